Source: an optimization exercise on an open RTL-to-GDS flow (aim: small area and a short achievable clock period). Production flows keep margins and buffers that such runs may drop. Only simulation tests tie the RTL to the original design; equivalence was not proved. The runs stand in the order in which they began. Some may have run side by side, so a run need not build on the results above it, and the first need not be the original design. Some runs may be left out. An edit can pass the tests and still lose a function that they never use. No activity file was given, so power comes from the tool's default toggle rates.

### flow/design.v
module coeff_table_loader #(
  parameter int ADDR_W = 6,
  parameter int A_W    = 18,
  parameter int B_W    = 18,
  parameter int C_W    = 18
) (
  input  logic                     clk,
  input  logic                     rst,
  input  logic                     load_start,
  input  logic                     wr_valid,
  output logic                     wr_ready,
  input  logic [A_W+B_W+C_W-1:0]   wr_data,
  output logic                     load_busy,
  output logic                     table_valid,
  output logic                     load_err,
  input  logic                     rd_en,
  input  logic [ADDR_W-1:0]        rd_addr,
  output logic                     rd_valid,
  output logic [A_W-1:0]           a,
  output logic [B_W-1:0]           b,
  output logic [C_W-1:0]           c
);
  localparam int DEPTH = 2**ADDR_W;
  localparam int REC_W = A_W + B_W + C_W;
  localparam logic [ADDR_W-1:0] LAST_ADDR = ADDR_W'(DEPTH - 1);
  typedef enum logic [1:0] {S_IDLE, S_LOAD, S_CHECK} state_t;
  state_t             state, state_nxt;
  logic [ADDR_W-1:0]  wr_addr;
  logic [REC_W-1:0]   mem [DEPTH];
  logic               rec_beat_p0;
  logic               rec_last_p0;
  logic               rd_hit_p0;
  assign rec_beat_p0 = (state == S_LOAD) && wr_valid && !load_start;
  assign rec_last_p0 = rec_beat_p0 && (wr_addr == LAST_ADDR);
  assign rd_hit_p0   = rd_en && table_valid;
  always_ff @(posedge clk or posedge rst) begin
    if (rst) state <= S_IDLE;
    else     state <= state_nxt;
  end
  always_comb begin
    state_nxt = state;
    wr_ready  = 1'b0;
    load_busy = (state != S_IDLE);
    case (state)
      S_IDLE: begin
        if (load_start) state_nxt = S_LOAD;
      end
      S_LOAD: begin
        wr_ready = 1'b1;
        if (load_start) begin
          state_nxt = S_LOAD;
        end else if (rec_last_p0) begin
          state_nxt = S_CHECK;
        end
      end
      S_CHECK: begin
        wr_ready = 1'b1;
        if (load_start)    state_nxt = S_LOAD;
        else if (wr_valid) state_nxt = S_IDLE;
      end
      default: state_nxt = S_IDLE;
    endcase
  end
  logic [REC_W-1:0] acc;
  logic             err_q;
  always_ff @(posedge clk or posedge rst) begin
    if (rst) begin
      wr_addr     <= '0;
      acc         <= '0;
      table_valid <= 1'b0;
      err_q       <= 1'b0;
    end else if (load_start) begin
      wr_addr     <= '0;
      acc         <= '0;
      table_valid <= 1'b0;
      err_q       <= 1'b0;
    end else if (rec_beat_p0) begin
      wr_addr     <= wr_addr + ADDR_W'(1);
      acc         <= acc ^ wr_data;
    end else if ((state == S_CHECK) && wr_valid) begin
      table_valid <= (wr_data == acc);
      err_q       <= (wr_data != acc);
    end
  end
  assign load_err = err_q;
  always_ff @(posedge clk) begin
    if (rec_beat_p0) mem[wr_addr] <= wr_data;
  end
  always_ff @(posedge clk or posedge rst) begin
    if (rst) begin
      rd_valid <= 1'b0;
      a        <= '0;
      b        <= '0;
      c        <= '0;
    end else begin
      rd_valid <= rd_hit_p0;
      if (rd_hit_p0) {a, b, c} <= mem[rd_addr];
    end
  end
endmodule
### flow/run.sh
#!/bin/bash
# synth_recipe.tcl (not shown) runs the flow's synth.tcl, then flattens the netlist and writes it again
# the make line also repeats each setting of config.mk as NAME=value (left out here)
make -C /OpenROAD-flow-scripts/flow DESIGN_CONFIG=/design/flow/config.mk WORK_HOME=/design/flow/orfs CLKGATE_MAP_FILE= SYNTH_SCRIPT=/design/flow/synth_recipe.tcl finish
### flow/config.mk
export PLATFORM = sky130hd
export DESIGN_NAME = coeff_table_loader
export DESIGN_NICKNAME = coeff_table_loader
export VERILOG_FILES = /design/flow/design.v
export SDC_FILE = /design/flow/constraint.sdc
export NUM_CORES = 4
export LEC_CHECK = 0
export CAP_MARGIN = 20
export CORE_MARGIN = 2
export CORE_UTILIZATION = 40
export SLEW_MARGIN = 20
### flow/constraint.sdc
create_clock -name core_clock -period 4.0 [get_ports {clk}]
set_input_delay 0.8000 -clock core_clock [delete_from_list [all_inputs] [get_ports {clk}]]
set_output_delay 0.8000 -clock core_clock [all_outputs]
set_load 0.01 [all_outputs]
==> out/metrics.json, run 1 <==
{
  "p_leak": {"value": 53.3, "unit": "nW"},
  "synth_cell_type_count": {"value": 44},
  "port-buffer-count": {"value": 123},
  "design.portCount": {"value": 124},
  "initial_utilization": {"value": 40.2, "unit": "%"},
  "final_max_slew_viol_count": {"value": 0},
  "worst_case_vdd_ir_drop": {"value": 0.372, "unit": "mV"},
  "placedCellCount": {"value": 11400},
  "cts.clk_slew.worst_paths": {"value": 0.06, "unit": "ns"},
  "area_growth_syn_to_fin": {"value": 16.2, "unit": "%"},
  "final_critical_path_setup_slack": {"value": 0.576, "unit": "ns"},
  "startpoint_type": {"value": "register"},
  "cts_buffer_depth": {"value": 4},
  "worst_pin_slew": {"value": 1.14, "unit": "ns"},
  "place_worst_setup_slack": {"value": 0.327, "unit": "ns"},
  "die_area": {"value": 350000, "unit": "um^2"},
  "wl_per_cell": {"value": 32.5, "unit": "um"},
  "synth_top_area_share": {"value": 75.1, "unit": "%"},
  "grt_max_degree": {"value": 74},
  "achievable-frequency": {"value": 292, "unit": "MHz"},
  "cts_tree": {"value": "done"},
  "stdcell_area": {"value": 160000, "unit": "um^2"},
  "period_minus_slack": {"value": 3.42, "unit": "ns"},
  "core_region_area": {"value": 344000, "unit": "um^2"},
  "timing.setup.critical_path_class": {"value": "reg -> reg"},
  "drt_drc_violations_left": {"value": 0},
  "final-instance-count-excl-fill": {"value": 12100},
  "synth-compound-area-share": {"value": 2.88, "unit": "%"},
  "max-slew-margin-rel": {"value": 23.8, "unit": "%"},
  "detailed_place_hpwl": {"value": 217000, "unit": "um"},
  "cts-htree-levels": {"value": 5},
  "num_vias": {"value": 70900},
  "yosys-top-cells-count": {"value": "edfxtp_1, mux2i_1, mux4_2, a22oi_1, nand2_1"},
  "synth_comb_area_leader": {"value": "multiplexers"},
  "clock_tree.root_cell": {"value": "clkbuf_16"},
  "grt_antenna_before_repair": {"value": 22},
  "synthMostInstantiatedCell": {"value": "edfxtp_1"},
  "grt_overflow_total": {"value": 0},
  "slowest_stage": {"value": "nor2_4"},
  "async_flop_share": {"value": 3.33, "unit": "%"},
  "maxCapViolCount": {"value": 0},
  "insertion_delay": {"value": 0.96, "unit": "ns"},
  "min_period_over_period": {"value": 85.6, "unit": "%"},
  "postCtsHoldBufs": {"value": 0},
  "placed_cell_area": {"value": 148000, "unit": "um^2"},
  "hold_viol": {"value": 0},
  "cp_cell_sequence": {"value": "inv_1 -> ha_1 -> and2_2 -> nor2b_1 -> nand2_1 -> nor2_4 -> buf_4"},
  "vias_per_cell": {"value": 5.84},
  "setup.worst_path.end_class": {"value": "register"},
  "synthesis.yosys.warnings": {"value": 1},
  "synth_largest_area_cell": {"value": "edfxtp_1"},
  "gr_util_all_layers": {"value": 22.2, "unit": "%"},
  "ant_nets": {"value": 0},
  "cts_resized": {"value": 0},
  "post_synth_fa_ha_maj_area_fraction": {"value": 0.0453, "unit": "%"},
  "number_of_synthesized_flops_with_an_enable_pin": {"value": 3456},
  "grt_first_pass_wirelength": {"value": 549000, "unit": "um"},
  "syn-num-nets": {"value": 6840},
  "post_synth_mux_area_share": {"value": 15.8, "unit": "%"},
  "synth_xor_area_share": {"value": 0.710, "unit": "%"},
  "post_cts.repair.setup_buffers": {"value": 0},
  "fp-row-count": {"value": 215},
  "totalWireLength": {"value": 394000, "unit": "um"},
  "power.density": {"value": 500, "unit": "nW/um^2"},
  "total_power": {"value": 0.0802, "unit": "W"},
  "fp.dieW": {"value": 592, "unit": "um"},
  "critPathMaxStageDelay": {"value": 0.80, "unit": "ns"},
  "post_synth_main_area_contributors": {"value": "edfxtp_1, mux4_2, mux2i_1, dfrtp_1, a22oi_1"},
  "tritoncts_num_sinks": {"value": 3575},
  "worstPathArrival": {"value": 4.05, "unit": "ns"},
  "netlist_area": {"value": 138000, "unit": "um^2"},
  "syn_inst": {"value": 6770},
  "required_time_of_the_critical_path": {"value": 4.63, "unit": "ns"},
  "tritoncts.num_buffers": {"value": 365},
  "syn-mean-instance-area": {"value": 20.4, "unit": "um^2"},
  "min-delay-path-class": {"value": "in -> reg"},
  "setup_repair_after_global_routing_missed_its_margin": {"value": "false"},
  "design.final.nets": {"value": 7320},
  "grt_pass1_vias": {"value": 70500},
  "drt_pre_antenna_iters": {"value": 8},
  "drive_above_1_share": {"value": 20.4, "unit": "%"},
  "die_y": {"value": 592, "unit": "um"},
  "finClkSkew": {"value": 0.0507, "unit": "ns"},
  "gpl.final_weighted_congestion": {"value": 0.812},
  "post_synth_and_or_nand_nor_area_fraction": {"value": 1.88, "unit": "%"},
  "drtIter0Drc": {"value": 8381},
  "synth.ff_latch_count": {"value": 3575},
  "synth-seq-area-share": {"value": 77.3, "unit": "%"},
  "synth-main-ff-cell": {"value": "edfxtp_1"},
  "outcome": {"value": "complete, no violations"},
  "critical_path.max_fanout": {"value": 7},
  "timing.final.setup_violations": {"value": 0}
}
[sequential cells by signal (all words and copies together), names as in the netlist]
| name | count |
|---|---|
| c | 18 |
| state | 2 |
| rd_valid | 1 |
| a | 18 |
| b | 18 |
| wr_addr | 6 |
| acc | 54 |
| table_valid | 1 |
| err_q | 1 |
| mem | 3456 |
[kinds of logic (layout without fill, tap and decap cells)]
| logic type | Yosys count | after routing |
|---|---|---|
| mux | 1567 | 1567 |
| compound gates | 549 | 549 |
| flops | 3575 | 3575 |
| other cells | 0 | 13 |
| xor+xnor | 112 | 112 |
| buf+inv | 393 | 1180 |
| fa+ha+maj | 5 | 5 |
| simple gates | 569 | 569 |
[per-layer routing]
metal	share of wire, %	GRT usage, %	vias up
met2	47	35.7	3138
met1	41	31.2	38300
met3	8.5	4.05	590
met5	0.0086	0	-
li1	-	-	28800
met4	3.0	6.30	6
[report_power, final]
group	total (W)	leakage [nW]	internal, W	switching (W)
clock	0.0344	5.91	0.0199	0.0145
combinational	0.00436	14.7	0.00155	0.00281
sequential	0.0414	32.7	0.0413	0.000141
total	0.0802	53.3	0.0627	0.0175
[through the flow]
step / setup TNS (ns) / hold slack, ns / util (%)
2_1_floorplan: -1332.06 / 0.525 / -
5_1_grt: 0 / 0.206 / 46.7
4_1_cts: 0 / 0.176 / 46.7
6_report: 0 / 0.228 / 46.7
3_3_place_gp: 0 / 0.515 / 43.2
3_5_place_dp: 0 / 0.531 / 43.2
[layout by cell type (no fill, tap or decap), types with 4 or more instances in the layout]
cell,synthesis,final
edfxtp_1,3456,3456
clkbuf_16,0,370
clkinvlp_4,0,18
nor2_4,0,66
a221oi_1,54,54
inv_1,6,5
nor2b_1,7,4
dfrtp_1,119,119
o21ai_0,56,56
clkinv_8,0,5
clkbuf_1,136,76
inv_6,0,6
diode_2,0,13
buf_4,44,216
nand3_1,168,168
mux4_2,486,486
buf_2,154,55
clkbuf_8,0,22
nand2_1,172,170
buf_12,0,159
ha_1,5,5
a22o_1,53,53
xor2_1,57,57
clkdlybuf4s50_1,0,64
nand4_1,71,71
clkinv_1,0,60
bufinv_16,0,37
a221o_1,53,53
clkinv_2,0,65
nor2_1,130,65
xnor2_1,55,54
mux2i_1,1080,1080
a21oi_1,110,110
a22oi_1,217,217
clkinv_16,0,13
[worst max-delay path: cells and delay by family (launching register included)]
kind / cells / cell delay, ns
buf+inv: 2 / 0.39
flops: 1 / 0.41
simple gates: 4 / 1.83
fa+ha+maj: 1 / 0.46
[worst paths after layout]
kind,slack (ns),to,from,cells past startpoint
max,0.58,mem[20][25],state[1],7
min,0.23,mem[28][4],wr_data[4],1
max reg2reg,0.58,mem[20][25],state[1],7
min reg2reg,0.54,err_q,err_q,1
max in group asynchronous,2.80,a[12],rst,3
min in group asynchronous,0.35,acc[17],rst,2
[area by class of cell]
type / count / area, um^2
multi-input cells: 2802 / 30000
clock buffers: 467 / 9830
fillers: 28200 / 183000
repair buffers: 499 / 5810
well taps: 4557 / 5700
inverters: 7 / 36.3
clock inverters: 207 / 2370
flip-flops and latches: 3575 / 107000
diodes: 13 / 32.5
==> run 2, diff against run 1 <==
==> flow/design.v (replaced) <==
module coeff_table_loader #(
  parameter int ADDR_W = 6,
  parameter int A_W    = 18,
  parameter int B_W    = 18,
  parameter int C_W    = 18
) (
  input  logic                     clk,
  input  logic                     rst,
  input  logic                     load_start,
  input  logic                     wr_valid,
  output logic                     wr_ready,
  input  logic [A_W+B_W+C_W-1:0]   wr_data,
  output logic                     load_busy,
  output logic                     table_valid,
  output logic                     load_err,
  input  logic                     rd_en,
  input  logic [ADDR_W-1:0]        rd_addr,
  output logic                     rd_valid,
  output logic [A_W-1:0]           a,
  output logic [B_W-1:0]           b,
  output logic [C_W-1:0]           c
);
  localparam int DEPTH = 2**ADDR_W;
  localparam int REC_W = A_W + B_W + C_W;
  logic               busy, chk;
  logic [ADDR_W-1:0]  wr_addr;
  logic [REC_W-1:0]   mem [DEPTH];
  logic               in_load;
  logic               rec_beat;
  logic               rd_hit;
  assign in_load  = busy && !chk;
  assign rec_beat = in_load && wr_valid && !load_start;
  assign rd_hit   = rd_en && table_valid;
  assign wr_ready  = busy;
  assign load_busy = busy;
  logic [REC_W-1:0] acc;
  logic [REC_W-1:0] acc_x;
  logic             err_q;
  assign acc_x = acc ^ wr_data;
  always_ff @(posedge clk or posedge rst) begin
    if (rst) begin
      busy        <= 1'b0;
      chk         <= 1'b0;
      wr_addr     <= '0;
      table_valid <= 1'b0;
      err_q       <= 1'b0;
    end else if (load_start) begin
      busy        <= 1'b1;
      chk         <= 1'b0;
      wr_addr     <= '0;
      table_valid <= 1'b0;
      err_q       <= 1'b0;
    end else if (rec_beat) begin
      wr_addr     <= wr_addr + ADDR_W'(1);
      if (&wr_addr) chk <= 1'b1;
    end else if (chk && wr_valid) begin
      busy        <= 1'b0;
      chk         <= 1'b0;
      table_valid <= ~|acc_x;
      err_q       <= |acc_x;
    end
  end
  always_ff @(posedge clk) begin
    if (load_start)    acc <= '0;
    else if (rec_beat) acc <= acc_x;
  end
  assign load_err = err_q;
  for (genvar k = 0; k < DEPTH; k++) begin : g_row
    always_ff @(posedge clk) begin
      if (in_load && (wr_addr == ADDR_W'(k))) mem[k] <= wr_data;
    end
  end
  logic [DEPTH-1:0] rsel;
  logic [REC_W-1:0] rd_nxt;
  for (genvar k = 0; k < DEPTH; k++) begin : g_rsel
    assign rsel[k] = (rd_addr == ADDR_W'(k));
  end
  always_comb begin
    rd_nxt = '0;
    for (int k = 0; k < DEPTH; k++) rd_nxt = rd_nxt | (mem[k] & {REC_W{rsel[k]}});
  end
  always_ff @(posedge clk or posedge rst) begin
    if (rst) begin
      rd_valid  <= 1'b0;
      {a, b, c} <= '0;
    end else begin
      rd_valid <= rd_hit;
      if (rd_hit) {a, b, c} <= rd_nxt;
    end
  end
endmodule
==> run 2 against run 1 <==
Critical path depth up 4. Via count grew 25%. Still clean on timing, DRC and antenna. Hold slack better by 0.060 ns. Sequential share of layout area grew 2.3 points.
==> out/metrics.json, run 2 <==
{
  "die_area": {"value": 330000, "unit": "um^2", "change": "-5.9%"},
  "critical_path.max_fanout": {"value": 16, "change": "+9"},
  "hold_viol": {"value": 0, "change": "unchanged"},
  "insertion_delay": {"value": 0.93, "unit": "ns", "change": "-0.03 ns"},
  "final_core_utilization": {"value": 47.8, "unit": "%", "change": "+1.0 points"},
  "final_max_slew_viol_count": {"value": 0, "change": "unchanged"},
  "clock_tree.root_cell": {"value": "clkbuf_16"},
  "setup.worst_path.end_class": {"value": "register"},
  "cts-htree-levels": {"value": 5, "change": "unchanged"},
  "number_of_synthesized_flops_with_an_enable_pin": {"value": 3456, "change": "unchanged"},
  "syn-num-nets": {"value": 7193, "change": "+5.2%"},
  "met3_length": {"value": 108000, "unit": "um", "change": "+220%"},
  "async_flop_share": {"value": 1.82, "unit": "%", "change": "-1.5 points"},
  "maxCapViolCount": {"value": 0, "change": "unchanged"},
  "design.portCount": {"value": 124, "change": "unchanged"},
  "post_cts.repair.setup_buffers": {"value": 0, "change": "unchanged"},
  "synthesis.yosys.warnings": {"value": 2, "change": "+1"},
  "totalWireLength": {"value": 612000, "unit": "um", "change": "+55%"},
  "drtIter0Drc": {"value": 22100, "change": "+160%"},
  "largest_reg_flops": {"value": 3456, "change": "unchanged"},
  "grt_pass1_vias": {"value": 79800, "change": "+13%"},
  "gr_util_all_layers": {"value": 36.2, "unit": "%", "change": "+14 points"},
  "drt_pre_antenna_iters": {"value": 6, "change": "-2"},
  "syn_inst": {"value": 7124, "change": "+5.2%"},
  "syn-mean-instance-area": {"value": 18.2, "unit": "um^2", "change": "-11%"},
  "placedCellCount": {"value": 11800, "change": "+3.1%"},
  "tritoncts.num_buffers": {"value": 359, "change": "-1.6%"},
  "largest_register": {"value": "mem"},
  "met1Wirelength": {"value": 201000, "unit": "um", "change": "+24%"},
  "timing.setup.critical_path_class": {"value": "in -> reg"},
  "startpoint_type": {"value": "input pin"},
  "cts.clk_slew.worst_paths": {"value": 0.06, "unit": "ns", "change": "about the same"},
  "worst_pin_slew": {"value": 1.28, "unit": "ns", "change": "+0.142 ns"},
  "r2r_cells": {"value": 4, "change": "-3"},
  "grt_antenna_before_repair": {"value": 60, "change": "+170%"},
  "finClkSkew": {"value": 0.0593, "unit": "ns", "change": "+0.00853 ns"},
  "power.density": {"value": 506, "unit": "nW/um^2", "change": "+1.3%"},
  "sequential_cell_fraction_of_total_power": {"value": 52.8, "unit": "%", "change": "+1.2 points"},
  "layout_common_cells": {"value": "edfxtp_1, a22oi_1, buf_4, clkbuf_16, nand4_1"},
  "worst_case_vdd_ir_drop": {"value": 0.337, "unit": "mV", "change": "-9.5%"},
  "synth_largest_area_cell": {"value": "edfxtp_1"},
  "setup_repair_after_global_routing_missed_its_margin": {"value": "false"},
  "port-buffer-count": {"value": 123, "change": "unchanged"},
  "min_period_over_period": {"value": 91.1, "unit": "%", "change": "+5.5 points"},
  "grt_overflow_total": {"value": 0, "change": "unchanged"},
  "area_growth_syn_to_fin": {"value": 18.9, "unit": "%"},
  "top_layer": {"value": "met5"},
  "achievable-frequency": {"value": 274, "unit": "MHz", "change": "-6.1%"},
  "drt_drc_violations_left": {"value": 0, "change": "unchanged"},
  "reg.largest.list": {"value": "mem x3456, acc x54"},
  "initial_utilization": {"value": 40.2, "unit": "%", "change": "-0.066 points"},
  "share_comb_of_total_power": {"value": 3.5, "unit": "%", "change": "-1.9 points"},
  "fp-row-count": {"value": 209, "change": "-2.8%"},
  "cts_buffer_depth": {"value": 4, "change": "unchanged"},
  "power_switching_share": {"value": 21.5, "unit": "%", "change": "-0.27 points"},
  "gpl.final_weighted_congestion": {"value": 0.935, "change": "+15%"},
  "worstPathArrival": {"value": 4.38, "unit": "ns", "change": "+0.33 ns"},
  "die_y": {"value": 574, "unit": "um", "change": "-3.0%"},
  "p_sw": {"value": 0.0168, "unit": "W", "change": "-3.7%"},
  "num_vias": {"value": 88900, "change": "+25%"},
  "drive_above_1_share": {"value": 17.4, "unit": "%", "change": "-3.0 points"},
  "timing.hold.worst_path_depth": {"value": 1, "change": "unchanged"},
  "detailed_place_hpwl": {"value": 338000, "unit": "um", "change": "+56%"},
  "core_region_area": {"value": 324000, "unit": "um^2", "change": "-5.8%"},
  "cts_tree": {"value": "done"},
  "max-slew-margin-rel": {"value": 13.7, "unit": "%", "change": "-10 points"},
  "fp.dieW": {"value": 574, "unit": "um", "change": "-3.0%"},
  "cts_resized": {"value": 0, "change": "unchanged"},
  "yosys-top-cells-count": {"value": "edfxtp_1, a22oi_1, nand4_1, nand2_1, nor2_1"},
  "post_synth_main_area_contributors": {"value": "edfxtp_1, a22oi_1, nand4_1, dfrtp_1, dfxtp_1"},
  "vias_per_cell": {"value": 7.12, "change": "+22%"},
  "final-instance-count-excl-fill": {"value": 12500, "change": "+3.0%"},
  "required_time_of_the_critical_path": {"value": 4.73, "unit": "ns", "change": "+0.10 ns"},
  "grt_max_degree": {"value": 66, "change": "-11%"},
  "layout_commonest_cell": {"value": "edfxtp_1"},
  "grt_first_pass_wirelength": {"value": 784000, "unit": "um", "change": "+43%"},
  "min-delay-path-class": {"value": "in -> reg"},
  "synth.ff_latch_count": {"value": 3575, "change": "unchanged"},
  "timing.final.setup_violations": {"value": 0, "change": "unchanged"},
  "netlist_area": {"value": 130000, "unit": "um^2", "change": "-5.9%"},
  "synth-main-ff-cell": {"value": "edfxtp_1"},
  "p_leak": {"value": 49.2, "unit": "nW", "change": "-7.7%"},
  "period_minus_slack": {"value": 3.65, "unit": "ns", "change": "+0.222 ns"},
  "synth_top_area_share": {"value": 79.8, "unit": "%", "change": "+4.7 points"},
  "design.final.nets": {"value": 7895, "change": "+7.9%"},
  "wl_per_cell": {"value": 48.9, "unit": "um", "change": "+51%"},
  "ant_nets": {"value": 0, "change": "unchanged"},
  "synth_cell_type_count": {"value": 72, "change": "+64%"},
  "synthMostInstantiatedCell": {"value": "edfxtp_1"},
  "postCtsHoldBufs": {"value": 0, "change": "unchanged"},
  "met2RoutedLength": {"value": 256000, "unit": "um", "change": "+37%"},
  "outcome": {"value": "complete, no violations"},
  "pwr-share-clk": {"value": 43.7, "unit": "%", "change": "+0.8 points"},
  "synth-seq-area-share": {"value": 81.9, "unit": "%", "change": "+4.6 points"},
  "tritoncts_num_sinks": {"value": 3575, "change": "unchanged"},
  "power.internal": {"value": 0.0614, "unit": "W", "change": "-2.1%"}
}
run 2: cell families after synthesis:
family / Yosys count / synth area share, %
AND/OR/NAND/NOR: 1172 / 4.85
multiplexers: 83 / 0.658
buffers and inverters: 424 / 1.58
AO/OA/AOI/OAI: 1754 / 10.2
XOR/XNOR: 112 / 0.755
flip-flops: 3575 / 81.9
adder cells (fa/ha/maj): 4 / 0.0385
run 2: power by group through the flow:
stage	Combinational, W	Sequential (W)	Clock, W
4_1_cts	0.00257	0.0414	0.0339
3_5_place_dp	0.00256	0.0422	0
2_1_floorplan	0.000750	0.0422	0
5_1_grt	0.00270	0.0414	0.0354
6_report	0.00274	0.0414	0.0342
3_3_place_gp	0.00252	0.0421	0
run 2: area by class of cell:
class | count | area (um^2)
Fill cell | 26900 | 169000
Sequential cell | 3575 | 106000
Multi-Input combinational cell | 3125 | 22500
Clock buffer | 483 | 10000
Timing Repair Buffer | 761 | 8380
Tap cell | 4325 | 5410
Clock inverter | 173 | 1740
Antenna cell | 49 | 123
Inverter | 4 | 22.5
run 2: critical path, cell delays in order:
cell	delay (ns)
buf_2	0.40
buf_4	0.35
nand4bb_2	0.43
nor2_4	0.24
buf_4	0.28
a2111oi_0	0.59
buf_4	0.25
nand3_1	0.11
nor4_1	0.55
buf_4	0.21
a41oi_1	0.13
run 2: worst paths after layout:
kind	startpoint	endpoint	slack, ns
max in group asynchronous	rst	c[14]	2.48
worst min register to register	acc[13]	acc[13]	0.53
min in group asynchronous	rst	b[13]	0.54
worst max register to register	busy	mem[7][35]	0.61
worst min-delay path	wr_data[43]	mem[56][43]	0.29
worst max-delay path	rd_addr[1]	b[5]	0.35
run 2: metal layers:
metal	track usage (%)	up-vias
li1	-	31200
met2	51.8	10400
met5	0	-
met1	47.0	45100
met4	22.2	36
met3	13.0	2156
run 2: through the flow:
step	hold WS (ns)	cell area (um^2)	worst slack [ns]	TNS (ns)	total power (W)
floorplan	0.498	130000	-0.238	-135.62	0.0429
global placement	0.512	143000	-0.323	-1.93	0.0447
detailed placement	0.520	143000	-0.352	-1.21	0.0447
CTS	0.249	154000	0.573	0	0.0778
global route	0.257	155000	0.410	0	0.0794
finish	0.287	155000	0.354	0	0.0783
==> run 3, diff against run 2 <==
--- a/flow/config.mk
+++ b/flow/config.mk
@@ -5,7 +5,11 @@
 export SDC_FILE = /design/flow/constraint.sdc
 export NUM_CORES = 4
 export LEC_CHECK = 0
+export ABC_CLOCK_PERIOD_IN_PS = 2500
 export CAP_MARGIN = 20
 export CORE_MARGIN = 2
-export CORE_UTILIZATION = 40
+export CORE_UTILIZATION = 60
+export CTS_CLUSTER_DIAMETER = 100
+export CTS_CLUSTER_SIZE = 30
+export SETUP_SLACK_MARGIN = 1.6
 export SLEW_MARGIN = 20
==> run 3 against run 2 <==
Still clean on timing, DRC and antenna. Power decreased by 20%. Register-to-register slack improved by 0.88 ns. Setup slack improved by 1.1 ns. Final cell count decreased by 13%. Core utilization increased by 22 points. Non-clock buffer count increased by 247. Fmax increased by 44%. Routed wire length decreased by 2.1%. Sequential share of layout area increased by 2.3 points. Sequential power about the same. Synthesized cell count unchanged. Hold slack improved by 0.013 ns. Critical endpoint is now a[7]. Largest cell class unchanged.
==> out/metrics.json, run 3 <==
{
  "cpMostUsedCell": {"value": "buf_12"},
  "timing.setup.critical_path_class": {"value": "in -> reg"},
  "met1Wirelength": {"value": 185000, "unit": "um", "change": "-8.1%"},
  "detailed_place_hpwl": {"value": 332000, "unit": "um", "change": "-1.8%"},
  "setup_repair_after_global_routing_missed_its_margin": {"value": "true"},
  "gr_util_all_layers": {"value": 53.3, "unit": "%", "change": "+17 points"},
  "synth-main-ff-cell": {"value": "edfxtp_1"},
  "cp_cell_sequence": {"value": "buf_12 -> buf_6 -> nand2b_4 -> buf_12 -> buf_12 -> nor2_4 -> clkbuf_16 -> buf_4 -> a22oi_1 -> nand4_1 -> nor4_1 -> a31oi_1"},
  "grt_first_pass_wirelength": {"value": 759000, "unit": "um", "change": "-3.1%"},
  "synth_cell_type_count": {"value": 72, "change": "unchanged"},
  "grt_max_degree": {"value": 66, "change": "unchanged"},
  "drive_above_1_share": {"value": 18.2, "unit": "%", "change": "+0.81 points"},
  "finClkSkew": {"value": 0.0383, "unit": "ns", "change": "-0.0210 ns"},
  "grt_overflow_total": {"value": 0, "change": "unchanged"},
  "maxCapViolCount": {"value": 0, "change": "unchanged"},
  "power.density": {"value": 421, "unit": "nW/um^2", "change": "-17%"},
  "drt_pre_antenna_iters": {"value": 7, "change": "+1"},
  "tritoncts_num_sinks": {"value": 3575, "change": "unchanged"},
  "cts-htree-levels": {"value": 4, "change": "-1"},
  "ant_nets": {"value": 0, "change": "unchanged"},
  "initial_utilization": {"value": 60.5, "unit": "%", "change": "+20 points"},
  "yosys-top-cells-count": {"value": "edfxtp_1, a22oi_1, nand4_1, nand2_1, nor2_1"},
  "startpoint_type": {"value": "input pin"},
  "drt_drc_violations_left": {"value": 0, "change": "unchanged"},
  "final_critical_path_setup_slack": {"value": 1.46, "unit": "ns", "change": "+1.11 ns"},
  "area_growth_syn_to_fin": {"value": 15.2, "unit": "%"},
  "worst-r2r-setup-slack": {"value": 1.49, "unit": "ns", "change": "+0.88 ns"},
  "layout_common_cells": {"value": "edfxtp_1, a22oi_1, buf_4, nand4_1, buf_12"},
  "post_synth_main_area_contributors": {"value": "edfxtp_1, a22oi_1, nand4_1, dfrtp_1, dfxtp_1"},
  "fp-row-count": {"value": 170, "change": "-19%"},
  "hold_viol": {"value": 0, "change": "unchanged"},
  "die_y": {"value": 469, "unit": "um", "change": "-18%"},
  "stdcell_area": {"value": 150000, "unit": "um^2", "change": "-3.2%"},
  "met3_length": {"value": 122000, "unit": "um", "change": "+13%"},
  "synth_top_area_share": {"value": 79.8, "unit": "%", "change": "unchanged"},
  "slowest_stage": {"value": "nor2_4"},
  "synthMostInstantiatedCell": {"value": "edfxtp_1"},
  "netlist_area": {"value": 130000, "unit": "um^2", "change": "unchanged"},
  "largest_reg_flops": {"value": 3456, "change": "unchanged"},
  "design.portCount": {"value": 124, "change": "unchanged"},
  "synth_largest_area_cell": {"value": "edfxtp_1"},
  "final_core_utilization": {"value": 69.6, "unit": "%", "change": "+22 points"},
  "critPathMaxStageDelay": {"value": 0.54, "unit": "ns", "change": "-0.05 ns"},
  "grt_antenna_before_repair": {"value": 51, "change": "-15%"},
  "worst_pin_slew": {"value": 1.23, "unit": "ns", "change": "-0.0579 ns"},
  "wl_per_cell": {"value": 55.2, "unit": "um", "change": "+13%"},
  "design.final.nets": {"value": 7922, "change": "+0.34%"},
  "critical_path.max_fanout": {"value": 20, "change": "+4"},
  "fp.dieW": {"value": 469, "unit": "um", "change": "-18%"},
  "combined_flip_flop_and_latch_cell_area": {"value": 107000, "unit": "um^2", "change": "about the same"},
  "syn-mean-instance-area": {"value": 18.2, "unit": "um^2", "change": "unchanged"},
  "number_of_synthesized_flops_with_an_enable_pin": {"value": 3456, "change": "unchanged"},
  "clock_tree.root_cell": {"value": "clkbuf_16"},
  "insertion_delay": {"value": 0.88, "unit": "ns", "change": "-0.05 ns"},
  "num_vias": {"value": 89000, "change": "+0.16%"},
  "drtIter0Drc": {"value": 23700, "change": "+7.1%"},
  "layout_commonest_cell": {"value": "edfxtp_1"},
  "synth-seq-area-share": {"value": 81.9, "unit": "%", "change": "unchanged"},
  "vias_per_cell": {"value": 8.21, "change": "+15%"},
  "synthesis.yosys.warnings": {"value": 2, "change": "unchanged"},
  "cp_num_buf_inv": {"value": 6, "change": "+1"},
  "tritoncts.num_buffers": {"value": 139, "change": "-61%"},
  "totalWireLength": {"value": 599000, "unit": "um", "change": "-2.1%"},
  "syn-num-nets": {"value": 7193, "change": "unchanged"},
  "period_minus_slack": {"value": 2.54, "unit": "ns", "change": "-1.11 ns"},
  "critical_path.top_delay_family": {"value": "buffers and inverters"},
  "postCtsHoldBufs": {"value": 0, "change": "unchanged"},
  "async_flop_share": {"value": 1.82, "unit": "%", "change": "unchanged"},
  "cts_tree": {"value": "done"},
  "final_max_slew_viol_count": {"value": 0, "change": "unchanged"},
  "syn_inst": {"value": 7124, "change": "unchanged"},
  "worst_case_vdd_ir_drop": {"value": 0.478, "unit": "mV", "change": "+42%"},
  "top_layer": {"value": "met5"},
  "timing.final.setup_violations": {"value": 0, "change": "unchanged"},
  "max-slew-margin-rel": {"value": 17.4, "unit": "%", "change": "+3.7 points"},
  "p_leak": {"value": 47.7, "unit": "nW", "change": "-3.0%"},
  "final.fill_count": {"value": 13800, "change": "-49%"},
  "largest_register": {"value": "mem"},
  "place_worst_setup_slack": {"value": -0.135, "unit": "ns", "change": "+0.216 ns"},
  "synth.ff_latch_count": {"value": 3575, "change": "unchanged"},
  "cts_buffer_depth": {"value": 3, "change": "-1"},
  "achievable-frequency": {"value": 394, "unit": "MHz", "change": "+44%"},
  "min-delay-path-class": {"value": "in -> reg"},
  "port-buffer-count": {"value": 123, "change": "unchanged"},
  "outcome": {"value": "complete, no violations"},
  "placed_cell_area": {"value": 141000, "unit": "um^2", "change": "-1.1%"},
  "min_period_over_period": {"value": 63.5, "unit": "%", "change": "-28 points"},
  "core_region_area": {"value": 215000, "unit": "um^2", "change": "-34%"},
  "gpl.final_weighted_congestion": {"value": 0.965, "change": "+3.2%"},
  "worstPathArrival": {"value": 3.32, "unit": "ns", "change": "-1.06 ns"},
  "cts.clk_slew.worst_paths": {"value": 0.11, "unit": "ns", "change": "+0.05 ns"},
  "final-instance-count-excl-fill": {"value": 10800, "change": "-13%"},
  "placedCellCount": {"value": 10300, "change": "-12%"},
  "die_area": {"value": 220000, "unit": "um^2", "change": "-33%"},
  "setup.worst_path.end_class": {"value": "register"},
  "multi_input_gate_area": {"value": 23400, "unit": "um^2", "change": "+4.2%"},
  "grt_pass1_vias": {"value": 78600, "change": "-1.4%"},
  "required_time_of_the_critical_path": {"value": 4.78, "unit": "ns", "change": "+0.05 ns"},
  "reg.largest.list": {"value": "mem x3456, acc x54"},
  "met2RoutedLength": {"value": 242000, "unit": "um", "change": "-5.7%"}
}
==> run 3: what timing repair did <==
action | 4_1_cts | 5_1_grt
pin swaps | 52 | 27
resized for setup | 362 | 134
setup buffers | 138 | 56
setup endpoints to repair | 2469 | 661
cloned | 13 | 11
==> run 3: final cells by class <==
cell class | instances | area share [%]
antenna | 42 | 0.0702
clock inverter | 16 | 0.163
clock buffer | 236 | 2.69
multi-input combinational | 3125 | 15.6
sequential | 3575 | 71.1
timing repair buffer | 1008 | 7.92
inverter | 4 | 0.0134
tap | 2838 | 2.37
==> run 3: cells by family after synthesis <==
| logic type | share of synthesized area [%] |
|---|---|
| buf+inv | 1.58 |
| mux | 0.658 |
| compound gates | 10.2 |
| xor+xnor | 0.755 |
| fa+ha+maj | 0.0385 |
| flops | 81.9 |
| simple gates | 4.85 |
==> run 3: worst reg2reg max path: cells and delay by family, from the launching register on <==
| family | cells | cell delay (ns) |
|---|---|---|
| AND/OR/NAND/NOR | 3 | 0.79 |
| buffers and inverters | 3 | 0.64 |
| flip-flops | 1 | 0.46 |
==> run 3: where the power goes <==
| group | switching (W) | internal (W) |
|---|---|---|
| combinational | 0.00225 | 0.000715 |
| clock | 0.0114 | 0.00728 |
| sequential | 0.0000856 | 0.0412 |
| total | 0.0138 | 0.0492 |
==> run 3: worst paths after layout <==
path                             startpoint          end  cells after the start
worst max-delay path             rd_addr[0]         a[7]                     12
worst min-delay path            wr_data[39]  mem[43][39]                      1
worst max register to register          chk   mem[4][43]                      6
worst min register to register         a[0]         a[0]                      1
max in group asynchronous               rst        c[11]                      3
min in group asynchronous               rst         busy                      2
==> run 3: through the flow <==
stage | hold slack [ns] | TNS, ns | total power (W)
finish | 0.300 | 0 | 0.0630
global route | 0.264 | 0 | 0.0638
CTS | 0.258 | 0 | 0.0623
detailed placement | 0.517 | -0.402 | 0.0447
global placement | 0.512 | -6.34 | 0.0446
floorplan | 0.498 | 0 | 0.0429
==> run 3: per-layer routing <==
layer / vias up / GRT usage, %
met2: 11000 / 72.1
li1: 31000 / -
met5: - / 0
met1: 44500 / 70.5
met3: 2473 / 23.9
met4: 46 / 33.7
==> run 4, diff against run 3 <==
--- a/flow/design.v
+++ b/flow/design.v
@@ -22,13 +22,13 @@
 );
   localparam int DEPTH = 2**ADDR_W;
   localparam int REC_W = A_W + B_W + C_W;
-  logic               busy, chk;
+  logic               busy, ld, chk;
   logic [ADDR_W-1:0]  wr_addr;
   logic [REC_W-1:0]   mem [DEPTH];
   logic               in_load;
   logic               rec_beat;
   logic               rd_hit;
-  assign in_load  = busy && !chk;
+  assign in_load  = ld;
   assign rec_beat = in_load && wr_valid && !load_start;
   assign rd_hit   = rd_en && table_valid;
   assign wr_ready  = busy;
@@ -40,19 +40,24 @@
   always_ff @(posedge clk or posedge rst) begin
     if (rst) begin
       busy        <= 1'b0;
+      ld          <= 1'b0;
       chk         <= 1'b0;
       wr_addr     <= '0;
       table_valid <= 1'b0;
       err_q       <= 1'b0;
     end else if (load_start) begin
       busy        <= 1'b1;
+      ld          <= 1'b1;
       chk         <= 1'b0;
       wr_addr     <= '0;
       table_valid <= 1'b0;
       err_q       <= 1'b0;
     end else if (rec_beat) begin
       wr_addr     <= wr_addr + ADDR_W'(1);
-      if (&wr_addr) chk <= 1'b1;
+      if (&wr_addr) begin
+        ld  <= 1'b0;
+        chk <= 1'b1;
+      end
     end else if (chk && wr_valid) begin
       busy        <= 1'b0;
       chk         <= 1'b0;
@@ -65,19 +70,30 @@
     else if (rec_beat) acc <= acc_x;
   end
   assign load_err = err_q;
-  for (genvar k = 0; k < DEPTH; k++) begin : g_row
-    always_ff @(posedge clk) begin
-      if (in_load && (wr_addr == ADDR_W'(k))) mem[k] <= wr_data;
+  always_ff @(posedge clk) begin
+    if (rec_beat) begin
+      mem[0] <= wr_data;
+      for (int k = 1; k < DEPTH; k++) mem[k] <= mem[k-1];
     end
   end
   logic [DEPTH-1:0] rsel;
   logic [REC_W-1:0] rd_nxt;
   for (genvar k = 0; k < DEPTH; k++) begin : g_rsel
-    assign rsel[k] = (rd_addr == ADDR_W'(k));
+    assign rsel[k] = (rd_addr == ADDR_W'(DEPTH-1-k));
   end
+  logic [REC_W-1:0] or1 [DEPTH/4];
+  logic [REC_W-1:0] or2 [DEPTH/16];
   always_comb begin
+    for (int i = 0; i < DEPTH/4; i++) begin
+      or1[i] = '0;
+      for (int j = 0; j < 4; j++) or1[i] = or1[i] | (mem[4*i+j] & {REC_W{rsel[4*i+j]}});
+    end
+    for (int i = 0; i < DEPTH/16; i++) begin
+      or2[i] = '0;
+      for (int j = 0; j < 4; j++) or2[i] = or2[i] | or1[4*i+j];
+    end
     rd_nxt = '0;
-    for (int k = 0; k < DEPTH; k++) rd_nxt = rd_nxt | (mem[k] & {REC_W{rsel[k]}});
+    for (int i = 0; i < DEPTH/16; i++) rd_nxt = rd_nxt | or2[i];
   end
   always_ff @(posedge clk or posedge rst) begin
     if (rst) begin
==> flow/config.mk (replaced) <==
export PLATFORM = sky130hd
export DESIGN_NAME = coeff_table_loader
export DESIGN_NICKNAME = coeff_table_loader
export VERILOG_FILES = /design/flow/design.v
export SDC_FILE = /design/flow/constraint.sdc
export NUM_CORES = 4
export LEC_CHECK = 0
export CAP_MARGIN = 20
export CORE_MARGIN = 2
export CORE_UTILIZATION = 60
export CTS_CLUSTER_DIAMETER = 90
export CTS_CLUSTER_SIZE = 24
export SETUP_SLACK_MARGIN = 1.7
export SLEW_MARGIN = 20
==> run 4 against run 3 <==
Still clean on timing, DRC and antenna. Final cell count is 1.7% lower. Register-to-register slack better by 0.19 ns. Clock power is 7% higher. Hold slack worse by 0.048 ns. Sequential power is 4% higher. Sequential cell count is 1 higher. Largest cell class unchanged. Largest power group unchanged. Highest routed layer unchanged.
==> out/metrics.json, run 4 <==
{
  "cts_tree": {"value": "done"},
  "layout_common_cells": {"value": "edfxtp_1, a22oi_1, buf_4, nand4_1, buf_12"},
  "number_of_synthesized_flops_with_an_enable_pin": {"value": 3456, "change": "unchanged"},
  "die_area": {"value": 220000, "unit": "um^2", "change": "-0.38%"},
  "drt_drc_violations_left": {"value": 0, "change": "unchanged"},
  "startpoint_type": {"value": "input pin"},
  "achievable-frequency": {"value": 408, "unit": "MHz", "change": "+3.6%"},
  "setup.worst_path.end_class": {"value": "register"},
  "power.density": {"value": 449, "unit": "nW/um^2", "change": "+6.7%"},
  "combined_flip_flop_and_latch_cell_area": {"value": 107000, "unit": "um^2", "change": "about the same"},
  "setup_repair_after_global_routing_missed_its_margin": {"value": "true"},
  "grt_overflow_total": {"value": 0, "change": "unchanged"},
  "initial_utilization": {"value": 60.3, "unit": "%", "change": "-0.11 points"},
  "timing.rr.start": {"value": "table_valid"},
  "postCtsHoldBufs": {"value": 0, "change": "unchanged"},
  "gr_util_all_layers": {"value": 44.8, "unit": "%", "change": "-8.5 points"},
  "placedCellCount": {"value": 10200, "change": "-1.7%"},
  "cts.clk_slew.worst_paths": {"value": 0.10, "unit": "ns", "change": "about the same"},
  "area_growth_syn_to_fin": {"value": 13.7, "unit": "%"},
  "worstPathArrival": {"value": 3.17, "unit": "ns", "change": "-0.15 ns"},
  "cts-htree-levels": {"value": 4, "change": "unchanged"},
  "reg.largest.list": {"value": "mem x3456, acc x54"},
  "grt_first_pass_wirelength": {"value": 655000, "unit": "um", "change": "-14%"},
  "drt_pre_antenna_iters": {"value": 9, "change": "+2"},
  "multi_input_gate_area": {"value": 22200, "unit": "um^2", "change": "-5.2%"},
  "drive_above_1_share": {"value": 15.3, "unit": "%", "change": "-2.9 points"},
  "hold_ws": {"value": 0.253, "unit": "ns", "change": "-0.0475 ns"},
  "largest_reg_flops": {"value": 3456, "change": "unchanged"},
  "hold_viol": {"value": 0, "change": "unchanged"},
  "port-buffer-count": {"value": 123, "change": "unchanged"},
  "met2_track_utilization_from_global_routing": {"value": 63.0, "unit": "%", "change": "-9.2 points"},
  "setup_total_negative_slack": {"value": 0, "unit": "ns", "change": "unchanged"},
  "insertion_delay": {"value": 0.85, "unit": "ns", "change": "-0.03 ns"},
  "period_minus_slack": {"value": 2.45, "unit": "ns", "change": "-0.0878 ns"},
  "post_synth_main_area_contributors": {"value": "edfxtp_1, a22oi_1, nand4_1, dfrtp_1, dfxtp_1"},
  "clock_tree.root_cell": {"value": "clkbuf_16"},
  "grt_antenna_before_repair": {"value": 45, "change": "-12%"},
  "vias_per_cell": {"value": 7.87, "change": "-4.2%"},
  "netlist_area": {"value": 130000, "unit": "um^2", "change": "-0.38%"},
  "worst-r2r-setup-slack": {"value": 1.68, "unit": "ns", "change": "+0.19 ns"},
  "min_period_over_period": {"value": 61.3, "unit": "%", "change": "-2.2 points"},
  "synth-seq-area-share": {"value": 82.2, "unit": "%", "change": "+0.33 points"},
  "maxCapViolCount": {"value": 0, "change": "unchanged"},
  "synth_largest_area_cell": {"value": "edfxtp_1"},
  "synth_cell_type_count": {"value": 65, "change": "-9.7%"},
  "final_critical_path_setup_slack": {"value": 1.55, "unit": "ns", "change": "+0.0878 ns"},
  "grt_pass1_vias": {"value": 76400, "change": "-2.9%"},
  "final-instance-count-excl-fill": {"value": 10700, "change": "-1.7%"},
  "p_leak": {"value": 46.0, "unit": "nW", "change": "-3.6%"},
  "most_used_routing_layer": {"value": "met1"},
  "largest_register": {"value": "mem"},
  "synthMostInstantiatedCell": {"value": "edfxtp_1"},
  "worst_case_vdd_ir_drop": {"value": 0.622, "unit": "mV", "change": "+30%"},
  "async_flop_share": {"value": 1.85, "unit": "%", "change": "+0.027 points"},
  "finClkSkew": {"value": 0.0216, "unit": "ns", "change": "-0.0167 ns"},
  "core_region_area": {"value": 215000, "unit": "um^2", "change": "-0.20%"},
  "max-slew-margin-rel": {"value": 20.9, "unit": "%", "change": "+3.5 points"},
  "tritoncts_num_sinks": {"value": 3576, "change": "+0.028%"},
  "design.portCount": {"value": 124, "change": "unchanged"},
  "worst_pin_slew": {"value": 1.18, "unit": "ns", "change": "-0.0436 ns"},
  "final_core_utilization": {"value": 68.6, "unit": "%", "change": "-1.0 points"},
  "timing.final.setup_violations": {"value": 0, "change": "unchanged"},
  "die_y": {"value": 469, "unit": "um", "change": "-0.19%"},
  "cts_buffer_depth": {"value": 3, "change": "unchanged"},
  "place_worst_setup_slack": {"value": 0.226, "unit": "ns", "change": "+0.361 ns"},
  "synth.ff_latch_count": {"value": 3576, "change": "+0.028%"},
  "timing.setup.critical_path_class": {"value": "in -> reg"},
  "reg2reg_to": {"value": "c[10]"},
  "yosys-top-cells-count": {"value": "edfxtp_1, a22oi_1, nand4_1, nand2_1, buf_2"},
  "syn-num-nets": {"value": 7115, "change": "-1.1%"},
  "r2r_cells": {"value": 7, "change": "+1"},
  "synth_top_area_share": {"value": 80.1, "unit": "%", "change": "+0.30 points"},
  "min-delay-path-class": {"value": "in -> async"},
  "final.fill_count": {"value": 14100, "change": "+2.3%"},
  "grt_max_degree": {"value": 86, "change": "+30%"},
  "outcome": {"value": "complete, no violations"},
  "synthesis.yosys.warnings": {"value": 4, "change": "+2"},
  "syn_inst": {"value": 7049, "change": "-1.1%"},
  "gr_layer_usage_met1": {"value": 63.2, "unit": "%", "change": "-7.3 points"},
  "required_time_of_the_critical_path": {"value": 4.72, "unit": "ns", "change": "-0.06 ns"},
  "num_vias": {"value": 83900, "change": "-5.8%"},
  "fp.dieW": {"value": 469, "unit": "um", "change": "-0.19%"},
  "tritoncts.num_buffers": {"value": 168, "change": "+21%"},
  "design.final.nets": {"value": 7720, "change": "-2.5%"},
  "final_max_slew_viol_count": {"value": 0, "change": "unchanged"},
  "totalWireLength": {"value": 500000, "unit": "um", "change": "-17%"},
  "drtIter0Drc": {"value": 18500, "change": "-22%"},
  "gpl.final_weighted_congestion": {"value": 0.961, "change": "-0.42%"},
  "syn-mean-instance-area": {"value": 18.4, "unit": "um^2", "change": "+0.68%"},
  "synth-main-ff-cell": {"value": "edfxtp_1"},
  "wl_per_cell": {"value": 46.9, "unit": "um", "change": "-15%"},
  "use_met3": {"value": 15.0, "unit": "%", "change": "-8.9 points"},
  "ant_nets": {"value": 0, "change": "unchanged"},
  "critical_path.max_fanout": {"value": 18, "change": "-10%"},
  "detailed_place_hpwl": {"value": 305000, "unit": "um", "change": "-8.0%"},
  "layout_commonest_cell": {"value": "edfxtp_1"},
  "fp-row-count": {"value": 170, "change": "unchanged"}
}
run 4: cell count changes in the layout (fill, tap and decap cells not counted), moves of 18 or more:
cell | previous run | this run
nor4_1 | 67 | 103
clkdlybuf4s50_1 | 3 | 55
nor2_4 | 91 | 21
xor2_1 | 57 | 87
buf_4 | 526 | 445
buf_2 | 81 | 38
clkbuf_16 | 164 | 182
buf_12 | 257 | 228
a22oi_2 | 29 | 10
xnor2_1 | 52 | 21
a22oi_1 | 1332 | 1414
clkdlybuf4s15_1 | 23 | 0
a221oi_1 | 51 | 14
run 4: timing repair:
action | CTS | global route
cloned | 7 | 6
setup endpoints to repair | 1178 | 71
pin swaps | 23 | 24
resized for setup | 384 | 109
setup buffers | 91 | 64
run 4: kinds of logic after synthesis:
logic type / share of synthesized area (%)
buf+inv: 1.47
flops: 82.2
compound gates: 10.1
simple gates: 4.72
fa+ha+maj: 0.00966
xor+xnor: 0.764
mux: 0.690
run 4: how the worst max path moves through the flow:
stage	start	slack, ns	cells after the start	end
finish	rd_addr[1]	1.55	9	b[8]
global route	rd_addr[3]	1.62	11	c[9]
CTS	b[17]	1.64	1	b[17]
detailed placement	rd_addr[5]	0.23	10	b[12]
global placement	rd_addr[5]	0.23	10	b[12]
floorplan	load_start	-48.50	3	mem[0][0]
run 4: final cells by class:
cell class                      count  area share, %
Sequential cell                  3576           72.4
Multi-Input combinational cell   3062           15.1
Timing Repair Buffer              844           6.69
Clock buffer                      281           3.26
Tap cell                         2838           2.41
Clock inverter                     10         0.0935
Antenna cell                       49         0.0833
Inverter                            2         0.0102
run 4: power by group:
group | internal, W | total, W | switching (W)
clock | 0.00833 | 0.0201 | 0.0117
sequential | 0.0422 | 0.0430 | 0.000776
combinational | 0.000919 | 0.00301 | 0.00209
total | 0.0515 | 0.0661 | 0.0146
run 4: per-layer routing:
layer | wire [um] | share of wire [%]
met1 | 167000 | 33
met2 | 211000 | 42
met3 | 90100 | 18
met4 | 31100 | 6.2
met5 | 323 | 0.065
run 4: critical path, stage by stage:
cell	delay [ns]
buf_12	0.14
buf_4	0.29
nor4bb_4	0.23
buf_12	0.16
and3_1	0.18
a2111oi_1	0.63
nand3_1	0.20
nor4_1	0.31
a41oi_1	0.15
run 4: stage by stage:
step,instance area [um^2],power [W]
2_1_floorplan,130000,0.0475
3_3_place_gp,139000,0.0464
3_5_place_dp,140000,0.0465
4_1_cts,146000,0.0657
5_1_grt,147000,0.0673
6_report,147000,0.0661
==> run 5, diff against run 4 <==
--- a/flow/config.mk
+++ b/flow/config.mk
@@ -7,7 +7,7 @@
 export LEC_CHECK = 0
 export CAP_MARGIN = 20
 export CORE_MARGIN = 2
-export CORE_UTILIZATION = 60
+export CORE_UTILIZATION = 70
 export CTS_CLUSTER_DIAMETER = 90
 export CTS_CLUSTER_SIZE = 24
 export SETUP_SLACK_MARGIN = 1.7
==> run 5 against run 4 <==
First-iteration DRC count grew 5.9%. Register-to-register slack is essentially flat. Hold slack gained 0.14 ns. Setup slack lost 0.068 ns. Die area shrank 14%. Sequential share of layout area grew 1.0 points. Sequential power is essentially flat. Non-clock buffer count shrank 130. Final cell count shrank 4.4%. Routed wire length shrank 4.7%. Power shrank 0.79%. Combinational power shrank 6%. Largest cell class unchanged. Highest routed layer unchanged.
==> out/metrics.json, run 5 <==
{
  "largest_register": {"value": "mem"},
  "slowest_stage": {"value": "nor2b_4"},
  "clock_tree.root_cell": {"value": "clkbuf_16"},
  "power.density": {"value": 451, "unit": "nW/um^2", "change": "+0.60%"},
  "syn-mean-instance-area": {"value": 18.4, "unit": "um^2", "change": "unchanged"},
  "synthMostInstantiatedCell": {"value": "edfxtp_1"},
  "grt_pass1_vias": {"value": 77100, "change": "+0.88%"},
  "worst_pin_slew": {"value": 1.37, "unit": "ns", "change": "+0.185 ns"},
  "port-buffer-count": {"value": 123, "change": "unchanged"},
  "min_period_over_period": {"value": 63.0, "unit": "%", "change": "+1.7 points"},
  "synth.ff_latch_count": {"value": 3576, "change": "unchanged"},
  "cts.clk_slew.worst_paths": {"value": 0.10, "unit": "ns", "change": "about the same"},
  "synth_top_area_share": {"value": 80.1, "unit": "%", "change": "unchanged"},
  "placedCellCount": {"value": 9684, "change": "-4.6%"},
  "outcome": {"value": "complete, no violations"},
  "yosys-top-cells-count": {"value": "edfxtp_1, a22oi_1, nand4_1, nand2_1, buf_2"},
  "final_max_slew_viol_count": {"value": 0, "change": "unchanged"},
  "total_power": {"value": 0.0655, "unit": "W", "change": "-0.79%"},
  "timing.setup.critical_path_class": {"value": "in -> reg"},
  "p_leak": {"value": 45.2, "unit": "nW", "change": "-1.8%"},
  "vias_per_cell": {"value": 8.30, "change": "+5.5%"},
  "num_vias": {"value": 84600, "change": "+0.77%"},
  "reg.largest.list": {"value": "mem x3456, acc x54"},
  "design.final.nets": {"value": 7590, "change": "-1.7%"},
  "wl_per_cell": {"value": 46.7, "unit": "um", "change": "-0.29%"},
  "synth-main-ff-cell": {"value": "edfxtp_1"},
  "largest_reg_flops": {"value": 3456, "change": "unchanged"},
  "reg2reg_to": {"value": "c[15]"},
  "cts_buffer_depth": {"value": 3, "change": "unchanged"},
  "syn-num-nets": {"value": 7115, "change": "unchanged"},
  "startpoint": {"value": "rd_addr[5]"},
  "final_core_utilization": {"value": 79.1, "unit": "%", "change": "+11 points"},
  "synth_cell_type_count": {"value": 65, "change": "unchanged"},
  "post_synth_main_area_contributors": {"value": "edfxtp_1, a22oi_1, nand4_1, dfrtp_1, dfxtp_1"},
  "maxCapViolCount": {"value": 0, "change": "unchanged"},
  "critPathMaxStageDelay": {"value": 1.13, "unit": "ns", "change": "+0.50 ns"},
  "setup_total_negative_slack": {"value": 0, "unit": "ns", "change": "unchanged"},
  "detailed_place_hpwl": {"value": 286000, "unit": "um", "change": "-6.4%"},
  "critical_path.max_fanout": {"value": 19, "change": "+1"},
  "design.portCount": {"value": 124, "change": "unchanged"},
  "cts-htree-levels": {"value": 4, "change": "unchanged"},
  "final-instance-count-excl-fill": {"value": 10200, "change": "-4.4%"},
  "tritoncts.num_buffers": {"value": 167, "change": "-0.60%"},
  "tritoncts_num_sinks": {"value": 3576, "change": "unchanged"},
  "grt_overflow_total": {"value": 0, "change": "unchanged"},
  "worst_setup_path_endpoint": {"value": "a[10]"},
  "startpoint_type": {"value": "input pin"},
  "number_of_synthesized_flops_with_an_enable_pin": {"value": 3456, "change": "unchanged"},
  "die_y": {"value": 434, "unit": "um", "change": "-7.4%"},
  "insertion_delay": {"value": 0.89, "unit": "ns", "change": "+0.04 ns"},
  "max-slew-margin-rel": {"value": 8.59, "unit": "%", "change": "-12 points"},
  "core_region_area": {"value": 183000, "unit": "um^2", "change": "-15%"},
  "drt_pre_antenna_iters": {"value": 7, "change": "-2"},
  "grt_max_degree": {"value": 144, "change": "+67%"},
  "achievable-frequency": {"value": 397, "unit": "MHz", "change": "-2.7%"},
  "drt_drc_violations_left": {"value": 0, "change": "unchanged"},
  "die_area": {"value": 188000, "unit": "um^2", "change": "-14%"},
  "gr_util_all_layers": {"value": 50.3, "unit": "%", "change": "+5.5 points"},
  "ant_nets": {"value": 0, "change": "unchanged"},
  "worstPathArrival": {"value": 3.31, "unit": "ns", "change": "+0.14 ns"},
  "layout_common_cells": {"value": "edfxtp_1, a22oi_1, buf_4, nand4_1, nand2_1"},
  "totalWireLength": {"value": 476000, "unit": "um", "change": "-4.7%"},
  "hold_ws": {"value": 0.392, "unit": "ns", "change": "+0.139 ns"},
  "timing.final.setup_violations": {"value": 0, "change": "unchanged"},
  "netlist_area": {"value": 130000, "unit": "um^2", "change": "unchanged"},
  "finClkSkew": {"value": 0.0369, "unit": "ns", "change": "+0.0153 ns"},
  "fp-row-count": {"value": 157, "change": "-7.6%"},
  "drtIter0Drc": {"value": 19600, "change": "+5.9%"},
  "timing.rr.start": {"value": "table_valid"},
  "synth_largest_area_cell": {"value": "edfxtp_1"},
  "async_flop_share": {"value": 1.85, "unit": "%", "change": "unchanged"},
  "hold_viol": {"value": 0, "change": "unchanged"},
  "grt_antenna_before_repair": {"value": 41, "change": "-8.9%"},
  "worst_case_vdd_ir_drop": {"value": 0.448, "unit": "mV", "change": "-28%"},
  "required_time_of_the_critical_path": {"value": 4.79, "unit": "ns", "change": "+0.07 ns"},
  "area_growth_syn_to_fin": {"value": 12.1, "unit": "%"},
  "worst-r2r-setup-slack": {"value": 1.69, "unit": "ns", "change": "about the same"},
  "cp_cell_sequence": {"value": "buf_16 -> nor2b_4 -> buf_4 -> a22o_1 -> a22oi_1 -> nand4_1 -> nor4_1 -> a31oi_1"},
  "grt_first_pass_wirelength": {"value": 630000, "unit": "um", "change": "-3.7%"},
  "drive_above_1_share": {"value": 13.6, "unit": "%", "change": "-1.7 points"},
  "gpl.final_weighted_congestion": {"value": 0.978, "change": "+1.8%"},
  "min-delay-path-class": {"value": "in -> async"},
  "setup.worst_path.end_class": {"value": "register"},
  "period_minus_slack": {"value": 2.52, "unit": "ns", "change": "+0.0676 ns"},
  "layout_commonest_cell": {"value": "edfxtp_1"},
  "synth-seq-area-share": {"value": 82.2, "unit": "%", "change": "unchanged"},
  "cts_tree": {"value": "done"},
  "setup_repair_after_global_routing_missed_its_margin": {"value": "true"},
  "initial_utilization": {"value": 70.6, "unit": "%", "change": "+10 points"},
  "fp.dieW": {"value": 434, "unit": "um", "change": "-7.4%"},
  "r2r_cells": {"value": 7, "change": "unchanged"},
  "syn_inst": {"value": 7049, "change": "unchanged"},
  "synthesis.yosys.warnings": {"value": 4, "change": "unchanged"}
}
-- run 5: cell counts after synthesis --
No cell type changed its count.
-- run 5: cell families (layout without fill, tap and decap cells) --
| kind of cell | Yosys count | after routing | share of synthesized area, % |
|---|---|---|---|
| and+or+nand+nor | 1118 | 1119 | 4.72 |
| DFF | 3576 | 3576 | 82.2 |
| xor gates and xnor gates | 113 | 113 | 0.764 |
| adders and majority gates | 1 | 1 | 0.00966 |
| AOI/OAI and AO/OA | 1745 | 1745 | 10.1 |
| buffers and inverters | 411 | 1004 | 1.47 |
| muxes | 85 | 85 | 0.690 |
| other | 0 | 82 | 0 |
-- run 5: final cells by class --
type,count,area (um^2)
sequential,3576,107000
fill,9706,38300
multi-input combinational,3063,22100
timing repair buffer,714,8400
clock buffer,278,4750
tap,2464,3080
antenna,82,205
clock inverter,10,114
inverter,2,15.0
-- run 5: worst max-delay path, delay by kind of cell --
kind	cells	cell delay, ns
AND/OR/NAND/NOR	3	1.34
AO/OA/AOI/OAI	3	0.47
buffers and inverters	2	0.63
-- run 5: metrics by stage --
stage | setup slack (ns) | cell area [um^2]
3_3_place_gp | 0.302 | 138000
4_1_cts | 1.65 | 144000
5_1_grt | 1.64 | 145000
3_5_place_dp | 0.165 | 138000
2_1_floorplan | -48.50 | 130000
6_report | 1.48 | 145000
-- run 5: repair_timing --
item,in CTS,in global routing
resized for setup,368,75
gates cloned,9,7
endpoints found under the setup margin,115,198
pin swaps,28,16
hold buffers,0,0
setup buffers,98,21
-- run 5: per-layer routing --
layer	routed length, um	track usage (%)	vias up
li1	-	-	30400
met1	144000	67.8	41100
met2	191000	67.2	10700
met3	101000	22.8	2389
met4	39600	31.2	26
met5	222	0	-
-- run 5: worst min path at each step --
| stage | startpoint | end | cells after the start |
|---|---|---|---|
| 5_1_grt | rst | a[13] | 2 |
| 6_report | rst | b[4] | 2 |
| 4_1_cts | rst | b[4] | 2 |
| 3_5_place_dp | mem[15][38] | mem[16][38] | 0 |
| 3_3_place_gp | mem[15][34] | mem[16][34] | 0 |
| 2_1_floorplan | mem[9][41] | mem[10][41] | 0 |
-- run 5: power breakdown --
part / leakage, nW / internal (W) / switching [W]
logic: 11.5 / 0.000792 / 0.00205
registers: 31.3 / 0.0422 / 0.000772
clock network: 2.33 / 0.00824 / 0.0115
==> run 6, diff against run 5 <==
--- a/flow/config.mk
+++ b/flow/config.mk
@@ -7,8 +7,8 @@
 export LEC_CHECK = 0
 export CAP_MARGIN = 20
 export CORE_MARGIN = 2
-export CORE_UTILIZATION = 70
-export CTS_CLUSTER_DIAMETER = 90
-export CTS_CLUSTER_SIZE = 24
+export CORE_UTILIZATION = 60
+export CTS_CLUSTER_DIAMETER = 100
+export CTS_CLUSTER_SIZE = 28
 export SETUP_SLACK_MARGIN = 1.7
 export SLEW_MARGIN = 20
==> run 6 against run 5 <==
The layout now fails its checks (antenna violations). Synthesized cell count stayed put. Via count is 1.3% lower. First-iteration DRC count is 5.8% lower. Register-to-register slack hardly changed. Non-clock buffer count is 123 higher. Area after synthesis stayed put. Critical path depth is 2 higher. Sequential share of layout area is 0.62 points lower. Final cell count is 4.2% higher. Critical path type unchanged. Largest power group unchanged.
==> out/metrics.json, run 6 <==
{
  "required_time_of_the_critical_path": {"value": 4.77, "unit": "ns", "change": "-0.02 ns"},
  "min-delay-path-class": {"value": "in -> async"},
  "insertion_delay": {"value": 0.85, "unit": "ns", "change": "-0.04 ns"},
  "synth_cell_type_count": {"value": 65, "change": "unchanged"},
  "cts.clk_slew.worst_paths": {"value": 0.11, "unit": "ns", "change": "about the same"},
  "p_sw": {"value": 0.0142, "unit": "W", "change": "-0.66%"},
  "min_period_over_period": {"value": 60.8, "unit": "%", "change": "-2.1 points"},
  "tritoncts_num_sinks": {"value": 3576, "change": "unchanged"},
  "synthMostInstantiatedCell": {"value": "edfxtp_1"},
  "async_flop_share": {"value": 1.85, "unit": "%", "change": "unchanged"},
  "grt_antenna_before_repair": {"value": 48, "change": "+17%"},
  "synth_largest_area_cell": {"value": "edfxtp_1"},
  "period_minus_slack": {"value": 2.43, "unit": "ns", "change": "-0.0856 ns"},
  "gr_util_all_layers": {"value": 44.9, "unit": "%", "change": "-5.4 points"},
  "synth.ff_latch_count": {"value": 3576, "change": "unchanged"},
  "drt_drc_violations_left": {"value": 0, "change": "unchanged"},
  "pwr-share-clk": {"value": 28.9, "unit": "%", "change": "-1.2 points"},
  "timing.rr.start": {"value": "table_valid"},
  "totalWireLength": {"value": 501000, "unit": "um", "change": "+5.1%"},
  "syn-num-nets": {"value": 7115, "change": "unchanged"},
  "p_leak": {"value": 45.6, "unit": "nW", "change": "+1.0%"},
  "worst_pin_slew": {"value": 1.10, "unit": "ns", "change": "-0.269 ns"},
  "fp.dieW": {"value": 469, "unit": "um", "change": "+7.9%"},
  "postCtsHoldBufs": {"value": 0, "change": "unchanged"},
  "power.density": {"value": 442, "unit": "nW/um^2", "change": "-2.2%"},
  "max-slew-margin-rel": {"value": 26.6, "unit": "%", "change": "+18 points"},
  "setup.worst_path.end_class": {"value": "register"},
  "finClkSkew": {"value": 0.0214, "unit": "ns", "change": "-0.0155 ns"},
  "grt_pass1_vias": {"value": 76200, "change": "-1.2%"},
  "startpoint": {"value": "rd_addr[5]"},
  "final_max_slew_viol_count": {"value": 0, "change": "unchanged"},
  "synth-seq-area-share": {"value": 82.2, "unit": "%", "change": "unchanged"},
  "synthesis.yosys.warnings": {"value": 4, "change": "unchanged"},
  "area_growth_syn_to_fin": {"value": 13.0, "unit": "%"},
  "core_region_area": {"value": 215000, "unit": "um^2", "change": "+17%"},
  "yosys-top-cells-count": {"value": "edfxtp_1, a22oi_1, nand4_1, nand2_1, buf_2"},
  "die_y": {"value": 469, "unit": "um", "change": "+7.9%"},
  "clock_tree.root_cell": {"value": "clkbuf_16"},
  "cts-htree-levels": {"value": 4, "change": "unchanged"},
  "sequential_cell_fraction_of_total_power": {"value": 66.5, "unit": "%", "change": "+0.9 points"},
  "grt_overflow_total": {"value": 0, "change": "unchanged"},
  "drt_pre_antenna_iters": {"value": 9, "change": "+2"},
  "hold_ws": {"value": 0.251, "unit": "ns", "change": "-0.141 ns"},
  "check.faults": {"value": "antenna violations"},
  "number_of_synthesized_flops_with_an_enable_pin": {"value": 3456, "change": "unchanged"},
  "startpoint_type": {"value": "input pin"},
  "layout_common_cells": {"value": "edfxtp_1, a22oi_1, buf_4, nand4_1, buf_12"},
  "placedCellCount": {"value": 10200, "change": "+4.9%"},
  "syn_inst": {"value": 7049, "change": "unchanged"},
  "netlist_area": {"value": 130000, "unit": "um^2", "change": "unchanged"},
  "critical_path.max_fanout": {"value": 14, "change": "-5"},
  "largest_register": {"value": "mem"},
  "achievable-frequency": {"value": 411, "unit": "MHz", "change": "+3.5%"},
  "port-buffer-count": {"value": 123, "change": "unchanged"},
  "ant_nets": {"value": 1, "change": "+1"},
  "outcome": {"value": "finished with violations"},
  "timing.final.setup_violations": {"value": 0, "change": "unchanged"},
  "cts_buffer_depth": {"value": 3, "change": "unchanged"},
  "timing.setup.critical_path_class": {"value": "in -> reg"},
  "initial_utilization": {"value": 60.3, "unit": "%", "change": "-10 points"},
  "maxCapViolCount": {"value": 0, "change": "unchanged"},
  "gpl.final_weighted_congestion": {"value": 0.961, "change": "-1.8%"},
  "die_area": {"value": 220000, "unit": "um^2", "change": "+17%"},
  "setup_total_negative_slack": {"value": 0, "unit": "ns", "change": "unchanged"},
  "total_power": {"value": 0.0647, "unit": "W", "change": "-1.3%"},
  "setup_repair_after_global_routing_missed_its_margin": {"value": "true"},
  "design.final.nets": {"value": 7691, "change": "+1.3%"},
  "worstPathArrival": {"value": 3.21, "unit": "ns", "change": "-0.10 ns"},
  "synth_top_area_share": {"value": 80.1, "unit": "%", "change": "unchanged"},
  "power_switching_share": {"value": 21.9, "unit": "%", "change": "+0.15 points"},
  "share_comb_of_total_power": {"value": 4.6, "unit": "%", "change": "+0.3 points"},
  "hold_viol": {"value": 0, "change": "unchanged"},
  "syn-mean-instance-area": {"value": 18.4, "unit": "um^2", "change": "unchanged"},
  "reg.largest.list": {"value": "mem x3456, acc x54"},
  "grt_first_pass_wirelength": {"value": 656000, "unit": "um", "change": "+4.0%"},
  "wl_per_cell": {"value": 47.1, "unit": "um", "change": "+0.86%"},
  "tritoncts.num_buffers": {"value": 146, "change": "-13%"},
  "cts_tree": {"value": "done"},
  "design.portCount": {"value": 124, "change": "unchanged"},
  "power.internal": {"value": 0.0505, "unit": "W", "change": "-1.5%"},
  "drive_above_1_share": {"value": 14.9, "unit": "%", "change": "+1.3 points"},
  "drtIter0Drc": {"value": 18500, "change": "-5.8%"},
  "largest_reg_flops": {"value": 3456, "change": "unchanged"},
  "num_vias": {"value": 83500, "change": "-1.3%"},
  "vias_per_cell": {"value": 7.86, "change": "-5.3%"},
  "final-instance-count-excl-fill": {"value": 10600, "change": "+4.2%"},
  "worst_case_vdd_ir_drop": {"value": 0.456, "unit": "mV", "change": "+1.8%"},
  "fp-row-count": {"value": 170, "change": "+8.3%"},
  "post_synth_main_area_contributors": {"value": "edfxtp_1, a22oi_1, nand4_1, dfrtp_1, dfxtp_1"},
  "synth-main-ff-cell": {"value": "edfxtp_1"},
  "detailed_place_hpwl": {"value": 305000, "unit": "um", "change": "+6.8%"},
  "layout_commonest_cell": {"value": "edfxtp_1"},
  "grt_max_degree": {"value": 86, "change": "-40%"}
}
==> run 6: area by class of cell <==
| cell class | count | area, um^2 |
|---|---|---|
| clock inverters | 8 | 73.8 |
| inverters | 2 | 15.0 |
| clock buffers | 240 | 4210 |
| well taps | 2838 | 3550 |
| fillers | 14200 | 68200 |
| flip-flops and latches | 3576 | 107000 |
| diodes | 59 | 148 |
| repair buffers | 837 | 9760 |
| multi-input cells | 3062 | 22100 |
==> run 6: routing by layer <==
layer / track usage (%) / wire, um / vias to the layer above
met5: 0.584 / 450 / -
met4: 23.1 / 32900 / 37
met3: 15.4 / 89800 / 1769
met2: 62.7 / 210000 / 8873
met1: 63.1 / 167000 / 42300
li1: - / - / 30500
==> run 6: per-stage QoR <==
step	utilization [%]	setup slack (ns)	instance area, um^2
after floorplan	-	-48.50	130000
after global placement	65.0	0.230	139000
after detailed placement	65.0	0.226	140000
after CTS	67.8	1.63	145000
after global routing	68.2	1.63	146000
final	68.2	1.57	146000
==> run 6: what timing repair did <==
action,in CTS,in global routing
setup buffers,102,43
gates resized for setup,394,72
endpoints found under the setup margin,1241,66
cloned,11,5
endpoints found under the hold margin,0,0
pin swaps,24,15
==> run 6: worst max-delay path: stages <==
cell	delay, ns
buf_12	0.18
buf_6	0.19
nand2b_4	0.11
buf_6	0.18
nor3_4	0.49
buf_4	0.59
a22oi_1	0.21
nand4_1	0.13
nor4_1	0.06
a31oi_1	0.20
==> run 6: logic make-up after synthesis <==
kind of cell    count (synthesis)  synth area share, %
compound gates               1745                 10.1
fa+ha+maj                       1              0.00966
buf+inv                       411                 1.47
mux                            85                0.690
xor+xnor                      113                0.764
flops                        3576                 82.2
simple gates                 1118                 4.72
==> run 6: worst paths after layout <==
| kind | end | slack [ns] | cells past startpoint |
|---|---|---|---|
| max reg2reg | a[11] | 1.68 | 6 |
| min | c[17] | 0.25 | 2 |
| max in group asynchronous | a[8] | 2.75 | 3 |
| max | c[13] | 1.57 | 10 |
| min reg2reg | mem[43][25] | 0.44 | 0 |
| min in group core_clock | mem[43][25] | 0.44 | 0 |
==> run 6: power groups by stage <==
stage / Sequential, W / Combinational (W) / Clock [W]
after CTS: 0.0429 / 0.00282 / 0.0186
after floorplan: 0.0462 / 0.00124 / 0
after detailed placement: 0.0438 / 0.00270 / 0
final: 0.0430 / 0.00299 / 0.0187
after global routing: 0.0431 / 0.00303 / 0.0197
after global placement: 0.0438 / 0.00265 / 0
==> run 7, diff against run 6 <==
--- a/flow/design.v
+++ b/flow/design.v
@@ -78,9 +78,7 @@
   end
   logic [DEPTH-1:0] rsel;
   logic [REC_W-1:0] rd_nxt;
-  for (genvar k = 0; k < DEPTH; k++) begin : g_rsel
-    assign rsel[k] = (rd_addr == ADDR_W'(DEPTH-1-k));
-  end
+  coeff_table_rdec #(.ADDR_W(ADDR_W)) u_rdec (.addr(rd_addr), .sel(rsel));
   logic [REC_W-1:0] or1 [DEPTH/4];
   logic [REC_W-1:0] or2 [DEPTH/16];
   always_comb begin
@@ -105,3 +103,13 @@
     end
   end
 endmodule
+module coeff_table_rdec #(
+  parameter int ADDR_W = 6
+) (
+  input  logic [ADDR_W-1:0]    addr,
+  output logic [2**ADDR_W-1:0] sel
+);
+  for (genvar k = 0; k < 2**ADDR_W; k++) begin : g_sel
+    assign sel[k] = (addr == ADDR_W'(2**ADDR_W-1-k));
+  end
+endmodule
--- a/flow/config.mk
+++ b/flow/config.mk
@@ -8,7 +8,9 @@
 export CAP_MARGIN = 20
 export CORE_MARGIN = 2
 export CORE_UTILIZATION = 60
-export CTS_CLUSTER_DIAMETER = 100
-export CTS_CLUSTER_SIZE = 28
+export CTS_CLUSTER_DIAMETER = 90
+export CTS_CLUSTER_SIZE = 24
 export SETUP_SLACK_MARGIN = 1.7
 export SLEW_MARGIN = 20
+export SYNTH_HIERARCHICAL = 1
+export SYNTH_MINIMUM_KEEP_SIZE = 0
==> run 7 against run 6 <==
Largest power group unchanged. Combinational power decreased by 21%. Routed wire length decreased by 7.0%. First-iteration DRC count decreased by 12%. Register-to-register slack about the same. Sequential share of layout area increased by 0.51 points. Largest cell class unchanged. Clock-buffer cell count increased by 35. Clock power increased by 5%. Critical endpoint is now a[11]. Final area decreased by 0.69%. The run now finishes clean. Synthesized cell count decreased by 5.3%. Hold slack improved by 0.097 ns.
==> out/metrics.json, run 7 <==
{
  "outcome": {"value": "complete, no violations"},
  "cts.clk_slew.worst_paths": {"value": 0.09, "unit": "ns", "change": "-0.02 ns"},
  "total_power": {"value": 0.0650, "unit": "W", "change": "+0.56%"},
  "worst_case_vdd_ir_drop": {"value": 0.453, "unit": "mV", "change": "-0.53%"},
  "wl_per_cell": {"value": 45.6, "unit": "um", "change": "-3.2%"},
  "period_minus_slack": {"value": 2.38, "unit": "ns", "change": "-0.0578 ns"},
  "synthMostInstantiatedCell": {"value": "edfxtp_1"},
  "cp_cell_sequence": {"value": "buf_6"},
  "drive_above_1_share": {"value": 15.5, "unit": "%", "change": "+0.59 points"},
  "port-buffer-count": {"value": 123, "change": "unchanged"},
  "finClkSkew": {"value": 0.0280, "unit": "ns", "change": "+0.00663 ns"},
  "layout_commonest_cell": {"value": "edfxtp_1"},
  "reg2reg_to": {"value": "b[8]"},
  "timing.final.setup_violations": {"value": 0, "change": "unchanged"},
  "worst_setup_path_endpoint": {"value": "a[11]"},
  "setup_total_negative_slack": {"value": 0, "unit": "ns", "change": "unchanged"},
  "grt_first_pass_wirelength": {"value": 610000, "unit": "um", "change": "-6.9%"},
  "final.fill_count": {"value": 13900, "change": "-2.3%"},
  "worstPathArrival": {"value": 1.58, "unit": "ns", "change": "-1.63 ns"},
  "worst-r2r-setup-slack": {"value": 1.69, "unit": "ns", "change": "about the same"},
  "synthesis.yosys.warnings": {"value": 10, "change": "+6"},
  "hold_viol": {"value": 0, "change": "unchanged"},
  "vias_per_cell": {"value": 7.75, "change": "-1.4%"},
  "grt_overflow_total": {"value": 0, "change": "unchanged"},
  "cts_tree": {"value": "done"},
  "fp.dieW": {"value": 466, "unit": "um", "change": "-0.65%"},
  "clock_tree.root_cell": {"value": "clkbuf_16"},
  "timing.setup.critical_path_class": {"value": "reg -> out"},
  "final_max_slew_viol_count": {"value": 0, "change": "unchanged"},
  "final_core_utilization": {"value": 68.6, "unit": "%", "change": "+0.41 points"},
  "synth-compound-area-share": {"value": 11.0, "unit": "%", "change": "+0.94 points"},
  "achievable-frequency": {"value": 421, "unit": "MHz", "change": "+2.4%"},
  "critical_path.top_delay_family": {"value": "flip-flops"},
  "cts-htree-levels": {"value": 4, "change": "unchanged"},
  "post_synth_main_area_contributors": {"value": "edfxtp_1, a22oi_1, nand4_1, dfrtp_1, a22o_1"},
  "drtIter0Drc": {"value": 16300, "change": "-12%"},
  "initial_utilization": {"value": 60.3, "unit": "%", "change": "about the same"},
  "largest_reg_flops": {"value": 3456, "change": "unchanged"},
  "required_time_of_the_critical_path": {"value": 3.20, "unit": "ns", "change": "-1.57 ns"},
  "synth_comb_area_leader": {"value": "compound AO/OA/AOI/OAI gates"},
  "grt_max_degree": {"value": 112, "change": "+30%"},
  "syn-mean-instance-area": {"value": 19.1, "unit": "um^2", "change": "+4.2%"},
  "synth.ff_latch_count": {"value": 3576, "change": "unchanged"},
  "syn_inst": {"value": 6678, "change": "-5.3%"},
  "min_period_over_period": {"value": 59.4, "unit": "%", "change": "-1.4 points"},
  "ant_nets": {"value": 0, "change": "-1"},
  "layout_common_cells": {"value": "edfxtp_1, a22oi_1, buf_4, nand4_1, buf_12"},
  "critPathMaxStageDelay": {"value": 0.53, "unit": "ns", "change": "-0.06 ns"},
  "startpoint": {"value": "a[11]"},
  "tritoncts_num_sinks": {"value": 3576, "change": "unchanged"},
  "critical_path.max_fanout": {"value": 2, "change": "-12"},
  "synth_top_area_share": {"value": 81.2, "unit": "%", "change": "+1.1 points"},
  "synth_cell_type_count": {"value": 42, "change": "-35%"},
  "reg.largest.list": {"value": "mem x3456, acc x54"},
  "drt_drc_violations_left": {"value": 0, "change": "unchanged"},
  "min-delay-path-class": {"value": "in -> async"},
  "synth-seq-area-share": {"value": 83.3, "unit": "%", "change": "+1.1 points"},
  "totalWireLength": {"value": 466000, "unit": "um", "change": "-7.0%"},
  "setup.worst_path.end_class": {"value": "primary output"},
  "tritoncts.num_buffers": {"value": 167, "change": "+14%"},
  "maxCapViolCount": {"value": 0, "change": "unchanged"},
  "number_of_synthesized_flops_with_an_enable_pin": {"value": 3456, "change": "unchanged"},
  "die_y": {"value": 466, "unit": "um", "change": "-0.65%"},
  "largest_register": {"value": "mem"},
  "drt_pre_antenna_iters": {"value": 7, "change": "-2"},
  "path_depth": {"value": 1, "change": "-9"},
  "insertion_delay": {"value": 0.89, "unit": "ns", "change": "+0.04 ns"},
  "area_growth_syn_to_fin": {"value": 13.8, "unit": "%"},
  "cts_buffer_depth": {"value": 3, "change": "unchanged"},
  "synth_xor_area_share": {"value": 0.774, "unit": "%", "change": "+0.010 points"},
  "fp-row-count": {"value": 169, "change": "-0.59%"},
  "timing.rr.start": {"value": "table_valid"},
  "syn-num-nets": {"value": 6744, "change": "-5.2%"},
  "grt_antenna_before_repair": {"value": 19, "change": "-60%"},
  "max-slew-margin-rel": {"value": 41.6, "unit": "%", "change": "+15 points"},
  "startpoint_type": {"value": "register"},
  "async_flop_share": {"value": 1.85, "unit": "%", "change": "unchanged"},
  "detailed_place_hpwl": {"value": 281000, "unit": "um", "change": "-7.9%"},
  "cp_num_buf_inv": {"value": 1, "change": "-3"},
  "gpl.final_weighted_congestion": {"value": 0.925, "change": "-3.7%"},
  "worst_pin_slew": {"value": 0.872, "unit": "ns", "change": "-0.226 ns"},
  "r2r_cells": {"value": 7, "change": "+1"},
  "synth-main-ff-cell": {"value": "edfxtp_1"},
  "setup_repair_after_global_routing_missed_its_margin": {"value": "true"},
  "die_area": {"value": 217000, "unit": "um^2", "change": "-1.3%"},
  "post_synth_fa_ha_maj_area_fraction": {"value": 0.00979, "unit": "%", "change": "+0.00013 points"},
  "post_synth_mux_area_share": {"value": 0, "unit": "%", "change": "-0.69 points"},
  "power.density": {"value": 447, "unit": "nW/um^2", "change": "+1.3%"},
  "synth_largest_area_cell": {"value": "edfxtp_1"},
  "design.portCount": {"value": 124, "change": "unchanged"},
  "core_region_area": {"value": 212000, "unit": "um^2", "change": "-1.3%"},
  "p_leak": {"value": 44.2, "unit": "nW", "change": "-3.2%"},
  "slowest_stage": {"value": "dfrtp_2"},
  "yosys-top-cells-count": {"value": "edfxtp_1, a22oi_1, nand4_1, nor2_1, buf_2"},
  "netlist_area": {"value": 128000, "unit": "um^2", "change": "-1.3%"},
  "post_synth_and_or_nand_nor_area_fraction": {"value": 3.32, "unit": "%", "change": "-1.4 points"},
  "design.final.nets": {"value": 7315, "change": "-4.9%"},
  "grt_pass1_vias": {"value": 72700, "change": "-4.5%"},
  "gr_util_all_layers": {"value": 41.6, "unit": "%", "change": "-3.3 points"},
  "num_vias": {"value": 79000, "change": "-5.3%"}
}
==> run 7: what timing repair did <==
item                                    CTS  global route
endpoints found under the setup margin  113           372
resized for setup                       374            96
pin swaps                                17            33
gates cloned                              5            19
setup buffers                            77            75
hold buffers                              0             0
hold endpoints to repair                  0             0
==> run 7: report_power, final <==
part	internal, W	leakage, nW	switching [W]
clock	0.00821	2.29	0.0115
sequential	0.0422	31.3	0.000773
combinational	0.000706	10.6	0.00166
==> run 7: final cells by class <==
| class | instances | area, um^2 | share of cell area [%] |
|---|---|---|---|
| clock inverter | 5 | 41.3 | 0.0284 |
| multi-input combinational | 2681 | 20300 | 14.0 |
| antenna | 23 | 57.6 | 0.0396 |
| inverter | 2 | 17.5 | 0.0120 |
| clock buffer | 275 | 4750 | 3.27 |
| tap | 2821 | 3530 | 2.43 |
| sequential | 3576 | 107000 | 73.3 |
| timing repair buffer | 821 | 10100 | 6.96 |
==> run 7: how the worst min path moves through the flow <==
stage | start | end | slack [ns] | cells past startpoint
2_1_floorplan | mem[41][18] | mem[42][18] | 0.43 | 0
3_3_place_gp | mem[36][23] | mem[37][23] | 0.43 | 0
3_5_place_dp | mem[3][52] | mem[4][52] | 0.43 | 0
4_1_cts | rst | wr_addr[3] | 0.32 | 2
5_1_grt | rst | wr_addr[0] | 0.36 | 2
6_report | rst | wr_addr[3] | 0.35 | 2
==> run 7: logic make-up after synthesis <==
family / after synthesis
AO/OA/AOI/OAI: 1787
flip-flops: 3576
XOR/XNOR: 113
adder cells (fa/ha/maj): 1
buffers and inverters: 422
AND/OR/NAND/NOR: 779
==> run 7: through the flow <==
step	hold WS (ns)	instances	area (um^2)	setup slack, ns
after detailed placement	0.433	9725	138000	-0.0310
final	0.348	10200	145000	1.62
after CTS	0.323	10100	144000	1.59
after global routing	0.363	10200	145000	1.62
after floorplan	0.426	6678	128000	-48.50
after global placement	0.428	9723	138000	-0.0531
==> run 7: per-layer routing <==
metal  routed length, um  global-route usage, %
met3               77700                   12.0
met4               26100                   18.0
met5                 344                  0.769
met2              201000                   59.9
met1              161000                   60.0
==> run 8, diff against run 7 <==
--- a/flow/config.mk
+++ b/flow/config.mk
@@ -7,7 +7,7 @@
 export LEC_CHECK = 0
 export CAP_MARGIN = 20
 export CORE_MARGIN = 2
-export CORE_UTILIZATION = 60
+export CORE_UTILIZATION = 70
 export CTS_CLUSTER_DIAMETER = 90
 export CTS_CLUSTER_SIZE = 24
 export SETUP_SLACK_MARGIN = 1.7
==> run 8 against run 7 <==
Still clean on timing, DRC and antenna. Sequential power about the same. Register-to-register slack got worse by 0.04 ns. Combinational power increased by 6%. Critical path depth increased by 10. Largest cell class unchanged. Largest power group unchanged.
==> out/metrics.json, run 8 <==
{
  "yosys-top-cells-count": {"value": "edfxtp_1, a22oi_1, nand4_1, nor2_1, buf_2"},
  "largest_register": {"value": "mem"},
  "core_region_area": {"value": 181000, "unit": "um^2", "change": "-15%"},
  "design.final.nets": {"value": 7483, "change": "+2.3%"},
  "cts-htree-levels": {"value": 4, "change": "unchanged"},
  "area_growth_syn_to_fin": {"value": 15.4, "unit": "%"},
  "final_critical_path_setup_slack": {"value": 1.49, "unit": "ns", "change": "-0.133 ns"},
  "maxCapViolCount": {"value": 0, "change": "unchanged"},
  "hold_viol": {"value": 0, "change": "unchanged"},
  "final.fill_count": {"value": 8888, "change": "-36%"},
  "synth_cell_type_count": {"value": 42, "change": "unchanged"},
  "holdPathEnd": {"value": "mem[47][30]"},
  "min-delay-path-class": {"value": "reg -> reg"},
  "wl_per_cell": {"value": 46.2, "unit": "um", "change": "+1.2%"},
  "post_synth_fa_ha_maj_area_fraction": {"value": 0.00979, "unit": "%", "change": "unchanged"},
  "vias_per_cell": {"value": 8.18, "change": "+5.6%"},
  "post_synth_mux_area_share": {"value": 0, "unit": "%", "change": "unchanged"},
  "synth-seq-area-share": {"value": 83.3, "unit": "%", "change": "unchanged"},
  "post_synth_main_area_contributors": {"value": "edfxtp_1, a22oi_1, nand4_1, dfrtp_1, a22o_1"},
  "design.portCount": {"value": 124, "change": "unchanged"},
  "drt_drc_violations_left": {"value": 0, "change": "unchanged"},
  "largest_reg_flops": {"value": 3456, "change": "unchanged"},
  "gr_util_all_layers": {"value": 47.7, "unit": "%", "change": "+6.1 points"},
  "number_of_synthesized_flops_with_an_enable_pin": {"value": 3456, "change": "unchanged"},
  "finClkSkew": {"value": 0.0519, "unit": "ns", "change": "+0.0239 ns"},
  "achievable-frequency": {"value": 399, "unit": "MHz", "change": "-5.3%"},
  "hold_ws": {"value": 0.443, "unit": "ns", "change": "+0.0949 ns"},
  "power.density": {"value": 441, "unit": "nW/um^2", "change": "-1.4%"},
  "fp.dieW": {"value": 431, "unit": "um", "change": "-7.4%"},
  "syn_inst": {"value": 6678, "change": "unchanged"},
  "cts.clk_slew.worst_paths": {"value": 0.09, "unit": "ns", "change": "about the same"},
  "reg.largest.list": {"value": "mem x3456, acc x54"},
  "r2r_cells": {"value": 6, "change": "-1"},
  "timing.rr.start": {"value": "table_valid"},
  "worst-r2r-setup-slack": {"value": 1.65, "unit": "ns", "change": "-0.04 ns"},
  "synthMostInstantiatedCell": {"value": "edfxtp_1"},
  "drt_pre_antenna_iters": {"value": 8, "change": "+1"},
  "startpoint_type": {"value": "input pin"},
  "grt_first_pass_wirelength": {"value": 599000, "unit": "um", "change": "-1.9%"},
  "drtIter0Drc": {"value": 18200, "change": "+12%"},
  "post_synth_and_or_nand_nor_area_fraction": {"value": 3.32, "unit": "%", "change": "unchanged"},
  "period_minus_slack": {"value": 2.51, "unit": "ns", "change": "+0.133 ns"},
  "timing.hold.worst_path_depth": {"value": 0},
  "timing.final.setup_violations": {"value": 0, "change": "unchanged"},
  "final_core_utilization": {"value": 81.4, "unit": "%", "change": "+13 points"},
  "setup_total_negative_slack": {"value": 0, "unit": "ns", "change": "unchanged"},
  "synth.ff_latch_count": {"value": 3576, "change": "unchanged"},
  "syn-mean-instance-area": {"value": 19.1, "unit": "um^2", "change": "unchanged"},
  "reg2reg_to": {"value": "a[14]"},
  "critical_path.max_fanout": {"value": 10, "change": "+8"},
  "final_max_slew_viol_count": {"value": 0, "change": "unchanged"},
  "grt_max_degree": {"value": 87, "change": "-22%"},
  "max-slew-margin-rel": {"value": 34.2, "unit": "%", "change": "-7.5 points"},
  "ant_nets": {"value": 0, "change": "unchanged"},
  "async_flop_share": {"value": 1.85, "unit": "%", "change": "unchanged"},
  "tritoncts.num_buffers": {"value": 167, "change": "unchanged"},
  "synth-compound-area-share": {"value": 11.0, "unit": "%", "change": "unchanged"},
  "fp-row-count": {"value": 156, "change": "-7.7%"},
  "grt_overflow_total": {"value": 0, "change": "unchanged"},
  "grt_antenna_before_repair": {"value": 31, "change": "+12"},
  "outcome": {"value": "complete, no violations"},
  "cts_buffer_depth": {"value": 3, "change": "unchanged"},
  "totalWireLength": {"value": 458000, "unit": "um", "change": "-1.6%"},
  "cts_tree": {"value": "done"},
  "min_period_over_period": {"value": 62.7, "unit": "%", "change": "+3.3 points"},
  "synth_largest_area_cell": {"value": "edfxtp_1"},
  "synth_xor_area_share": {"value": 0.774, "unit": "%", "change": "unchanged"},
  "initial_utilization": {"value": 70.6, "unit": "%", "change": "+10 points"},
  "worstHoldStart": {"value": "mem[46][30]"},
  "setup_repair_after_global_routing_missed_its_margin": {"value": "true"},
  "insertion_delay": {"value": 0.90, "unit": "ns", "change": "about the same"},
  "clock_tree.root_cell": {"value": "clkbuf_16"},
  "die_y": {"value": 431, "unit": "um", "change": "-7.4%"},
  "place_worst_setup_slack": {"value": 0.00353, "unit": "ns", "change": "+0.0346 ns"},
  "synth-main-ff-cell": {"value": "edfxtp_1"},
  "detailed_place_hpwl": {"value": 271000, "unit": "um", "change": "-3.8%"},
  "timing.setup.critical_path_class": {"value": "in -> reg"},
  "synthesis.yosys.warnings": {"value": 10, "change": "unchanged"},
  "grt_pass1_vias": {"value": 74900, "change": "+3.0%"},
  "num_vias": {"value": 81200, "change": "+2.7%"},
  "layout_commonest_cell": {"value": "edfxtp_1"},
  "setup.worst_path.end_class": {"value": "register"},
  "worstPathArrival": {"value": 3.31, "unit": "ns", "change": "+1.73 ns"},
  "required_time_of_the_critical_path": {"value": 4.80, "unit": "ns", "change": "+1.60 ns"},
  "layout_common_cells": {"value": "edfxtp_1, a22oi_1, buf_4, nand4_1, buf_12"},
  "synth_top_area_share": {"value": 81.2, "unit": "%", "change": "unchanged"},
  "worst_case_vdd_ir_drop": {"value": 0.524, "unit": "mV", "change": "+16%"},
  "placedCellCount": {"value": 9317, "change": "-4.2%"},
  "die_area": {"value": 186000, "unit": "um^2", "change": "-14%"},
  "worst_pin_slew": {"value": 0.988, "unit": "ns", "change": "+0.115 ns"},
  "syn-num-nets": {"value": 6744, "change": "unchanged"},
  "final-instance-count-excl-fill": {"value": 9922, "change": "-2.8%"},
  "port-buffer-count": {"value": 123, "change": "unchanged"},
  "postCtsHoldBufs": {"value": 0, "change": "unchanged"},
  "tritoncts_num_sinks": {"value": 3576, "change": "unchanged"},
  "p_leak": {"value": 45.4, "unit": "nW", "change": "+2.7%"},
  "gpl.final_weighted_congestion": {"value": 0.968, "change": "+4.6%"},
  "drive_above_1_share": {"value": 18.8, "unit": "%", "change": "+3.3 points"},
  "netlist_area": {"value": 128000, "unit": "um^2", "change": "unchanged"},
  "synth_comb_area_leader": {"value": "compound AO/OA/AOI/OAI gates"}
}
run 8: cell counts after synthesis:
No cell type changed its count.
run 8: critical path: stages:
cell and delay (ns):
buf_12 0.12, buf_12 0.14, nand4bb_4 0.22, buf_6 0.17, nor2_4 0.64, buf_12 0.34
buf_4 0.22, a22o_1 0.20, a221oi_2 0.07, nand4_1 0.15, o32a_1 0.18
run 8: worst max path at each step:
stage	from	cells after the start	end
detailed placement	rd_addr[2]	11	b[3]
finish	rd_addr[5]	11	b[15]
CTS	a[17]	1	a[17]
global route	rd_addr[3]	12	b[15]
floorplan	load_start	3	mem[0][0]
global placement	rd_addr[2]	11	b[3]
run 8: repair_timing:
item / 4_1_cts / 5_1_grt
setup endpoints to repair: 1250 / 70
cloned: 16 / 19
setup buffers: 156 / 110
resized for setup: 409 / 227
pin swaps: 41 / 93
hold endpoints to repair: 0 / 0
run 8: logic make-up after synthesis:
| family | after synthesis |
|---|---|
| DFF | 3576 |
| AOI/OAI and AO/OA | 1787 |
| and+or+nand+nor | 779 |
| buffers and inverters | 422 |
| xor gates and xnor gates | 113 |
| adders and majority gates | 1 |
run 8: power breakdown:
group / switching (W) / internal (W) / leakage, nW
clock network: 0.0113 / 0.00822 / 2.30
logic: 0.00170 / 0.000800 / 11.8
registers: 0.000794 / 0.0422 / 31.3
run 8: final cells by class:
cell class / instances / area, um^2 / area share, %
multi-input cells: 2680 / 20900 / 14.2
clock inverters: 3 / 36.3 / 0.0246
flip-flops and latches: 3576 / 107000 / 72.2
well taps: 2370 / 2970 / 2.01
inverters: 2 / 17.5 / 0.0119
repair buffers: 990 / 12200 / 8.29
diodes: 26 / 65.1 / 0.0441
clock buffers: 275 / 4760 / 3.23
run 8: per-stage QoR:
step	total power, W	instance area (um^2)
floorplan	0.0473	128000
global placement	0.0459	138000
detailed placement	0.0460	138000
CTS	0.0646	145000
global route	0.0661	147000
finish	0.0651	148000
run 8: routing by layer:
| metal | track usage, % | up-vias | share of wire [%] |
|---|---|---|---|
| met5 | 0 | - | 0.062 |
| met4 | 27.1 | 25 | 8.1 |
| met3 | 18.6 | 2083 | 20 |
| met2 | 66.8 | 9808 | 42 |
| met1 | 64.9 | 39600 | 30 |
| li1 | - | 29700 | - |

[static timing again, ports no longer ideal]
How much do the figures lean on ideal ports? The routed layouts below were timed once more, with nothing changed but the port constraints. Step 1 sets driving cells, clkbuf_16 on the clock port and buf_2 on the other inputs (assumed; they add their load-dependent delay and slew). Step 2 times the ports against the registers' clock, not the clock port: input delays grow and output delays shrink by t, the midpoint of the rising clock arrivals with the driver on. Three values: no drivers, after step 1, after step 2; two values: the first two.
run | t, ns | setup slack, ns | worst hold slack (ns)
run 1 | 1.023 | 0.576 / 0.576 / 0.281 | 0.228 / 0.213 / 0.542
run 2 | 1.012 | 0.354 / 0.406 / -0.606 | 0.287 / 0.201 / 0.533
run 3 | 0.975 | 1.461 / 1.350 / 0.375 | 0.300 / 0.210 / 0.539
run 4 | 0.943 | 1.548 / 1.409 / 0.466 | 0.253 / 0.181 / 0.443
run 5 | 0.966 | 1.481 / 1.488 / 0.522 | 0.392 / 0.324 / 0.437
run 6 | 0.936 | 1.566 / 1.581 / 0.645 | 0.251 / 0.178 / 0.444
run 7 | 0.962 | 1.624 / 1.530 / 0.691 | 0.348 / 0.275 / 0.444
run 8 | 0.968 | 1.492 / 1.446 / 0.478 | 0.443 / 0.426 / 0.443
With both steps, setup timing fails in run 2, where it was met with ideal ports. The setup slack of run 3, which loses most, moves by -0.111 ns with the drivers and by -1.086 ns with both steps.
